From an optimization exercise on the open Yosys and OpenROAD flow, aimed at small area and a short achievable clock period; shortcuts taken in it are not production practice. Where RTL was checked, it was by simulation tests only, not by an equivalence proof against the original. Runs are listed by start time; runs that overlapped did not see each other's results, and the first one shown may already differ from the original design. Not every run is shown, and edits may drop behaviour that the tests do not exercise. For run 2, only the layout was checked, not whether the RTL still works. Power figures rest on the tool's default switching activity, not on a simulated workload.

<file path="flow/run.sh">
#!/bin/bash
# synth_recipe.tcl (not shown) runs the flow's synth.tcl, then flattens the netlist and writes it again
# the make line also repeats each setting of config.mk as NAME=value (left out here)
make -C /OpenROAD-flow-scripts/flow DESIGN_CONFIG=/design/flow/config.mk WORK_HOME=/design/flow/orfs CLKGATE_MAP_FILE= SYNTH_SCRIPT=/design/flow/synth_recipe.tcl finish
</file>
<file path="flow/config.mk">
export PLATFORM = sky130hd
export DESIGN_NAME = router
export DESIGN_NICKNAME = router
export VERILOG_FILES = /design/flow/design.v
export SDC_FILE = /design/flow/constraint.sdc
export NUM_CORES = 4
export LEC_CHECK = 0
export CAP_MARGIN = 20
export CELL_PAD_IN_SITES_DETAIL_PLACEMENT = 2
export CELL_PAD_IN_SITES_GLOBAL_PLACEMENT = 4
export CORE_MARGIN = 2
export CORE_UTILIZATION = 30
export PLACE_DENSITY = 0.45
export SLEW_MARGIN = 20
</file>
<file path="flow/constraint.sdc">
create_clock -name core_clock -period 11.5 [get_ports {clock}]
set_input_delay 2.3000 -clock core_clock [delete_from_list [all_inputs] [get_ports {clock}]]
set_output_delay 2.3000 -clock core_clock [all_outputs]
set_load 0.01 [all_outputs]
</file>
<file path="flow/design.v">
`default_nettype none
package router_port_pkg;
  typedef logic [4-1:0] port_id_t;
  typedef logic [16-1:0] port_mask_t;
  typedef struct packed {
    logic data;
    logic valid_n;
    logic frame_n;
  } out_lane_t;
endpackage
`default_nettype wire
`default_nettype none
package router_ctrl_pkg;
  typedef enum logic [2:0] {idle, addr, pad, request, connected} slice_state_t;
  typedef struct packed {
    logic active;
    logic [4-1:0] dest;
  } slice_req_t;
  typedef struct packed {
    logic valid;
    logic [4-1:0] src;
  } owner_t;
endpackage
`default_nettype wire
`default_nettype none
module router (
  input  logic        clock,
  input  logic        reset,
  input  logic [15:0] frame_n,
  input  logic [15:0] valid_n,
  input  logic [15:0] din,
  output logic [15:0] busy_n,
  output logic [15:0] dout,
  output logic [15:0] valido_n,
  output logic [15:0] frameo_n
);
  localparam logic [2:0] S_IDLE = 3'd0, S_PAD = 3'd4, S_REQ = 3'd5,
                         S_REQG = 3'd6, S_CONN = 3'd7;
  logic [2:0]  st   [16];
  logic [3:0]  dest [16];
  logic [15:0] post;             
  logic [15:0] l_d, l_v, l_f;    
  logic [3:0]  last [16];        
  logic [15:0] won;
  logic [15:0] req  [16];        
  logic [15:0] own;              
  always_comb begin
    for (int o = 0; o < 16; o++) begin
      own[o] = 1'b0;
      for (int i = 0; i < 16; i++) begin
        req[o][i] = (st[i] == S_REQ) && (dest[i] == 4'(o));
        own[o] = own[o] | (((st[i] == S_REQG) || (st[i] == S_CONN) || post[i]) && (dest[i] == 4'(o)));
      end
    end
  end
  logic [3:0]  win_idx [16];
  logic [15:0] win_any;
  always_comb begin
    won = '0;
    for (int o = 0; o < 16; o++) begin
      logic [31:0] x;
      logic [4:0]  ix;
      x = {req[o], req[o] & (16'hfffe << last[o])};
      ix = '0;
      for (int j = 31; j >= 0; j--) if (x[j]) ix = 5'(j);
      win_idx[o] = ix[3:0];
      win_any[o] = (|req[o]) & !own[o];
      for (int j = 0; j < 16; j++)
        if (win_any[o] && (win_idx[o] == 4'(j))) won[j] = 1'b1;
    end
  end
  always_ff @(posedge clock) begin
    for (int i = 0; i < 16; i++) begin
      if (!reset) begin
        st[i] <= S_IDLE;
        post[i] <= 1'b0;
      end else begin
        post[i] <= (st[i] == S_CONN) && frame_n[i];
        case (st[i])
          S_IDLE:  if (!frame_n[i]) st[i] <= 3'd1;
          S_REQ:   if (won[i]) st[i] <= S_REQG;
          S_CONN:  if (frame_n[i]) st[i] <= S_IDLE;
          default: st[i] <= st[i] + 3'd1;
        endcase
      end
      if ((st[i] == S_IDLE && !frame_n[i]) || (st[i] != S_IDLE && st[i] < S_PAD))
        dest[i] <= {din[i], dest[i][3:1]};
      l_d[i] <= din[i];
      l_v[i] <= valid_n[i] | (st[i] != S_CONN);
      l_f[i] <= frame_n[i] | (st[i] != S_CONN);
    end
  end
  always_ff @(posedge clock) begin
    for (int o = 0; o < 16; o++) begin
      if (!reset) begin
        last[o]     <= 4'd15;
        dout[o]     <= 1'b0;
        valido_n[o] <= 1'b1;
        frameo_n[o] <= 1'b1;
      end else begin
        if (win_any[o]) last[o] <= win_idx[o];
        dout[o]     <= own[o] & l_d[last[o]];
        valido_n[o] <= ~own[o] | l_v[last[o]];
        frameo_n[o] <= ~own[o] | l_f[last[o]];
      end
    end
  end
  always_comb begin
    for (int i = 0; i < 16; i++) busy_n[i] = !((st[i] == S_REQ) || (st[i] == S_REQG));
  end
endmodule
`default_nettype wire
</file>
==> results of run 1 <==
[worst paths after layout]
| kind | end | slack [ps] | depth (start not counted) |
|---|---|---|---|
| max | st[11][1]$_SDFFE_PN0P_ | 4540 | 14 |
| max reg2reg | st[11][1]$_SDFFE_PN0P_ | 4540 | 14 |
| min reg2reg | last[13][2]$_SDFFE_PN1P_ | 490 | 1 |
| min | last[13][2]$_SDFFE_PN1P_ | 490 | 1 |
[power by group through the flow]
stage | combinational [mW] | sequential, mW | clock (mW)
2_1_floorplan | 1.97 | 1.42 | 0
3_3_place_gp | 3.45 | 1.76 | 0
3_5_place_dp | 3.50 | 1.79 | 0
4_1_cts | 3.51 | 1.77 | 1.56
5_1_grt | 3.73 | 1.81 | 1.60
6_report | 3.77 | 1.80 | 1.55
[critical path, cell delays in order (launching register included)]
cell and delay (ps):
dfxtp_1 360, inv_1 120, ha_1 630, nand4b_1 1160, o22ai_1 740, nand2_1 180, o221a_2 310, a211oi_1 600
nand3b_1 320, nor3b_1 120, a2111oi_0 520, nand4_1 320, o21ai_1 970, a31oi_1 140, o221a_2 330
[area by class of cell]
cell class              count  area (µm²)
diodes                     20        50.0
clock buffers              52        1190
clock inverters            28         394
fillers                 14000       81200
inverters                 114         428
multi-input cells        3770       28700
flip-flops and latches    288        6410
well taps                1637        2050
repair buffers            352        2930
[Yosys cell counts (110+ instances only)]
library cell,n,area (µm²)
a211oi_1,118,886
a21oi_1,163,816
buf_2,110,551
clkbuf_1,285,1070
dfxtp_1,224,4480
mux4_2,238,5360
nand2_1,405,1520
nand2b_1,122,763
nand3_1,167,836
nor2_1,306,1150
nor3_1,140,701
o211ai_1,122,916
o21ai_0,178,891
o22ai_1,155,970
[logic make-up (layout without fill, tap and decap cells)]
| kind of cell | after synthesis | count (layout) | share of synthesized area, % |
|---|---|---|---|
| buf+inv | 571 | 546 | 6.26 |
| compound gates | 1501 | 1501 | 29.8 |
| mux | 261 | 261 | 15.0 |
| simple gates | 1928 | 1928 | 28.9 |
| flops | 288 | 288 | 17.2 |
| fa+ha+maj | 80 | 80 | 2.69 |
| other cells | 0 | 20 | 0 |
[layer usage]
metal / vias up / GRT usage, % / part of all wire [%]
li1: 18400 / - / -
met3: 1036 / 18.4 / 13
met4: 36 / 39.3 / 9.5
met1: 24600 / 61.8 / 38
met2: 3757 / 67.8 / 39
met5: - / 0 / 0.081
[sequential cells by signal, indices dropped and copies added (netlist names)]
signal    flops
dest         64
dout         16
frameo_n     16
l_d          16
l_f          16
l_v          16
last         64
post         16
st           48
valido_n     16
[stage by stage]
step	util (%)	power, mW
3_5_place_dp	32.8	5.28
6_report	34.2	7.12
3_3_place_gp	32.8	5.21
4_1_cts	34.1	6.84
5_1_grt	34.1	7.15
2_1_floorplan	-	3.39
==> impl_metrics.yaml, run 1 <==
sta:
  hold_viol: 0
  setup_tns_ps: 0
  hold_slack_ps: 485
  fin_skew_ps: 30.8
  setup_ws_ps: 4540
  period_share_pct: 60.5
  worstMarginPinSlew_ps: 1410
  finalMaxSlewViolations: 0
  timing.fmax_mhz: 144
  relSlewSlack_pct: 5.79
  finalCriticalPeriod_ps: 6960
  setup_viol: 0
  grt_setup_unrepaired: "no"
critical_path:
  critPathKind: "register to register"
  crit_path_end_kind: "register"
  cp.required_ps: 12080
  cp-start-kind: "register"
  arrival_ps: 7530
  timing.rr.start: "st[4][1]$_SDFFE_PN0P_"
  critPathLaunch: "st[4][1]$_SDFFE_PN0P_"
  crit_fanout: 13
detailed_routing:
  wl_mm: 323
  vias: 47800
  remaining_drc_errors: 0
  drt-vias-per-instance: 7.64
  wl_per_cell_um: 51.6
  ant_nets: 0
  firstDrtPassIters: 5
  drtIter0Drc: 7943
cells_and_area:
  final_cell_mix: "404 x nand2_1, 304 x nor2_1, 238 x mux4_2, 236 x buf_4, 224 x dfxtp_1"
  drive_gt1_share_pct: 16.8
  final_common_cell: "nand2_1"
  synthToLayoutAreaGrowth_pct: 13.4
  final_area_um2: 42100
  layoutNonFillerInstCount: 6261
  nets: 4699
floorplanning:
  die_width_um: 356
  core_um2: 123000
  row_count: 129
  die_y_um: 356
  num_io_pins: 114
  die-area_um2: 127000
  start_util_pct: 30.1
logic_synthesis:
  syn-cell-area_um2: 37200
  avgSynthCellArea_um2: 8.03
  ys_warn_count: 6
  synth-async-reset-ratio_pct: 0
  synth_seq_area_share_pct: 17.2
  synthCells: 4629
  synth_edf_count: 64
  synth.distinct_cells: 126
  synth-main-ff-cell: "dfxtp_1"
  syn_nets: 4759
  ys_seq_elements: 288
clocking:
  ctsResizeCount: 0
  clock_path_buffers: 3
  cts_buffers: 43
  hold_buffers: 0
  postCtsSetupBuffers: 0
  cts_tree: "built"
  cts_root_buf: "clkbuf_16"
  clk_latency_ps: 680
  cts_sinks: 288
  clk_pin_slew_ps: 70
  cts_htree_levels: 2
global_routing:
  track_usage_pct: 49.5
  grt_pass1_vias: 45900
  antenna_found_initial: 56
  grt-ovfl-total: 0
  grt_pass1_wl_mm: 426
  grt_max_degree: 52
power_and_ir_drop:
  peakVddDrop_uv: 141
  p_leak_nw: 14.2
  p_clk_share_pct: 21.8
  power_frac_seq_pct: 25.3
  combPwrFrac_pct: 52.9
  power.density_nw_per_um2: 169
  p_sw_share_pct: 56.2
  intPower_mw: 3.12
  switchingPower_mw: 4.00
run:
  drv_cap: 0
worst_hold_path:
  min_from: "last[13][2]$_SDFFE_PN1P_"
  min_path_type: "register to register"
placement:
  place_area_um2: 40500
  dp_hpwl_mm: 251
  place_inst: 6159
  portBuffers: 113
  place_congestion: 1.13
  post-place-ws_ps: 5010
outcome:
  status: "complete, no violations"
==> inputs of run 2 (changes only) <==
--- a/flow/design.v
+++ b/flow/design.v
@@ -36,7 +36,8 @@
 );
-  localparam logic [2:0] S_IDLE = 3'd0, S_PAD = 3'd4, S_REQ = 3'd5,
-                         S_REQG = 3'd6, S_CONN = 3'd7;
+  localparam logic [2:0] S_IDLE = 3'b000, S_PAD = 3'b100, S_REQ = 3'b110,
+                         S_REQG = 3'b111, S_CONN = 3'b101;
   logic [2:0]  st   [16];
   logic [3:0]  dest [16];
-  logic [15:0] post;             
+  logic [15:0] owns;             
+  logic [15:0] wait_g;           
   logic [15:0] l_d, l_v, l_f;    
@@ -47,2 +48,3 @@
   always_comb begin
+    for (int i = 0; i < 16; i++) wait_g[i] = st[i][2] & st[i][1];
     for (int o = 0; o < 16; o++) begin
@@ -50,4 +52,4 @@
       for (int i = 0; i < 16; i++) begin
-        req[o][i] = (st[i] == S_REQ) && (dest[i] == 4'(o));
-        own[o] = own[o] | (((st[i] == S_REQG) || (st[i] == S_CONN) || post[i]) && (dest[i] == 4'(o)));
+        req[o][i] = wait_g[i] && (dest[i] == 4'(o));
+        own[o] = own[o] | (owns[i] && (dest[i] == 4'(o)));
       end
@@ -74,10 +76,12 @@
       if (!reset) begin
-        st[i] <= S_IDLE;
-        post[i] <= 1'b0;
+        st[i]   <= S_IDLE;
+        owns[i] <= 1'b0;
       end else begin
-        post[i] <= (st[i] == S_CONN) && frame_n[i];
+        owns[i] <= won[i] | (st[i] == S_REQG) | (st[i] == S_CONN);
         case (st[i])
-          S_IDLE:  if (!frame_n[i]) st[i] <= 3'd1;
+          S_IDLE:  if (!frame_n[i]) st[i] <= 3'b001;
           S_REQ:   if (won[i]) st[i] <= S_REQG;
+          S_REQG:  st[i] <= S_CONN;
           S_CONN:  if (frame_n[i]) st[i] <= S_IDLE;
+          S_PAD:   st[i] <= S_REQ;
           default: st[i] <= st[i] + 3'd1;
@@ -85,3 +89,3 @@
       end
-      if ((st[i] == S_IDLE && !frame_n[i]) || (st[i] != S_IDLE && st[i] < S_PAD))
+      if (!st[i][2] && (st[i] != S_IDLE || !frame_n[i]))
         dest[i] <= {din[i], dest[i][3:1]};
@@ -108,3 +112,3 @@
   always_comb begin
-    for (int i = 0; i < 16; i++) busy_n[i] = !((st[i] == S_REQ) || (st[i] == S_REQG));
+    for (int i = 0; i < 16; i++) busy_n[i] = !wait_g[i];
   end
==> flow/flow/run.sh (new file) <==
#!/bin/bash
# Own layout flow: the standard flow, with an area-oriented ABC mapping
# script for synthesis (same registers as the standard synthesis) and a
# setup margin for timing repair.
set -euo pipefail
here=$(pwd)
mkdir -p "$here/scripts_abc"
for f in "$FLOW_HOME"/scripts/*; do ln -sf "$f" "$here/scripts_abc/"; done
rm -f "$here/scripts_abc/abc_area.script" "$here/scripts_abc/abc_speed.script"
cp "$here/flow/abc.script" "$here/scripts_abc/abc_area.script"
cp "$here/flow/abc.script" "$here/scripts_abc/abc_speed.script"
MARGIN=${SETUP_MARGIN:-$(cat "$here/flow/setup_margin" 2>/dev/null || echo 0)}
bash standard.sh SCRIPTS_DIR="$here/scripts_abc" synth > "$here/synth_run.log" 2>&1
bash standard.sh SETUP_SLACK_MARGIN="$MARGIN" finish > "$here/layout_run.log" 2>&1
==> flow/flow/abc.script (new file) <==
strash
&get -n
&deepsyn -T 60
&put
dch -f
map -a
topo
==> flow/flow/setup_margin (new file) <==
5
==> flow/standard.sh (new file) <==
#!/bin/bash
# synth_recipe.tcl (not shown) runs the flow's synth.tcl, then flattens the netlist and writes it again
# the make line also repeats each setting of config.mk as NAME=value (left out here)
make -C /OpenROAD-flow-scripts/flow DESIGN_CONFIG=/design/flow/config.mk WORK_HOME=/design/flow/orfs CLKGATE_MAP_FILE= SYNTH_SCRIPT=/design/flow/synth_recipe.tcl "${@:-finish}"
==> flow/config.mk (replaced) <==
export PLATFORM = sky130hd
export DESIGN_NAME = router
export DESIGN_NICKNAME = router
export VERILOG_FILES = /design/flow/design.v
export SDC_FILE = /design/flow/constraint.sdc
export NUM_CORES = 4
export LEC_CHECK = 0
export ABC_AREA = 1
export CAP_MARGIN = 20
export CELL_PAD_IN_SITES_DETAIL_PLACEMENT = 1
export CELL_PAD_IN_SITES_GLOBAL_PLACEMENT = 2
export CORE_MARGIN = 2
export CORE_UTILIZATION = 55
export PLACE_DENSITY = 0.65
export SLEW_MARGIN = 20
removed: flow/run.sh
==> run 2 against run 1 <==
  * The run now fails in global placement without I/O (3_1_place_gp_skip_io)
  * Synthesized area is 23% lower
  * Synthesized cell count is 4.1% higher
==> impl_metrics.yaml, run 2 <==
logic_synthesis:
  synth_most_common_cell: "nor2_1"
  ys_seq_elements: 288
  synth.distinct_cells: 44
  synthCells: 4821
  synth-main-ff-cell: "dfxtp_1"
  syn_nets: 4935
  synth_seq_area_share_pct: 22.3
  synth_adder_area_share_pct: 2.78
  syn-cell-area_um2: 28800
  synth_common_cells: "1136 x nor2_1, 973 x clkinv_1, 454 x nand2_1, 363 x a21oi_1, 312 x o21ai_0"
  muxShareOfSynthArea_pct: 0
  synth_top_area_share_pct: 15.6
  avgSynthCellArea_um2: 5.97
  synthTopCellsByArea: "dfxtp_1 16%, nor2_1 15%, clkinv_1 13%"
  yosys.area.top_type: "dfxtp_1"
  synth_compound_area_share_pct: 34.7
  synth_comb_area_leader: "compound AO/OA/AOI/OAI gates"
  yosys.area_share.simple_pct: 27.6
  ys_warn_count: 6
  synth-async-reset-ratio_pct: 0
  yosys.area_share.xor_xnor_pct: 0
  synth_edf_count: 64
outcome:
  failing_step: "global placement without I/O (3_1_place_gp_skip_io)"
  status: "stopped before the end"
  error_line: "[ERROR GPL-0301] Utilization 117.565 % exceeds 100%."
floorplanning:
  start_util_pct: 55.9
  die_width_um: 233
  die_y_um: 233
  row_count: 83
[run 2: cell families after synthesis]
family,count (synthesis)
buffers and inverters,973
flip-flops,288
adder cells (fa/ha/maj),64
AND/OR/NAND/NOR,1947
AO/OA/AOI/OAI,1549
==> inputs of run 3 (changes only) <==
==> flow/design.v (replaced) <==
`default_nettype none
package router_port_pkg;
  typedef logic [4-1:0] port_id_t;
  typedef logic [16-1:0] port_mask_t;
  typedef struct packed {
    logic data;
    logic valid_n;
    logic frame_n;
  } out_lane_t;
endpackage
`default_nettype wire
`default_nettype none
package router_ctrl_pkg;
  typedef enum logic [2:0] {idle, addr, pad, request, connected} slice_state_t;
  typedef struct packed {
    logic active;
    logic [4-1:0] dest;
  } slice_req_t;
  typedef struct packed {
    logic valid;
    logic [4-1:0] src;
  } owner_t;
endpackage
`default_nettype wire
`default_nettype none
module router (
  input  logic        clock,
  input  logic        reset,
  input  logic [15:0] frame_n,
  input  logic [15:0] valid_n,
  input  logic [15:0] din,
  output logic [15:0] busy_n,
  output logic [15:0] dout,
  output logic [15:0] valido_n,
  output logic [15:0] frameo_n
);
  localparam logic [2:0] S_IDLE = 3'b000, S_PAD = 3'b100, S_REQ = 3'b110,
                         S_REQG = 3'b111, S_CONN = 3'b101;
  logic [2:0]  st   [16];
  logic [3:0]  dest [16];
  logic [15:0] owns;             
  logic [15:0] wait_g;           
  logic [15:0] l_d, l_v, l_f;    
  logic [3:0]  last [16];        
  logic [15:0] won;
  logic [15:0] req  [16];        
  logic [15:0] own;              
  logic [15:0] hold [16];        
  always_comb begin
    for (int i = 0; i < 16; i++) wait_g[i] = st[i][2] & st[i][1];
    for (int o = 0; o < 16; o++) begin
      for (int i = 0; i < 16; i++) begin
        req[o][i] = wait_g[i] && (dest[i] == 4'(o));
        hold[o][i] = owns[i] && (dest[i] == 4'(o));
      end
    end
  end
  always_comb begin
    for (int o = 0; o < 16; o++) own[o] = |hold[o];
  end
  logic [3:0]  win_idx [16];
  logic [15:0] win_any;
  logic [15:0] gnt [16];
  for (genvar o = 0; o < 16; o++) begin : g_arb
    logic [31:0]       x;
    logic [15:0]       a1, i1;
    logic [7:0]        a2;
    logic [15:0]       i2;
    logic [3:0]        a3;
    logic [11:0]       i3;
    logic [1:0]        a4;
    logic [7:0]        i4;
    always_comb begin
      x = {req[o], req[o] & (16'hfffe << last[o])};
      for (int k = 0; k < 16; k++) begin
        a1[k] = x[2*k] | x[2*k+1];
        i1[k] = !x[2*k];
      end
      for (int k = 0; k < 8; k++) begin
        a2[k] = a1[2*k] | a1[2*k+1];
        i2[2*k +: 2] = a1[2*k] ? {1'b0, i1[2*k]} : {1'b1, i1[2*k+1]};
      end
      for (int k = 0; k < 4; k++) begin
        a3[k] = a2[2*k] | a2[2*k+1];
        i3[3*k +: 3] = a2[2*k] ? {1'b0, i2[4*k +: 2]} : {1'b1, i2[4*k+2 +: 2]};
      end
      for (int k = 0; k < 2; k++) begin
        a4[k] = a3[2*k] | a3[2*k+1];
        i4[4*k +: 4] = a3[2*k] ? {1'b0, i3[6*k +: 3]} : {1'b1, i3[6*k+3 +: 3]};
      end
      win_idx[o] = a4[0] ? i4[3:0] : i4[7:4];
      win_any[o] = a4[1] & !own[o];
      for (int j = 0; j < 16; j++) gnt[o][j] = win_any[o] && (win_idx[o] == 4'(j));
    end
  end
  logic [15:0] gcol [16];
  always_comb begin
    for (int i = 0; i < 16; i++) begin
      for (int o = 0; o < 16; o++) gcol[i][o] = gnt[o][i];
      won[i] = |gcol[i];
    end
  end
  logic [2:0] st_d [16];
  always_comb begin
    for (int i = 0; i < 16; i++) begin
      case (st[i])
        S_IDLE:  st_d[i] = frame_n[i] ? S_IDLE : 3'b001;
        S_REQ:   st_d[i] = won[i] ? S_REQG : S_REQ;
        S_REQG:  st_d[i] = S_CONN;
        S_CONN:  st_d[i] = frame_n[i] ? S_IDLE : S_CONN;
        S_PAD:   st_d[i] = S_REQ;
        default: st_d[i] = st[i] + 3'd1;
      endcase
      if (!reset) st_d[i] = S_IDLE;
    end
  end
  always_ff @(posedge clock) begin
    for (int i = 0; i < 16; i++) begin
      st[i] <= st_d[i];
      owns[i] <= reset & (won[i] | (st[i] == S_REQG) | (st[i] == S_CONN));
      if (!st[i][2] && (st[i] != S_IDLE || !frame_n[i]))
        dest[i] <= {din[i], dest[i][3:1]};
      l_d[i] <= din[i];
      l_v[i] <= !valid_n[i] & (st[i] == S_CONN);
      l_f[i] <= !frame_n[i] & (st[i] == S_CONN);
    end
  end
  always_ff @(posedge clock) begin
    for (int o = 0; o < 16; o++) begin
      if (!reset) last[o] <= 4'd15;
      else if (win_any[o]) last[o] <= win_idx[o];
      dout[o]     <= reset & |(hold[o] & l_d);
      valido_n[o] <= ~reset | ~|(hold[o] & l_v);
      frameo_n[o] <= ~reset | ~|(hold[o] & l_f);
    end
  end
  always_comb begin
    for (int i = 0; i < 16; i++) busy_n[i] = !wait_g[i];
  end
endmodule
`default_nettype wire
==> flow/run.sh (new file) <==
#!/bin/bash
# synth_recipe.tcl (not shown) runs the flow's synth.tcl, then flattens the netlist and writes it again
# the make line also repeats each setting of config.mk as NAME=value (left out here)
make -C /OpenROAD-flow-scripts/flow DESIGN_CONFIG=/design/flow/config.mk WORK_HOME=/design/flow/orfs CLKGATE_MAP_FILE= SYNTH_SCRIPT=/design/flow/synth_recipe.tcl finish
--- a/flow/config.mk
+++ b/flow/config.mk
@@ -12,4 +12,5 @@
 export CORE_MARGIN = 2
-export CORE_UTILIZATION = 55
-export PLACE_DENSITY = 0.65
+export CORE_UTILIZATION = 35
+export PLACE_DENSITY = 0.55
+export SETUP_SLACK_MARGIN = 5
 export SLEW_MARGIN = 20
removed: flow/flow/run.sh
removed: flow/flow/abc.script
removed: flow/flow/setup_margin
removed: flow/standard.sh
==> run 3 against run 2 <==
  * The run now finishes clean
  * Synthesized cell count grew 24%
  * Synthesized area grew 12%
==> impl_metrics.yaml, run 3 <==
outcome:
  status: "complete, no violations"
sta:
  worstMarginPinSlew_ps: 1370
  hold_slack_ps: 543
  finalMaxSlewViolations: 0
  fin_skew_ps: 18.5
  setup_tns_ps: 0
  setup_viol: 0
  finalCriticalPeriod_ps: 5470
  grt_setup_unrepaired: "no"
  timing.fmax_mhz: 183
  period_share_pct: 47.6
  relSlewSlack_pct: 8.51
  hold_viol: 0
cells_and_area:
  nets: 6207
  top_regs: "dest (64), last (64), st (48)"
  final_cell_mix: "2034 x nand2_1, 988 x nor2_1, 625 x inv_1, 557 x nand3_1, 359 x o22ai_1"
  synthToLayoutAreaGrowth_pct: 12.3
  register_area_um2: 6410
  drive_gt1_share_pct: 5.61
  utilization_pct: 39.5
  final_common_cell: "nand2_1"
  multi_input_area_um2: 22300
  fillers: 12800
logic_synthesis:
  synth_edf_count: 64
  synth_common_cells: "2034 x nand2_1, 1001 x nor2_1, 631 x inv_1, 557 x nand3_1, 359 x o22ai_1"
  synth-main-ff-cell: "dfxtp_1"
  avgSynthCellArea_um2: 5.35
  ys_seq_elements: 288
  syn_nets: 6131
  synth_most_common_cell: "nand2_1"
  synthCells: 6001
  synthTopCellsByArea: "nand2_1 24%, dfxtp_1 14%, nor2_1 12%"
  synth-async-reset-ratio_pct: 0
  synth.distinct_cells: 48
  ys_warn_count: 10
  synth_top_area_share_pct: 23.8
  yosys.area.top_type: "nand2_1"
  synth_seq_area_share_pct: 19.9
  syn-cell-area_um2: 32100
critical_path:
  critPathTopFamily: "simple AND/OR/NAND/NOR gates"
  cp.required_ps: 12050
  crit_path_end_kind: "register"
  critPathKind: "register to register"
  crit_path_max_incr_delay_ps: 1010
  cp_num_buf_inv: 5
  crit_path_frequent_cell: "nand2_1"
  crit_fanout: 21
  cp-start-kind: "register"
  crit_slowest_cell: "inv_2"
  crit_chain: "nand2_2 -> inv_2 -> nand3_1 -> inv_1 -> nand2_1 -> nand2_1 -> inv_1 -> nand2_1 -> nor2_1 -> nand3_1 -> nand2_1 -> nand2_1 -> inv_1 -> nand2_1 -> nand3_1 -> nor2_1 -> nand3_1 -> o21ai_1 -> inv_1"
  arrival_ps: 6020
detailed_routing:
  vias: 47400
  wl_per_cell_um: 34.8
  ant_nets: 0
  firstDrtPassIters: 13
  drt-vias-per-instance: 6.48
  remaining_drc_errors: 0
  drtIter0Drc: 7378
  wl_mm: 254
clocking:
  clk_latency_ps: 670
  cts_buffers: 41
  cts_root_buf: "clkbuf_16"
  ctsResizeCount: 0
  clock_path_buffers: 3
  cts_tree: "built"
  cts_sinks: 288
  cts_htree_levels: 2
  hold_buffers: 0
  clk_pin_slew_ps: 60
  postCtsSetupBuffers: 0
placement:
  place_congestion: 1.15
  portBuffers: 113
  dp_hpwl_mm: 190
power_and_ir_drop:
  p_clk_share_pct: 31.7
  power_frac_seq_pct: 30.6
  combPwrFrac_pct: 37.7
  peakVddDrop_uv: 111
  switchingPower_mw: 2.18
  p_sw_share_pct: 49.8
  power.density_nw_per_um2: 121
  p_leak_nw: 19.0
  intPower_mw: 2.20
floorplanning:
  die_y_um: 307
  die-area_um2: 94200
  row_count: 111
  core_um2: 91200
  num_io_pins: 114
  start_util_pct: 35.2
  die_width_um: 307
global_routing:
  grt-ovfl-total: 0
  grt_max_degree: 55
  grt_pass1_vias: 44700
  track_usage_pct: 52.2
  grt_pass1_wl_mm: 344
  antenna_found_initial: 17
worst_hold_path:
  min_path_type: "register to register"
run:
  drv_cap: 0
-- run 3: area by class of cell --
class | instances | share of cell area [%]
Inverter | 680 | 7.10
Multi-Input combinational cell | 4860 | 62.0
Timing Repair Buffer | 206 | 5.14
Clock buffer | 57 | 3.30
Clock inverter | 18 | 0.545
Antenna cell | 11 | 0.0763
Sequential cell | 288 | 17.8
Tap cell | 1186 | 4.11
-- run 3: final timing paths --
path | startpoint | end | slack, ps | cells past startpoint
worst max register to register | st[13][2]$_SDFF_PN0_ | owns[13]$_DFF_P_ | 6030 | 19
worst min-delay path | dest[2][3]$_DFFE_PP_ | dest[2][2]$_DFFE_PP_ | 540 | 0
worst min register to register | dest[2][3]$_DFFE_PP_ | dest[2][2]$_DFFE_PP_ | 540 | 0
worst max-delay path | st[13][2]$_SDFF_PN0_ | owns[13]$_DFF_P_ | 6030 | 19
-- run 3: metal layers --
metal  track usage (%)  part of all wire, %
met1              61.8                   37
met2              69.0                   37
met3              26.8                   16
met4              42.8                   10
met5              3.46                 0.18
-- run 3: cells by family (layout without fill, tap and decap cells) --
group / count (synthesis) / count (layout) / share of synthesized area (%)
AOI/OAI and AO/OA: 857 / 857 / 15.6
and+or+nand+nor: 3923 / 3923 / 50.7
adders and majority gates: 80 / 80 / 3.12
DFF: 288 / 288 / 19.9
buffers and inverters: 853 / 961 / 10.6
other: 0 / 11 / 0
-- run 3: power groups by stage --
| stage | clock [mW] | sequential (mW) | combinational (mW) |
|---|---|---|---|
| 3_3_place_gp | 0 | 1.34 | 1.41 |
| 6_report | 1.39 | 1.34 | 1.65 |
| 4_1_cts | 1.38 | 1.33 | 1.44 |
| 2_1_floorplan | 0 | 1.30 | 0.602 |
| 5_1_grt | 1.42 | 1.35 | 1.58 |
| 3_5_place_dp | 0 | 1.35 | 1.43 |
-- run 3: worst register-to-register path, cell delays in order, from the launching register on --
cell and delay, ps:
dfxtp_1 470, nand2_2 520, inv_2 1020, nand3_1 410, inv_1 160, nand2_1 80
nand2_1 120, inv_1 50, nand2_1 90, nor2_1 50, nand3_1 60, nand2_1 110
nand2_1 100, inv_1 90, nand2_1 80, nand3_1 290, nor2_1 550, nand3_1 680
o21ai_1 380, inv_1 60
-- run 3: metrics by stage --
step	cells	cell area (µm²)	total power, mW	worst slack (ps)
after floorplan	6001	32100	1.90	8130
after global placement	7218	34600	2.75	6720
after detailed placement	7218	34600	2.78	6750
after CTS	7293	36000	4.14	6710
after global routing	7295	36000	4.34	6160
final	7306	36100	4.38	6030
==> inputs of run 4 (changes only) <==
--- a/flow/design.v
+++ b/flow/design.v
@@ -49,3 +49,2 @@
   always_comb begin
-    for (int i = 0; i < 16; i++) wait_g[i] = st[i][2] & st[i][1];
     for (int o = 0; o < 16; o++) begin
@@ -119,2 +118,3 @@
       st[i] <= st_d[i];
+      wait_g[i] <= st_d[i][2] & st_d[i][1];
       owns[i] <= reset & (won[i] | (st[i] == S_REQG) | (st[i] == S_CONN));
==> flow/flow/run.sh (new file) <==
#!/bin/bash
# Own layout flow: the standard flow, with a different ABC mapping
# script for synthesis (same registers as the standard synthesis), then the
# standard layout steps with a setup margin for timing repair, cell resizing
# across footprints and plain buffers on the ports.
set -euo pipefail
here=$(pwd)
mkdir -p "$here/scripts_abc"
for f in "$FLOW_HOME"/scripts/*; do ln -sf "$f" "$here/scripts_abc/"; done
rm -f "$here/scripts_abc/abc_area.script" "$here/scripts_abc/abc_speed.script"
cp "$here/flow/abc.script" "$here/scripts_abc/abc_area.script"
cp "$here/flow/abc.script" "$here/scripts_abc/abc_speed.script"
MARGIN=$(cat "$here/flow/setup_margin")
bash standard.sh SCRIPTS_DIR="$here/scripts_abc" synth > "$here/synth_run.log" 2>&1
bash standard.sh SETUP_SLACK_MARGIN="$MARGIN" MATCH_CELL_FOOTPRINT=0 \
  BUFFER_PORTS_ARGS="-buffer_cell sky130_fd_sc_hd__buf_2" finish > "$here/layout_run.log" 2>&1
==> flow/flow/abc.script (new file) <==
strash
&get -n
&st
&dch -f
&nf -R 50 -p -F 8 -C 32
&put
topo
==> flow/flow/setup_margin (new file) <==
7
==> flow/standard.sh (new file) <==
#!/bin/bash
# synth_recipe.tcl (not shown) runs the flow's synth.tcl, then flattens the netlist and writes it again
# the make line also repeats each setting of config.mk as NAME=value (left out here)
make -C /OpenROAD-flow-scripts/flow DESIGN_CONFIG=/design/flow/config.mk WORK_HOME=/design/flow/orfs CLKGATE_MAP_FILE= SYNTH_SCRIPT=/design/flow/synth_recipe.tcl "${@:-finish}"
==> flow/config.mk (replaced) <==
export PLATFORM = sky130hd
export DESIGN_NAME = router
export DESIGN_NICKNAME = router
export VERILOG_FILES = /design/flow/design.v
export SDC_FILE = /design/flow/constraint.sdc
export NUM_CORES = 4
export LEC_CHECK = 0
export ABC_AREA = 1
export CAP_MARGIN = 20
export CELL_PAD_IN_SITES_DETAIL_PLACEMENT = 2
export CELL_PAD_IN_SITES_GLOBAL_PLACEMENT = 4
export CORE_MARGIN = 2
export CORE_UTILIZATION = 30
export PLACE_DENSITY = 0.45
export SLEW_MARGIN = 20
removed: flow/run.sh
==> run 4 against run 3 <==
  * Register-to-register slack improved by 760 ps
  * Core utilization fell by 0.25 points
  * Synthesized area fell by 17%
  * Sequential cell count rose by 16
  * Highest routed layer unchanged
  * Count of clock-buffer cells in the layout rose by 1
  * Non-clock buffer count rose by 241
  * Largest cell class unchanged
  * Via count fell by 15%
  * Power rose by 58%
  * Sequential power rose by 29%
  * Sequential share of layout area rose by 1.7 points
  * Global-route usage fell by 4.3 points
  * First-iteration DRC count fell by 12%
  * Critical path type unchanged
==> impl_metrics.yaml, run 4 <==
sta:
  period_share_pct: 40.9
  fin_skew_ps: 45.1
  setup_viol: 0
  worstMarginPinSlew_ps: 1150
  relSlewSlack_pct: 23.3
  finalCriticalPeriod_ps: 4710
  timing.fmax_mhz: 212
  grt_setup_unrepaired: "yes"
  hold_slack_ps: 540
  hold_viol: 0
  setup_ws_ps: 6790
  finalMaxSlewViolations: 0
  setup_tns_ps: 0
logic_synthesis:
  synth_common_cells: "295 x and3_1, 282 x nand3_1, 272 x nand2_1, 240 x dfxtp_1, 230 x nor2_1"
  synth_seq_area_share_pct: 25.2
  ys_seq_elements: 304
  synth_top_area_share_pct: 18.0
  synthCells: 3496
  ys_warn_count: 10
  synthTopCellsByArea: "dfxtp_1 18%, edfxtp_1 7.2%, and3_1 6.9%"
  synth_edf_count: 64
  synth-main-ff-cell: "dfxtp_1"
  avgSynthCellArea_um2: 7.63
  synth.distinct_cells: 66
  synth-async-reset-ratio_pct: 0
  yosys.area.top_type: "dfxtp_1"
  syn-cell-area_um2: 26700
  syn_nets: 3626
  synth_most_common_cell: "and3_1"
floorplanning:
  die_y_um: 302
  die_width_um: 302
  row_count: 109
  die-area_um2: 91400
  core_um2: 88200
  num_io_pins: 114
  start_util_pct: 30.2
worst_hold_path:
  min_path_type: "register to register"
clocking:
  hold_buffers: 0
  cts_sinks: 304
  clk_pin_slew_ps: 60
  cts_buffers: 41
  clock_path_buffers: 3
  cts_root_buf: "clkbuf_16"
  cts_tree: "built"
  cts_htree_levels: 2
  clk_latency_ps: 680
global_routing:
  track_usage_pct: 47.9
  grt_max_degree: 47
  antenna_found_initial: 36
  grt_pass1_vias: 38800
  grt-ovfl-total: 0
  grt_pass1_wl_mm: 309
power_and_ir_drop:
  total_power_mw: 6.93
  intPower_mw: 3.07
  power_frac_seq_pct: 24.9
  p_clk_share_pct: 19.4
  p_sw_share_pct: 55.6
  power.density_nw_per_um2: 200
  switchingPower_mw: 3.86
  p_leak_nw: 13.6
  peakVddDrop_uv: 199
  combPwrFrac_pct: 55.7
cells_and_area:
  drive_gt1_share_pct: 20.1
  top_regs: "dest (64), last (64), st (48)"
  final_area_um2: 34700
  final_common_cell: "buf_4"
  synthToLayoutAreaGrowth_pct: 29.9
  fillers: 10100
  nets: 4116
  final_cell_mix: "304 x buf_4, 289 x and3_1, 265 x nand2_1, 262 x nand3_1, 223 x dfxtp_1"
critical_path:
  cp-start-kind: "register"
  crit_fanout: 8
  crit_path_end_kind: "register"
  cp.required_ps: 12030
  critPathKind: "register to register"
  arrival_ps: 5240
detailed_routing:
  ant_nets: 0
  drt-vias-per-instance: 7.67
  drtIter0Drc: 6498
  wl_mm: 228
  firstDrtPassIters: 13
  wl_per_cell_um: 43.6
  remaining_drc_errors: 0
  vias: 40100
placement:
  place_area_um2: 30300
  portBuffers: 113
  place_congestion: 1.05
  dp_hpwl_mm: 158
  post-place-ws_ps: 5230
run:
  drv_cap: 0
outcome:
  status: "complete, no violations"
run 4: changes by cell type in the layout (fill, tap and decap cells not counted), sizes merged, moves of 68 or more:
cell / change
a222oi: +131
nand2b: +71
nand2: -1795
nand3: -287
clkinv: +103
nor2: -833
inv: -670
and3: +295
a22oi: +177
clkdlybuf4s50: -112
o22ai: -303
and2: +68
nor2b: +118
buf: +351
run 4: metal layers:
| metal | vias up | wire [µm] | GRT usage (%) |
|---|---|---|---|
| met5 | - | 253 | 0 |
| met4 | 22 | 19700 | 33.1 |
| met3 | 1187 | 33800 | 21.7 |
| met2 | 3534 | 89200 | 66.1 |
| met1 | 19900 | 84800 | 58.7 |
| li1 | 15400 | - | - |
run 4: area by class of cell:
type                    instances  area (µm²)  share of cell area, %
clock buffers                  58        1180                   3.41
clock inverters                17         159                  0.458
multi-input cells            3077       21300                   61.5
inverters                     115         433                   1.25
diodes                         36        90.1                  0.260
repair buffers                447        3270                   9.44
well taps                    1165        1460                   4.21
flip-flops and latches        304        6750                   19.5
run 4: power by group through the flow:
stage	clock, mW	sequential (mW)	combinational (mW)
finish	1.34	1.73	3.86
detailed placement	0	1.73	3.01
global route	1.40	1.75	3.74
CTS	1.36	1.73	3.15
global placement	0	1.69	2.91
floorplan	0	1.64	1.04
run 4: path summary, 6_finish.rpt:
check | startpoint | endpoint | slack (ps) | cells after the start
max | dest[15][3]$_DFFE_PP_ | st[11][0]$_SDFF_PN0_ | 6790 | 13
min | dest[2][3]$_DFFE_PP_ | dest[2][2]$_DFFE_PP_ | 540 | 0
max reg2reg | dest[15][3]$_DFFE_PP_ | st[11][0]$_SDFF_PN0_ | 6790 | 13
min reg2reg | dest[2][3]$_DFFE_PP_ | dest[2][2]$_DFFE_PP_ | 540 | 0
run 4: critical path, stage by stage (launching register included):
cell and delay, ps:
edfxtp_1 550, nor2b_2 850, nand3_1 390, a41oi_1 320, nor4_1 90, nand2_1 160
mux2_1 390, nand2b_1 180, or2_4 200, o22ai_1 140, a2111oi_4 380, o2111ai_2 290
nor2b_1 230, o41a_1 410
run 4: what timing repair did:
| item | CTS | global route |
|---|---|---|
| resized for setup | 212 | 213 |
| hold endpoints to repair | 0 | 0 |
| setup buffers | 30 | 113 |
| pin swaps | 19 | 42 |
| setup endpoints to repair | 32 | 32 |
run 4: stage by stage:
| step | util, % | std cells |
|---|---|---|
| final | 39.3 | 5219 |
| after global routing | 39.2 | 5191 |
| after CTS | 37.2 | 5070 |
| after detailed placement | 34.3 | 4965 |
| after global placement | 34.3 | 4964 |
| after floorplan | - | 3496 |
run 4: cell families (layout without fill, tap and decap cells):
| logic type | after synthesis | after routing | synth area share (%) |
|---|---|---|---|
| AOI/OAI and AO/OA | 1211 | 1211 | 32.2 |
| adders and majority gates | 80 | 80 | 3.75 |
| buffers and inverters | 115 | 637 | 1.62 |
| DFF | 304 | 304 | 25.2 |
| muxes | 53 | 53 | 2.03 |
| other | 0 | 36 | 0 |
| and+or+nand+nor | 1733 | 1733 | 35.2 |
==> inputs of run 5 (changes only) <==
--- a/flow/config.mk
+++ b/flow/config.mk
@@ -13,2 +13,3 @@
 export CORE_UTILIZATION = 30
+export CTS_BUF_LIST = sky130_fd_sc_hd__clkbuf_4 sky130_fd_sc_hd__clkbuf_8
 export PLACE_DENSITY = 0.45
==> run 5 against run 4 <==
  * Register-to-register slack better by 80 ps
  * Largest power group unchanged
  * First-iteration DRC count is 3.7% higher
  * Largest cell class unchanged
  * Power is 0.74% higher
  * Clock skew is 38 ps higher
  * Critical path type unchanged
  * Via count hardly changed
  * Cell area is 0.47% lower
==> impl_metrics.yaml, run 5 <==
critical_path:
  arrival_ps: 5260
  r2r_end: "st[11][0]$_SDFF_PN0_"
  critPathKind: "register to register"
  critPathLaunch: "dest[8][1]$_DFFE_PP_"
  timing.rr.start: "dest[8][1]$_DFFE_PP_"
  crit_path_frequent_cell: "nor2b_1"
  cp.required_ps: 12140
  reg2reg_depth: 14
  crit_chain: "nor2b_4 -> buf_4 -> buf_12 -> nand3_2 -> o22ai_1 -> or3b_1 -> o31ai_1 -> or2_0 -> nor2b_1 -> a32o_1 -> a2111oi_4 -> o2111ai_2 -> nor2b_1 -> o41a_1"
  crit_fanout: 5
  crit_path_max_incr_delay_ps: 520
  crit_path_end_kind: "register"
  reg2reg_slack_ps: 6870
  crit_slowest_cell: "edfxtp_1"
  cp-start-kind: "register"
sta:
  timing.fmax_mhz: 216
  period_share_pct: 40.2
  setup_viol: 0
  hold_viol: 0
  worstMarginPinSlew_ps: 1280
  relSlewSlack_pct: 15.0
  grt_setup_unrepaired: "yes"
  fin_skew_ps: 83.3
  finalMaxSlewViolations: 0
  setup_tns_ps: 0
  finalCriticalPeriod_ps: 4630
detailed_routing:
  ant_nets: 0
  wl_per_cell_um: 43.4
  wl_mm: 227
  drtIter0Drc: 6740
  vias: 40000
  remaining_drc_errors: 0
  firstDrtPassIters: 12
  drt-vias-per-instance: 7.64
logic_synthesis:
  synth.distinct_cells: 66
  synth_common_cells: "295 x and3_1, 282 x nand3_1, 272 x nand2_1, 240 x dfxtp_1, 230 x nor2_1"
  synth_edf_count: 64
  syn_nets: 3626
  ys_warn_count: 10
  syn-cell-area_um2: 26700
  synth_top_area_share_pct: 18.0
  synth_seq_area_share_pct: 25.2
  synth-async-reset-ratio_pct: 0
  yosys.area.top_type: "dfxtp_1"
  synthCells: 3496
  avgSynthCellArea_um2: 7.63
  synth-main-ff-cell: "dfxtp_1"
  synth_most_common_cell: "and3_1"
  ys_seq_elements: 304
  synthTopCellsByArea: "dfxtp_1 18%, edfxtp_1 7.2%, and3_1 6.9%"
global_routing:
  antenna_found_initial: 43
  grt-ovfl-total: 0
  grt_pass1_wl_mm: 310
  grt_max_degree: 47
  track_usage_pct: 48.0
  grt_pass1_vias: 39000
cells_and_area:
  top_regs: "dest (64), last (64), st (48)"
  fillers: 10100
  final_cell_mix: "294 x buf_4, 290 x and3_1, 265 x nand2_1, 264 x nand3_1, 227 x dfxtp_1"
  final_common_cell: "buf_4"
  synthToLayoutAreaGrowth_pct: 29.2
  multi_input_area_um2: 21200
  register_area_um2: 6740
  final_area_um2: 34500
  drive_gt1_share_pct: 20.6
  nets: 4118
clocking:
  cts_htree_levels: 2
  hold_buffers: 0
  clk_latency_ps: 830
  cts_root_buf: "clkbuf_8"
  cts_sinks: 304
  cts_tree: "built"
  cts_buffers: 61
  clock_path_buffers: 3
  clk_pin_slew_ps: 70
worst_hold_path:
  min_from: "st[13][0]$_SDFF_PN0_"
  whs_endpoint: "st[13][0]$_SDFF_PN0_"
  min_path_type: "register to register"
  whs_path_depth: 1
floorplanning:
  start_util_pct: 30.2
  die_width_um: 302
  row_count: 109
  core_um2: 88200
  die-area_um2: 91400
  num_io_pins: 114
  die_y_um: 302
power_and_ir_drop:
  power_frac_seq_pct: 24.7
  p_leak_nw: 13.6
  combPwrFrac_pct: 54.6
  peakVddDrop_uv: 192
  p_sw_share_pct: 55.0
  p_clk_share_pct: 20.7
  intPower_mw: 3.14
  power.density_nw_per_um2: 202
  switchingPower_mw: 3.84
outcome:
  status: "complete, no violations"
placement:
  dp_hpwl_mm: 158
  place_area_um2: 30300
  portBuffers: 113
  place_congestion: 1.05
run:
  drv_cap: 0
run 5: cell count changes in the layout (fill, tap and decap cells not counted), sizes merged:
cell      change
clkbuf       +33
clkinvlp      -2
diode         -2
clkinv        -1
bufinv        +7
inv           -1
buf          -17
run 5: cell type report:
cell class / count / area share, %
Clock buffer: 92 / 3.42
Inverter: 115 / 1.26
Clock inverter: 20 / 0.958
Sequential cell: 304 / 19.5
Timing Repair Buffer: 429 / 9.01
Multi-Input combinational cell: 3077 / 61.3
Tap cell: 1165 / 4.23
Antenna cell: 34 / 0.247
run 5: power by group through the flow:
stage	registers [mW]	clock network (mW)	logic, mW
detailed placement	1.73	0	3.01
floorplan	1.64	0	1.04
finish	1.72	1.45	3.81
global route	1.75	1.51	3.69
global placement	1.69	0	2.91
CTS	1.73	1.47	3.15
run 5: critical path: cells and delay by family (launching register included):
kind	cells	cell delay [ps]
flip-flops	1	520
AND/OR/NAND/NOR	6	1510
AO/OA/AOI/OAI	6	2070
buffers and inverters	2	330
run 5: metrics by stage:
step                instances  setup WS [ps]  util [%]  hold slack, ps  total power, mW
detailed placement       4965           5230      34.3             510             4.73
finish                   5236           6870      39.1             541             6.98
CTS                      5112           6900      37.4             521             6.36
global placement         4964           5530      34.3             490             4.60
floorplan                3496           7270         -             482             2.68
global route             5209           6810      39.0             565             6.96
run 5: cells by family after synthesis:
kind of cell    after synthesis  synth area share [%]
compound gates             1211                  32.2
fa+ha+maj                    80                  3.75
buf+inv                     115                  1.62
flops                       304                  25.2
mux                          53                  2.03
simple gates               1733                  35.2
run 5: worst max path at each step:
stage | end | cells after the start | slack (ps)
after detailed placement | st[11][0]$_SDFF_PN0_ | 13 | 5230
after global routing | st[6][0]$_SDFF_PN0_ | 18 | 6810
after global placement | st[11][0]$_SDFF_PN0_ | 13 | 5530
final | st[11][0]$_SDFF_PN0_ | 14 | 6870
after floorplan | st[12][0]$_SDFF_PN0_ | 15 | 7270
after CTS | st[11][0]$_SDFF_PN0_ | 15 | 6900
run 5: routing by layer:
metal  GRT usage [%]  wire (µm)
met3            21.7      33100
met5               0        219
met1            59.2      85500
met2            66.1      89000
met4            32.9      19700
run 5: repair_timing:
action | in CTS | in global routing
endpoints found under the setup margin | 33 | 32
pin swaps | 19 | 40
setup buffers | 35 | 90
resized for setup | 210 | 181
==> inputs of run 6 (changes only) <==
--- a/flow/design.v
+++ b/flow/design.v
@@ -37,3 +37,3 @@
   localparam logic [2:0] S_IDLE = 3'b000, S_PAD = 3'b100, S_REQ = 3'b110,
-                         S_REQG = 3'b111, S_CONN = 3'b101;
+                         S_CONN = 3'b101;
   logic [2:0]  st   [16];
@@ -45,2 +45,3 @@
   logic [15:0] won;
+  logic [15:0] granted;          
   logic [15:0] req  [16];        
@@ -106,4 +107,3 @@
         S_IDLE:  st_d[i] = frame_n[i] ? S_IDLE : 3'b001;
-        S_REQ:   st_d[i] = won[i] ? S_REQG : S_REQ;
-        S_REQG:  st_d[i] = S_CONN;
+        S_REQ:   st_d[i] = granted[i] ? S_CONN : S_REQ;
         S_CONN:  st_d[i] = frame_n[i] ? S_IDLE : S_CONN;
@@ -119,3 +119,4 @@
       wait_g[i] <= st_d[i][2] & st_d[i][1];
-      owns[i] <= reset & (won[i] | (st[i] == S_REQG) | (st[i] == S_CONN));
+      owns[i] <= reset & (won[i] | granted[i] | (st[i] == S_CONN));
+      granted[i] <= reset & won[i];
       if (!st[i][2] && (st[i] != S_IDLE || !frame_n[i]))
--- a/flow/config.mk
+++ b/flow/config.mk
@@ -13,3 +13,2 @@
 export CORE_UTILIZATION = 30
-export CTS_BUF_LIST = sky130_fd_sc_hd__clkbuf_4 sky130_fd_sc_hd__clkbuf_8
 export PLACE_DENSITY = 0.45
==> run 6 against run 5 <==
  * Sequential power fell by 9.9%
  * Cell count did not move
  * Critical endpoint is now owns[2]$_DFF_P_
  * Clock power barely moved
  * Critical path depth rose by 1
  * Maximum frequency fell by 3.5%
  * Non-clock buffer count fell by 76
  * Synthesized cell count rose by 2.5%
  * Critical path type unchanged
  * Cell area fell by 2.1%
==> impl_metrics.yaml, run 6 <==
outcome:
  status: "complete, no violations"
placement:
  place_inst: 5053
  post-place-ws_ps: 6050
  portBuffers: 113
  place_congestion: 1.07
  dp_hpwl_mm: 158
cells_and_area:
  final_common_cell: "nand2_1"
  drive_gt1_share_pct: 14.8
  nets: 4096
  synthToLayoutAreaGrowth_pct: 23.6
  final_cell_mix: "284 x nand2_1, 283 x nand3_1, 269 x and3_1, 243 x a21oi_1, 243 x dfxtp_1"
  layoutNonFillerInstCount: 5236
  top_regs: "dest (64), last (64), st (48)"
critical_path:
  crit_path_end_kind: "register"
  crit_chain: "nor4_1 -> buf_4 -> a22oi_1 -> nand3_1 -> nand4b_1 -> a311oi_1 -> a2111oi_0 -> o211ai_1 -> buf_4 -> buf_4 -> nand2b_1 -> o22ai_1 -> a221oi_1 -> nand4_1 -> o31a_1"
  crit_path_frequent_cell: "buf_4"
  crit_fanout: 11
  crit_path_max_incr_delay_ps: 690
  reg2reg_depth: 15
  cp.required_ps: 12000
  arrival_ps: 5290
  timing.rr.start: "dest[0][0]$_DFFE_PP_"
  critPathKind: "register to register"
  crit_slowest_cell: "a2111oi_0"
  cp-start-kind: "register"
  r2r_end: "owns[2]$_DFF_P_"
  reg2reg_slack_ps: 6710
detailed_routing:
  firstDrtPassIters: 14
  drt-vias-per-instance: 7.66
  wl_per_cell_um: 43.1
  wl_mm: 226
  drtIter0Drc: 6870
  ant_nets: 0
  remaining_drc_errors: 0
  vias: 40100
clocking:
  clk_pin_slew_ps: 70
  cts_root_buf: "clkbuf_16"
  cts_htree_levels: 2
  clk_latency_ps: 690
  clock_path_buffers: 3
  cts_buffers: 43
  cts_tree: "built"
  hold_buffers: 0
  cts_sinks: 320
logic_synthesis:
  synth_edf_count: 64
  synth-main-ff-cell: "dfxtp_1"
  avgSynthCellArea_um2: 7.62
  synth_compound_area_share_pct: 31.7
  muxShareOfSynthArea_pct: 2.03
  synth.distinct_cells: 62
  syn_nets: 3698
  yosys.area_share.xor_xnor_pct: 0.513
  ys_warn_count: 10
  syn-cell-area_um2: 27300
  synth_comb_area_leader: "simple AND/OR/NAND/NOR gates"
  synth_seq_area_share_pct: 25.8
  yosys.area.top_type: "dfxtp_1"
  synth_top_area_share_pct: 18.8
  ys_seq_elements: 320
  synthCells: 3584
  synth_adder_area_share_pct: 2.93
  yosys.area_share.simple_pct: 35.6
  synth_most_common_cell: "nand3_1"
  synth_common_cells: "288 x nand3_1, 284 x nand2_1, 270 x and3_1, 256 x dfxtp_1, 252 x a21oi_1"
  synthTopCellsByArea: "dfxtp_1 19%, edfxtp_1 7.0%, and3_1 6.2%"
  synth-async-reset-ratio_pct: 0
sta:
  worstMarginPinSlew_ps: 1340
  setup_viol: 0
  finalCriticalPeriod_ps: 4790
  fin_skew_ps: 57.3
  hold_viol: 0
  grt_setup_unrepaired: "yes"
  period_share_pct: 41.7
  relSlewSlack_pct: 9.71
  finalMaxSlewViolations: 0
  timing.fmax_mhz: 209
  setup_tns_ps: 0
  setup_ws_ps: 6710
worst_hold_path:
  min_from: "dest[12][3]$_DFFE_PP_"
  whs_path_depth: 0
  min_path_type: "register to register"
  whs_endpoint: "dest[12][2]$_DFFE_PP_"
floorplanning:
  core_um2: 90100
  die_width_um: 306
  num_io_pins: 114
  die_y_um: 306
  row_count: 110
  die-area_um2: 93500
  start_util_pct: 30.3
global_routing:
  antenna_found_initial: 46
  grt_pass1_vias: 39600
  grt_max_degree: 40
  track_usage_pct: 46.2
  grt_pass1_wl_mm: 311
  grt-ovfl-total: 0
power_and_ir_drop:
  p_leak_nw: 13.0
  peakVddDrop_uv: 111
  power.density_nw_per_um2: 153
  combPwrFrac_pct: 42.2
  p_sw_share_pct: 49.9
  intPower_mw: 2.59
  power_frac_seq_pct: 29.9
  switchingPower_mw: 2.59
  p_clk_share_pct: 27.9
run:
  drv_cap: 0
-- run 6: metal layers --
metal / track usage, % / wire length, µm / part of all wire (%) / vias up
met4: 31.9 / 19000 / 8.4 / 16
met5: 0.155 / 117 / 0.052 / -
met3: 19.8 / 31600 / 14 / 1146
met2: 65.6 / 90900 / 40 / 3477
met1: 56.0 / 84100 / 37 / 19900
li1: - / - / - / 15500
-- run 6: power by group through the flow --
| stage | Clock (mW) | Combinational, mW | Sequential (mW) |
|---|---|---|---|
| after CTS | 1.46 | 1.87 | 1.54 |
| final | 1.44 | 2.19 | 1.55 |
| after global routing | 1.51 | 2.11 | 1.56 |
| after global placement | 0 | 1.77 | 1.53 |
| after detailed placement | 0 | 1.82 | 1.56 |
| after floorplan | 0 | 0.610 | 1.48 |
-- run 6: repair_timing --
item,in CTS,in global routing
endpoints found under the setup margin,32,32
gates cloned,0,0
setup buffers,16,44
pin swaps,10,20
hold endpoints to repair,0,0
gates resized for setup,109,115
-- run 6: worst max-delay path: cells and delay by family (launching register included) --
family	cells	cell delay, ps
AND/OR/NAND/NOR	5	1320
buffers and inverters	3	590
flip-flops	1	560
AO/OA/AOI/OAI	7	2130
-- run 6: area by class of cell --
class                   count  area, µm²
diodes                     44        110
clock buffers              63       1230
clock inverters            16        199
fillers                 10400      56400
inverters                 102        384
multi-input cells        3162      20900
flip-flops and latches    320       7060
well taps                1176       1470
repair buffers            353       2390
-- run 6: kinds of logic after synthesis --
kind of cell             count (synthesis)
AND/OR/NAND/NOR                       1781
AO/OA/AOI/OAI                         1247
flip-flops                             320
buffers and inverters                  102
adder cells (fa/ha/maj)                 64
multiplexers                            54
XOR/XNOR                                16
-- run 6: per-stage QoR --
stage / utilization [%] / total power, mW / hold WS (ps) / instance area [µm²]
2_1_floorplan: - / 2.09 / 475 / 27300
3_3_place_gp: 34.2 / 3.30 / 499 / 30800
3_5_place_dp: 34.2 / 3.38 / 514 / 30800
4_1_cts: 36.4 / 4.87 / 517 / 32800
5_1_grt: 37.4 / 5.18 / 551 / 33700
6_report: 37.5 / 5.18 / 508 / 33800
-- run 6: how the worst max path moves through the flow --
stage / start / end / slack (ps) / cells after the start
6_report: dest[0][0]$_DFFE_PP_ / owns[2]$_DFF_P_ / 6710 / 15
5_1_grt: dest[8][1]$_DFFE_PP_ / owns[2]$_DFF_P_ / 6570 / 16
4_1_cts: dest[8][1]$_DFFE_PP_ / owns[2]$_DFF_P_ / 6960 / 12
3_5_place_dp: dest[2][1]$_DFFE_PP_ / owns[1]$_DFF_P_ / 6050 / 13
3_3_place_gp: dest[2][1]$_DFFE_PP_ / owns[1]$_DFF_P_ / 6160 / 13
2_1_floorplan: reset / wait_g[13]$_DFF_P_ / 7620 / 3
==> inputs of run 7 (changes only) <==
--- a/flow/config.mk
+++ b/flow/config.mk
@@ -13,2 +13,3 @@
 export CORE_UTILIZATION = 30
+export CTS_BUF_LIST = sky130_fd_sc_hd__clkbuf_4 sky130_fd_sc_hd__clkbuf_8
 export PLACE_DENSITY = 0.45
==> run 7 against run 6 <==
  * Combinational power hardly changed
  * Critical path depth unchanged
  * Non-clock buffer count is 2 higher
  * Cell area hardly changed
  * Sequential share of layout area about the same
  * Routed wire length up 0.14%
  * Setup slack got worse by 69 ps
  * Critical path type unchanged
==> impl_metrics.yaml, run 7 <==
outcome:
  status: "complete, no violations"
critical_path:
  crit_path_frequent_cell: "buf_4"
  critPathTopFamily: "compound AO/OA/AOI/OAI gates"
  cp.required_ps: 12150
  cp-start-kind: "register"
  crit_fanout: 8
  arrival_ps: 5510
  crit_path_max_incr_delay_ps: 780
  cp_num_buf_inv: 4
  critPathKind: "register to register"
  crit_chain: "buf_4 -> nor4_1 -> buf_4 -> a21boi_0 -> nand4b_1 -> a311oi_1 -> a2111oi_0 -> o211ai_1 -> buf_4 -> buf_4 -> nand2_1 -> o22ai_1 -> a221oi_1 -> nand4_1 -> o31a_1"
  crit_path_end_kind: "register"
  crit_slowest_cell: "a2111oi_0"
  timing.rr.start: "dest[5][1]$_DFFE_PP_"
  critPathLaunch: "dest[5][1]$_DFFE_PP_"
sta:
  finalMaxSlewViolations: 0
  hold_viol: 0
  setup_tns_ps: 0
  setup_ws_ps: 6640
  finalCriticalPeriod_ps: 4860
  hold_slack_ps: 509
  grt_setup_unrepaired: "yes"
  fin_skew_ps: 44.9
  period_share_pct: 42.3
  relSlewSlack_pct: 8.62
  timing.fmax_mhz: 206
  setup_viol: 0
  worstMarginPinSlew_ps: 1370
logic_synthesis:
  synthTopCellsByArea: "dfxtp_1 19%, edfxtp_1 7.0%, and3_1 6.2%"
  synthCells: 3584
  syn_nets: 3698
  synth-main-ff-cell: "dfxtp_1"
  synth_edf_count: 64
  synth_common_cells: "288 x nand3_1, 284 x nand2_1, 270 x and3_1, 256 x dfxtp_1, 252 x a21oi_1"
  yosys.area.top_type: "dfxtp_1"
  synth_seq_area_share_pct: 25.8
  synth_top_area_share_pct: 18.8
  synth_most_common_cell: "nand3_1"
  syn-cell-area_um2: 27300
  synth-async-reset-ratio_pct: 0
  avgSynthCellArea_um2: 7.62
  ys_seq_elements: 320
  synth.distinct_cells: 62
  ys_warn_count: 10
floorplanning:
  num_io_pins: 114
  start_util_pct: 30.3
  die_width_um: 306
  die_y_um: 306
  die-area_um2: 93500
  row_count: 110
  core_um2: 90100
clocking:
  cts_buffers: 69
  clock_path_buffers: 3
  cts_htree_levels: 3
  cts_tree: "built"
  hold_buffers: 0
  cts_sinks: 320
  clk_latency_ps: 780
  cts_root_buf: "clkbuf_8"
  clk_pin_slew_ps: 70
global_routing:
  grt_pass1_vias: 40000
  grt-ovfl-total: 0
  grt_pass1_wl_mm: 312
  antenna_found_initial: 43
  track_usage_pct: 46.4
  grt_max_degree: 40
cells_and_area:
  synthToLayoutAreaGrowth_pct: 23.6
  drive_gt1_share_pct: 15.9
  final_area_um2: 33800
  final_cell_mix: "284 x nand2_1, 284 x nand3_1, 270 x and3_1, 245 x a21oi_1, 244 x dfxtp_1"
  layoutNonFillerInstCount: 5283
  nets: 4124
  fillers: 10500
  utilization_pct: 37.5
  top_regs: "dest (64), last (64), st (48)"
placement:
  place_inst: 5053
  place_area_um2: 30800
  portBuffers: 113
  dp_hpwl_mm: 158
  place_congestion: 1.07
  post-place-ws_ps: 6050
run:
  drv_cap: 0
power_and_ir_drop:
  p_leak_nw: 13.0
  peakVddDrop_uv: 106
  total_power_mw: 5.11
  power.density_nw_per_um2: 151
detailed_routing:
  vias: 40200
  wl_mm: 226
  drt-vias-per-instance: 7.60
  wl_per_cell_um: 42.8
  remaining_drc_errors: 0
  ant_nets: 0
  drtIter0Drc: 6741
  firstDrtPassIters: 17
worst_hold_path:
  min_from: "dest[12][3]$_DFFE_PP_"
  min_path_type: "register to register"
run 7: cell families (layout without fill, tap and decap cells):
group | after synthesis | in the layout | share of synthesized area (%)
simple gates | 1781 | 1781 | 35.6
compound gates | 1247 | 1247 | 31.7
flops | 320 | 320 | 25.8
buf+inv | 102 | 583 | 1.40
fa+ha+maj | 64 | 64 | 2.93
mux | 54 | 54 | 2.03
xor+xnor | 16 | 16 | 0.513
other cells | 0 | 42 | 0
run 7: final timing paths:
kind	slack [ps]	to	depth (start not counted)
setup reg to reg	6640	owns[12]$_DFF_P_	15
hold reg to reg	510	dest[12][2]$_DFFE_PP_	0
setup / recovery	6640	owns[12]$_DFF_P_	15
hold / removal	510	dest[12][2]$_DFFE_PP_	0
run 7: area by class of cell:
cell class	count	area [µm²]	area share, %
Antenna cell	42	105	0.311
Clock buffer	105	1310	3.87
Clock inverter	21	135	0.400
Inverter	102	384	1.14
Multi-Input combinational cell	3162	20900	61.9
Sequential cell	320	7060	20.9
Tap cell	1176	1470	4.36
Timing Repair Buffer	355	2410	7.14
run 7: power by group:
group          internal (mW)  switching, mW  total [mW]
clock                  0.731          0.648        1.38
sequential              1.31          0.237        1.55
combinational          0.465           1.71        2.18
run 7: repair_timing:
item                       CTS  global route
setup buffers               16            46
pin swaps                   10            19
setup endpoints to repair   32            33
gates resized for setup    111           108
run 7: metal layers:
metal  global-route usage [%]  up-vias  part of all wire (%)
met5                    0.517        -                 0.050
met2                     65.2     3444                    40
met1                     56.1    20000                    37
met3                     20.5     1156                    14
met4                     32.9       16                   8.6
li1                         -    15600                     -
==> inputs of run 8 (changes only) <==
==> flow/flow/setup_margin (replaced) <==
7.5
==> run 8 against run 7 <==
  * Still clean on timing, DRC and antenna
  * Non-clock buffer count up 212
  * Register-to-register slack better by 540 ps
  * Die area unchanged
  * Cell area up 12%
  * Routed wire length up 7.2%
  * Core utilization up 4.5 points
  * Synthesized cell count unchanged
  * Clock skew up 10 ps
  * Largest cell class unchanged
  * Largest power group unchanged
==> impl_metrics.yaml, run 8 <==
outcome:
  status: "complete, no violations"
clocking:
  clk_latency_ps: 800
  hold_buffers: 0
  cts_sinks: 320
  clk_pin_slew_ps: 70
  cts_htree_levels: 3
  cts_root_buf: "clkbuf_8"
  cts_tree: "built"
  clock_path_buffers: 3
  cts_buffers: 69
detailed_routing:
  wl_per_cell_um: 44.1
  drtIter0Drc: 7192
  vias: 42200
  drt-vias-per-instance: 7.69
  wl_mm: 242
  ant_nets: 0
  remaining_drc_errors: 0
  firstDrtPassIters: 11
power_and_ir_drop:
  total_power_mw: 5.52
  peakVddDrop_uv: 113
  power.density_nw_per_um2: 146
  p_leak_nw: 15.0
logic_synthesis:
  ys_seq_elements: 320
  syn-cell-area_um2: 27300
  synth_edf_count: 64
  synth_top_area_share_pct: 18.8
  avgSynthCellArea_um2: 7.62
  synth_seq_area_share_pct: 25.8
  synth_common_cells: "288 x nand3_1, 284 x nand2_1, 270 x and3_1, 256 x dfxtp_1, 252 x a21oi_1"
  yosys.area.top_type: "dfxtp_1"
  synth_most_common_cell: "nand3_1"
  syn_nets: 3698
  synth-async-reset-ratio_pct: 0
  synthCells: 3584
  synth.distinct_cells: 62
  synth-main-ff-cell: "dfxtp_1"
  ys_warn_count: 10
  synthTopCellsByArea: "dfxtp_1 19%, edfxtp_1 7.0%, and3_1 6.2%"
critical_path:
  crit_slowest_cell: "nand4_1"
  critPathKind: "register to register"
  cp.required_ps: 12160
  arrival_ps: 4980
  crit_fanout: 6
  crit_path_max_incr_delay_ps: 630
  cp-start-kind: "register"
  crit_path_end_kind: "register"
  crit_chain: "nor2b_2 -> buf_4 -> and2_2 -> and2_2 -> nor4_1 -> nand4_1 -> a41oi_4 -> nand2b_1 -> nor2_4 -> a221oi_2 -> nand4_1 -> buf_4 -> o31a_1"
cells_and_area:
  layoutNonFillerInstCount: 5489
  final_cell_mix: "377 x buf_4, 271 x nand2_1, 264 x and3_1, 237 x nand3_1, 235 x a21oi_1"
  fillers: 10100
  register_area_um2: 7100
  top_regs: "dest (64), last (64), st (48)"
  multi_input_area_um2: 22700
  final_common_cell: "buf_4"
  drive_gt1_share_pct: 27.0
  synthToLayoutAreaGrowth_pct: 38.6
  nets: 4337
floorplanning:
  die-area_um2: 93500
  num_io_pins: 114
  start_util_pct: 30.3
  die_width_um: 306
  row_count: 110
  die_y_um: 306
  core_um2: 90100
sta:
  setup_tns_ps: 0
  period_share_pct: 37.6
  timing.fmax_mhz: 231
  setup_viol: 0
  hold_viol: 0
  worstMarginPinSlew_ps: 1370
  grt_setup_unrepaired: "yes"
  relSlewSlack_pct: 7.91
  finalCriticalPeriod_ps: 4320
  finalMaxSlewViolations: 0
  fin_skew_ps: 55.2
  hold_slack_ps: 528
global_routing:
  grt-ovfl-total: 0
  grt_max_degree: 40
  track_usage_pct: 47.6
  grt_pass1_vias: 41000
  antenna_found_initial: 45
  grt_pass1_wl_mm: 320
placement:
  portBuffers: 113
  place_congestion: 1.07
  place_inst: 5053
  dp_hpwl_mm: 158
run:
  drv_cap: 0
worst_hold_path:
  min_path_type: "register to register"
==> run 8: changes by cell type in the layout (fill, tap and decap cells not counted), moves of 14 or more <==
cell and delta:
and2_0 -16, and2_2 +14, buf_12 +28, buf_4 +140, buf_6 +27, dfxtp_1 -18, nand2b_1 -14, nand3_1 -47
nand3_2 +41, nor2_1 -20, nor2b_1 -21
==> run 8: final cells by class <==
cell class              count  area share (%)
multi-input cells        3163            59.9
flip-flops and latches    320            18.8
repair buffers            567            12.3
well taps                1176            3.89
clock buffers             105            3.45
inverters                 102            1.05
clock inverters            21           0.357
diodes                     35           0.231
==> run 8: through the flow <==
step	setup WS, ps	cell area (µm²)	util [%]
3_5_place_dp	6050	30800	34.2
3_3_place_gp	6160	30800	34.2
2_1_floorplan	7620	27300	-
5_1_grt	7260	37800	41.9
6_report	7180	37900	42.0
4_1_cts	7330	34900	38.7
==> run 8: critical path: cells and delay by family, from the launching register on <==
family          cells  cell delay, ps
compound gates      3            1040
flops               1             500
buf+inv             2             340
simple gates        8            2280
==> run 8: final timing paths <==
path	cells past startpoint	slack, ps	end	start
worst max-delay path	13	7180	owns[2]$_DFF_P_	dest[8][3]$_DFFE_PP_
worst min-delay path	0	530	dest[12][2]$_DFFE_PP_	dest[12][3]$_DFFE_PP_
worst max register to register	13	7180	owns[2]$_DFF_P_	dest[8][3]$_DFFE_PP_
worst min register to register	0	530	dest[12][2]$_DFFE_PP_	dest[12][3]$_DFFE_PP_
==> run 8: per-layer routing <==
metal	GRT usage [%]	wire length, µm	part of all wire (%)
met5	0.310	290	0.12
met4	34.2	23900	9.9
met3	22.1	36200	15
met2	67.4	95700	40
met1	56.4	86200	36
==> run 8: cell families after synthesis <==
group	Yosys count	synth area share, %
buffers and inverters	102	1.40
muxes	54	2.03
xor gates and xnor gates	16	0.513
adders and majority gates	64	2.93
DFF	320	25.8
and+or+nand+nor	1781	35.6
AOI/OAI and AO/OA	1247	31.7
==> run 8: where the power goes <==
| group | internal (mW) | leakage, nW | switching (mW) |
|---|---|---|---|
| sequential | 1.31 | 2.72 | 0.242 |
| clock | 0.731 | 0.769 | 0.671 |
| combinational | 0.664 | 11.5 | 1.90 |
==> run 8: timing repair <==
action                                 in CTS  in global routing
resized for setup                         400                354
gates cloned                                1                 10
endpoints found under the hold margin       0                  0
setup buffers                             122                141
setup endpoints to repair                  75                 43
pin swaps                                  49                 72
==> inputs of run 9 (changes only) <==
--- a/flow/design.v
+++ b/flow/design.v
@@ -37,3 +37,3 @@
   localparam logic [2:0] S_IDLE = 3'b000, S_PAD = 3'b100, S_REQ = 3'b110,
-                         S_CONN = 3'b101;
+                         S_REQG = 3'b111, S_CONN = 3'b101;
   logic [2:0]  st   [16];
@@ -45,3 +45,2 @@
   logic [15:0] won;
-  logic [15:0] granted;          
   logic [15:0] req  [16];        
@@ -107,3 +106,4 @@
         S_IDLE:  st_d[i] = frame_n[i] ? S_IDLE : 3'b001;
-        S_REQ:   st_d[i] = granted[i] ? S_CONN : S_REQ;
+        S_REQ:   st_d[i] = won[i] ? S_REQG : S_REQ;
+        S_REQG:  st_d[i] = S_CONN;
         S_CONN:  st_d[i] = frame_n[i] ? S_IDLE : S_CONN;
@@ -119,4 +119,3 @@
       wait_g[i] <= st_d[i][2] & st_d[i][1];
-      owns[i] <= reset & (won[i] | granted[i] | (st[i] == S_CONN));
-      granted[i] <= reset & won[i];
+      owns[i] <= reset & (won[i] | (st[i] == S_REQG) | (st[i] == S_CONN));
       if (!st[i][2] && (st[i] != S_IDLE || !frame_n[i]))
==> run 9 against run 8 <==
  * Highest routed layer unchanged
  * Critical endpoint is now st[12][0]$_SDFF_PN0_
  * Largest cell class unchanged
  * Synthesized area decreased by 2.3%
  * Die area is 2.2% lower
  * Largest power group unchanged
  * Clock skew increased by 18 ps
  * Still clean on timing, DRC and antenna
  * Via count shrank 0.95%
  * Sequential cell count shrank 16
  * First-iteration DRC count is 1.3% higher
  * Power rose by 39%
==> impl_metrics.yaml, run 9 <==
logic_synthesis:
  synthTopCellsByArea: "dfxtp_1 18%, edfxtp_1 7.2%, and3_1 6.9%"
  syn_nets: 3626
  synth-main-ff-cell: "dfxtp_1"
  yosys.area.top_type: "dfxtp_1"
  synth_edf_count: 64
  syn-cell-area_um2: 26700
  ys_seq_elements: 304
  synth.distinct_cells: 66
  synth_top_area_share_pct: 18.0
  synth_most_common_cell: "and3_1"
  synth-async-reset-ratio_pct: 0
  synth_common_cells: "295 x and3_1, 282 x nand3_1, 272 x nand2_1, 240 x dfxtp_1, 230 x nor2_1"
  synth_seq_area_share_pct: 25.2
  avgSynthCellArea_um2: 7.63
  synthCells: 3496
  ys_warn_count: 10
sta:
  hold_slack_ps: 542
  fin_skew_ps: 73.4
  finalMaxSlewViolations: 0
  timing.fmax_mhz: 223
  grt_setup_unrepaired: "yes"
  relSlewSlack_pct: 12.6
  hold_viol: 0
  setup_viol: 0
  finalCriticalPeriod_ps: 4470
  period_share_pct: 38.9
  setup_tns_ps: 0
  worstMarginPinSlew_ps: 1310
  setup_ws_ps: 7030
global_routing:
  grt_pass1_wl_mm: 325
  grt-ovfl-total: 0
  grt.met2_usage_pct: 69.8
  track_usage_pct: 50.3
  grt_pass1_vias: 40800
  grt_max_degree: 50
  use_met1_pct: 59.3
  use_met3_pct: 23.7
  antenna_found_initial: 40
  busiest_layer: "met2"
floorplanning:
  num_io_pins: 114
  start_util_pct: 30.2
  die_y_um: 302
  row_count: 109
  die-area_um2: 91400
  core_um2: 88200
  die_width_um: 302
critical_path:
  critPathKind: "register to register"
  cp.required_ps: 12130
  cp-start-kind: "register"
  crit_slowest_cell: "o41ai_4"
  crit_fanout: 5
  arrival_ps: 5110
  crit_path_max_incr_delay_ps: 640
  crit_chain: "buf_4 -> nor2b_4 -> buf_4 -> and3_1 -> a31oi_1 -> nand3_1 -> o41ai_4 -> nand2b_4 -> nand2b_4 -> inv_6 -> a221oi_2 -> o211ai_1 -> nor4_4 -> nor2_1 -> o41a_1"
  crit_path_end_kind: "register"
power_and_ir_drop:
  p_leak_nw: 15.6
  total_power_mw: 7.65
  power_frac_seq_pct: 22.8
  p_clk_share_pct: 19.1
  peakVddDrop_uv: 132
  combPwrFrac_pct: 58.1
  switchingPower_mw: 4.12
  power.density_nw_per_um2: 196
  p_sw_share_pct: 53.8
  intPower_mw: 3.54
outcome:
  status: "complete, no violations"
clocking:
  cts_sinks: 304
  cts_buffers: 67
  clk_latency_ps: 790
  hold_buffers: 0
  cts_tree: "built"
  clock_path_buffers: 3
  clk_pin_slew_ps: 80
  cts_htree_levels: 3
  cts_root_buf: "clkbuf_8"
cells_and_area:
  top_regs: "dest (64), last (64), st (48)"
  final_common_cell: "buf_4"
  register_area_um2: 6780
  final_area_um2: 39000
  fillers: 9658
  drive_gt1_share_pct: 31.9
  multi_input_area_um2: 23300
  utilization_pct: 44.1
  synthToLayoutAreaGrowth_pct: 46.0
  layoutNonFillerInstCount: 5468
  nets: 4355
  final_cell_mix: "434 x buf_4, 264 x and3_1, 245 x nand2_1, 225 x nand3_1, 210 x dfxtp_1"
detailed_routing:
  ant_nets: 0
  wl_mm: 242
  wl_per_cell_um: 44.2
  firstDrtPassIters: 17
  remaining_drc_errors: 0
  drtIter0Drc: 7286
  drt-vias-per-instance: 7.65
  vias: 41800
placement:
  place_area_um2: 30300
  dp_hpwl_mm: 162
  portBuffers: 113
  place_inst: 4964
  place_congestion: 1.06
  post-place-ws_ps: 5240
run:
  drv_cap: 0
worst_hold_path:
  min_path_type: "register to register"
==> run 9: changes by cell type after synthesis, moves of 16 or more <==
cell      before  now
nand4_1      154  111
and2_0       102   69
a21oi_1      252  222
and3_1       270  295
o22ai_1       78   56
nor2b_1       99  119
nand3b_1      13   32
a221oi_1      44   26
a222oi_1     114  131
or3_1         26    9
dfxtp_1      256  240
ha_1          64   80
xor2_1        16    0
==> run 9: path summary, 6_finish.rpt <==
check / from / end / slack (ps) / cells past startpoint
max: dest[12][1]$_DFFE_PP_ / st[12][0]$_SDFF_PN0_ / 7030 / 15
min: dest[6][3]$_DFFE_PP_ / dest[6][2]$_DFFE_PP_ / 540 / 0
max reg2reg: dest[12][1]$_DFFE_PP_ / st[12][0]$_SDFF_PN0_ / 7030 / 15
min reg2reg: dest[6][3]$_DFFE_PP_ / dest[6][2]$_DFFE_PP_ / 540 / 0
==> run 9: area by class of cell <==
class                   instances  area share, %
diodes                         29          0.186
clock buffers                  97           3.17
clock inverters                21          0.678
inverters                     115           1.16
multi-input cells            3078           59.7
flip-flops and latches        304           17.4
well taps                    1165           3.74
repair buffers                659           13.9
==> run 9: logic make-up after synthesis <==
logic type / Yosys count / share of synthesized area [%]
buffers and inverters: 115 / 1.62
adder cells (fa/ha/maj): 80 / 3.75
flip-flops: 304 / 25.2
multiplexers: 53 / 2.03
AND/OR/NAND/NOR: 1733 / 35.2
AO/OA/AOI/OAI: 1211 / 32.2
==> run 9: critical path, delay by kind of cell, from the launching register on <==
kind | cells | cell delay, ps
and+or+nand+nor | 7 | 1550
DFF | 1 | 450
buffers and inverters | 3 | 440
AOI/OAI and AO/OA | 5 | 1860
==> run 9: metal layers <==
layer  up-vias  part of all wire, %
li1      15900                    -
met1     20700                   36
met2      3814                   40
met3      1396                   14
met4        20                  9.9
met5         -                0.094
==> run 9: timing repair <==
item                                    in CTS  in global routing
setup buffers                              222                132
endpoints found under the setup margin      53                 35
gates cloned                                 2                  1
gates resized for setup                    646                351
pin swaps                                   92                 88
==> run 9: power groups by stage <==
stage / Combinational (mW) / Sequential (mW) / Clock, mW
after floorplan: 1.04 / 1.64 / 0
after global placement: 2.83 / 1.69 / 0
after detailed placement: 2.94 / 1.73 / 0
after CTS: 3.62 / 1.71 / 1.46
after global routing: 4.32 / 1.77 / 1.51
final: 4.45 / 1.74 / 1.46
==> inputs of run 10 (changes only) <==
--- a/flow/design.v
+++ b/flow/design.v
@@ -37,3 +37,3 @@
   localparam logic [2:0] S_IDLE = 3'b000, S_PAD = 3'b100, S_REQ = 3'b110,
-                         S_REQG = 3'b111, S_CONN = 3'b101;
+                         S_CONN = 3'b101;
   logic [2:0]  st   [16];
@@ -45,2 +45,3 @@
   logic [15:0] won;
+  logic [15:0] granted;          
   logic [15:0] req  [16];        
@@ -106,4 +107,3 @@
         S_IDLE:  st_d[i] = frame_n[i] ? S_IDLE : 3'b001;
-        S_REQ:   st_d[i] = won[i] ? S_REQG : S_REQ;
-        S_REQG:  st_d[i] = S_CONN;
+        S_REQ:   st_d[i] = granted[i] ? S_CONN : S_REQ;
         S_CONN:  st_d[i] = frame_n[i] ? S_IDLE : S_CONN;
@@ -119,3 +119,4 @@
       wait_g[i] <= st_d[i][2] & st_d[i][1];
-      owns[i] <= reset & (won[i] | (st[i] == S_REQG) | (st[i] == S_CONN));
+      owns[i] <= reset & (won[i] | granted[i] | (st[i] == S_CONN));
+      granted[i] <= reset & won[i];
       if (!st[i][2] && (st[i] != S_IDLE || !frame_n[i]))
==> flow/flow/setup_margin (replaced) <==
6.5
==> run 10 against run 9 <==
  * Sequential power fell by 9.8%
  * Clock power fell by 6%
  * Maximum frequency fell by 11%
  * Setup slack got worse by 580 ps
  * Critical path type unchanged
==> impl_metrics.yaml, run 10 <==
sta:
  grt_setup_unrepaired: "yes"
  finalCriticalPeriod_ps: 5060
  hold_slack_ps: 518
  setup_viol: 0
  period_share_pct: 44.0
  hold_viol: 0
  relSlewSlack_pct: 8.26
  timing.fmax_mhz: 198
  finalMaxSlewViolations: 0
  worstMarginPinSlew_ps: 1360
  setup_tns_ps: 0
  fin_skew_ps: 36.6
global_routing:
  grt_pass1_wl_mm: 311
  grt-ovfl-total: 0
  track_usage_pct: 46.2
  antenna_found_initial: 41
  grt_max_degree: 40
  grt_pass1_vias: 39800
cells_and_area:
  register_area_um2: 7060
  utilization_pct: 36.2
  layoutNonFillerInstCount: 5227
  nets: 4066
  fillers: 10600
  final_common_cell: "nand3_1"
  multi_input_area_um2: 20200
  synthToLayoutAreaGrowth_pct: 19.5
  top_regs: "dest (64), last (64), st (48)"
  drive_gt1_share_pct: 12.5
  final_cell_mix: "288 x nand3_1, 284 x nand2_1, 270 x and3_1, 249 x a21oi_1, 246 x dfxtp_1"
detailed_routing:
  remaining_drc_errors: 0
  drtIter0Drc: 6604
  wl_mm: 223
  ant_nets: 0
  drt-vias-per-instance: 7.61
  firstDrtPassIters: 14
  wl_per_cell_um: 42.6
  vias: 39800
critical_path:
  crit_fanout: 9
  crit_slowest_cell: "and2_0"
  cp-start-kind: "register"
  critPathKind: "register to register"
  critPathLaunch: "dest[15][2]$_DFFE_PP_"
  crit_path_frequent_cell: "and2_0"
  crit_path_end_kind: "register"
  timing.rr.start: "dest[15][2]$_DFFE_PP_"
  r2r_end: "owns[0]$_DFF_P_"
  critPathTopFamily: "simple AND/OR/NAND/NOR gates"
  cp.required_ps: 12140
  reg2reg_depth: 11
  cp_num_buf_inv: 0
  crit_path_max_incr_delay_ps: 1010
  reg2reg_slack_ps: 6440
  cp.depth: 11
  arrival_ps: 5700
  crit_path_end: "owns[0]$_DFF_P_"
  crit_chain: "and2_0 -> nand3_1 -> a41oi_1 -> nor4_1 -> and2_0 -> a221oi_2 -> nand2b_1 -> o22ai_1 -> a221oi_1 -> nand4_1 -> o31a_1"
clocking:
  cts_tree: "built"
  cts_sinks: 320
  clock_path_buffers: 3
  clk_pin_slew_ps: 60
  cts_root_buf: "clkbuf_8"
  cts_htree_levels: 3
  cts_buffers: 69
  clk_latency_ps: 760
placement:
  place_congestion: 1.07
  dp_hpwl_mm: 158
  place_inst: 5053
  portBuffers: 113
power_and_ir_drop:
  power.density_nw_per_um2: 153
  peakVddDrop_uv: 105
  total_power_mw: 4.99
  p_leak_nw: 12.5
floorplanning:
  die_width_um: 306
  die-area_um2: 93500
  core_um2: 90100
  row_count: 110
  die_y_um: 306
  num_io_pins: 114
  start_util_pct: 30.3
logic_synthesis:
  synth_edf_count: 64
  synth_top_area_share_pct: 18.8
  synth_most_common_cell: "nand3_1"
  synth_seq_area_share_pct: 25.8
  synth-async-reset-ratio_pct: 0
  ys_seq_elements: 320
  synth.distinct_cells: 62
  syn-cell-area_um2: 27300
  synth_common_cells: "288 x nand3_1, 284 x nand2_1, 270 x and3_1, 256 x dfxtp_1, 252 x a21oi_1"
  syn_nets: 3698
  synth-main-ff-cell: "dfxtp_1"
  yosys.area.top_type: "dfxtp_1"
  avgSynthCellArea_um2: 7.62
  synthTopCellsByArea: "dfxtp_1 19%, edfxtp_1 7.0%, and3_1 6.2%"
  synthCells: 3584
  ys_warn_count: 10
run:
  drv_cap: 0
outcome:
  status: "complete, no violations"
worst_hold_path:
  min_path_type: "register to register"
-- run 10: repair_timing --
item	CTS	global route
setup buffers	1	3
gates resized for setup	21	38
hold buffers	0	0
setup endpoints to repair	24	28
pin swaps	1	3
-- run 10: final cells by class --
class	count	share of cell area, %
clock inverter	21	0.414
inverter	102	1.18
tap	1176	4.51
antenna	44	0.337
clock buffer	105	4.01
timing repair buffer	297	5.97
multi-input combinational	3162	61.9
sequential	320	21.6
-- run 10: layer usage --
| layer | up-vias | part of all wire (%) | GRT usage (%) |
|---|---|---|---|
| met2 | 3425 | 40 | 64.7 |
| met3 | 1141 | 14 | 20.6 |
| met1 | 19800 | 37 | 55.8 |
| met5 | - | 0.13 | 0 |
| li1 | 15400 | - | - |
| met4 | 24 | 8.6 | 32.9 |
-- run 10: kinds of logic after synthesis --
family	synth area share (%)
and+or+nand+nor	35.6
AOI/OAI and AO/OA	31.7
DFF	25.8
buffers and inverters	1.40
adders and majority gates	2.93
muxes	2.03
xor gates and xnor gates	0.513
-- run 10: how the worst min path moves through the flow --
stage                           from                     to  slack [ps]  cells after the start
2_1_floorplan     granted[5]$_DFF_P_        owns[5]$_DFF_P_         470                      1
3_3_place_gp    dest[6][1]$_DFFE_PP_   dest[6][0]$_DFFE_PP_         500                      0
3_5_place_dp   dest[12][3]$_DFFE_PP_  dest[12][2]$_DFFE_PP_         510                      0
4_1_cts        dest[12][3]$_DFFE_PP_  dest[12][2]$_DFFE_PP_         510                      0
5_1_grt         dest[6][1]$_DFFE_PP_   dest[6][0]$_DFFE_PP_         550                      0
6_report       dest[12][3]$_DFFE_PP_  dest[12][2]$_DFFE_PP_         520                      0
-- run 10: through the flow --
stage	worst slack, ps	instance area [µm²]
2_1_floorplan	7620	27300
3_3_place_gp	6160	30800
3_5_place_dp	6050	30800
4_1_cts	6470	32300
5_1_grt	6440	32500
6_report	6440	32600
-- run 10: report_power, final --
| part | internal (mW) | leakage (nW) | switching, mW |
|---|---|---|---|
| clock network | 0.731 | 0.769 | 0.643 |
| logic | 0.399 | 9.01 | 1.65 |
| registers | 1.31 | 2.72 | 0.251 |
| total | 2.44 | 12.5 | 2.54 |
==> inputs of run 11 (changes only) <==
--- a/flow/design.v
+++ b/flow/design.v
@@ -37,3 +37,3 @@
   localparam logic [2:0] S_IDLE = 3'b000, S_PAD = 3'b100, S_REQ = 3'b110,
-                         S_CONN = 3'b101;
+                         S_REQG = 3'b111, S_CONN = 3'b101;
   logic [2:0]  st   [16];
@@ -45,3 +45,2 @@
   logic [15:0] won;
-  logic [15:0] granted;          
   logic [15:0] req  [16];        
@@ -107,3 +106,4 @@
         S_IDLE:  st_d[i] = frame_n[i] ? S_IDLE : 3'b001;
-        S_REQ:   st_d[i] = granted[i] ? S_CONN : S_REQ;
+        S_REQ:   st_d[i] = won[i] ? S_REQG : S_REQ;
+        S_REQG:  st_d[i] = S_CONN;
         S_CONN:  st_d[i] = frame_n[i] ? S_IDLE : S_CONN;
@@ -119,4 +119,3 @@
       wait_g[i] <= st_d[i][2] & st_d[i][1];
-      owns[i] <= reset & (won[i] | granted[i] | (st[i] == S_CONN));
-      granted[i] <= reset & won[i];
+      owns[i] <= reset & (won[i] | (st[i] == S_REQG) | (st[i] == S_CONN));
       if (!st[i][2] && (st[i] != S_IDLE || !frame_n[i]))
==> run 11 against run 10 <==
  * Still clean on timing, DRC and antenna
  * Power is 34% higher
  * Routed wire length is 0.75% higher
  * Count of clock-buffer cells in the layout shrank 13
  * Register-to-register slack worse by 50 ps
  * Cell area increased by 0.11%
  * Worst hold slack improved by 5.3 ps
  * Combinational power rose by 69%
  * Clock power up 6%
  * Non-clock buffer count increased by 22
  * Sequential cell count down 16
  * Global-route usage grew 1.4 points
  * Sequential share of layout area fell by 1.0 points
==> impl_metrics.yaml, run 11 <==
cells_and_area:
  top_regs: "dest (64), last (64), st (48)"
  drive_gt1_share_pct: 14.2
  nets: 4008
  register_area_um2: 6730
  synthToLayoutAreaGrowth_pct: 22.4
  multi_input_area_um2: 20300
  final_area_um2: 32700
  final_common_cell: "and3_1"
  final_cell_mix: "293 x and3_1, 280 x nand3_1, 272 x nand2_1, 235 x dfxtp_1, 217 x nor2_1"
  fillers: 10200
sta:
  setup_viol: 0
  period_share_pct: 44.4
  worstMarginPinSlew_ps: 1280
  grt_setup_unrepaired: "yes"
  relSlewSlack_pct: 13.9
  fin_skew_ps: 90.9
  timing.fmax_mhz: 196
  hold_viol: 0
  finalCriticalPeriod_ps: 5110
  setup_tns_ps: 0
  finalMaxSlewViolations: 0
power_and_ir_drop:
  p_sw_share_pct: 56.1
  power.density_nw_per_um2: 204
  combPwrFrac_pct: 51.9
  peakVddDrop_uv: 195
  intPower_mw: 2.92
  power_frac_seq_pct: 26.3
  p_leak_nw: 12.7
  switchingPower_mw: 3.74
  p_clk_share_pct: 21.8
run:
  drv_cap: 0
logic_synthesis:
  synth-async-reset-ratio_pct: 0
  synth_top_area_share_pct: 18.0
  synthCells: 3496
  synth_edf_count: 64
  synthTopCellsByArea: "dfxtp_1 18%, edfxtp_1 7.2%, and3_1 6.9%"
  syn-cell-area_um2: 26700
  yosys.area.top_type: "dfxtp_1"
  ys_seq_elements: 304
  avgSynthCellArea_um2: 7.63
  synth.distinct_cells: 66
  synth_most_common_cell: "and3_1"
  synth_seq_area_share_pct: 25.2
  synth_common_cells: "295 x and3_1, 282 x nand3_1, 272 x nand2_1, 240 x dfxtp_1, 230 x nor2_1"
  ys_warn_count: 10
  synth-main-ff-cell: "dfxtp_1"
  syn_nets: 3626
clocking:
  cts_tree: "built"
  clk_pin_slew_ps: 70
  cts_root_buf: "clkbuf_8"
  clk_latency_ps: 850
  clock_path_buffers: 3
  cts_htree_levels: 2
  hold_buffers: 0
  cts_buffers: 61
  cts_sinks: 304
detailed_routing:
  wl_per_cell_um: 43.8
  ant_nets: 0
  drt-vias-per-instance: 7.71
  drtIter0Drc: 6557
  vias: 39500
  firstDrtPassIters: 14
  remaining_drc_errors: 0
  wl_mm: 225
floorplanning:
  start_util_pct: 30.2
  row_count: 109
  die_width_um: 302
  num_io_pins: 114
  die_y_um: 302
  die-area_um2: 91400
  core_um2: 88200
global_routing:
  grt_max_degree: 47
  grt_pass1_wl_mm: 307
  grt-ovfl-total: 0
  grt_pass1_vias: 38600
  track_usage_pct: 47.6
  antenna_found_initial: 38
critical_path:
  crit_path_frequent_cell: "nor2b_1"
  crit_path_max_incr_delay_ps: 570
  crit_fanout: 10
  arrival_ps: 5760
  crit_path_end_kind: "register"
  cp.required_ps: 12150
  crit_slowest_cell: "edfxtp_1"
  cp-start-kind: "register"
  crit_chain: "nor2b_1 -> buf_4 -> and3_1 -> nand2_1 -> or4b_1 -> nor4_1 -> and2_0 -> mux2i_1 -> nand2b_1 -> or2_0 -> o22ai_1 -> a221oi_1 -> o2111ai_2 -> nor2b_1 -> o41a_1"
  critPathKind: "register to register"
placement:
  dp_hpwl_mm: 158
  place_area_um2: 30300
  portBuffers: 113
  place_congestion: 1.05
worst_hold_path:
  min_path_type: "register to register"
outcome:
  status: "complete, no violations"
run 11: critical path: cells and delay by family (launching register included):
kind | cells | cell delay (ps)
mux | 1 | 260
compound gates | 4 | 1260
flops | 1 | 570
simple gates | 9 | 2580
buf+inv | 1 | 230
run 11: logic make-up after synthesis:
logic type | count (synthesis) | share of synthesized area, %
flops | 304 | 25.2
simple gates | 1733 | 35.2
mux | 53 | 2.03
buf+inv | 115 | 1.62
compound gates | 1211 | 32.2
fa+ha+maj | 80 | 3.75
run 11: per-stage QoR:
stage          power, mW  instances  setup WS [ps]  utilization (%)  hold WS, ps
6_report            6.66       5132           6390             37.0          523
3_3_place_gp        4.60       4964           5530             34.3          490
3_5_place_dp        4.73       4965           5230             34.3          510
2_1_floorplan       2.68       3496           7270                -          482
4_1_cts             6.24       5080           6300             36.4          521
5_1_grt             6.64       5094           6420             36.9          554
run 11: power groups by stage:
stage / clock (mW) / combinational [mW] / sequential (mW)
after floorplan: 0 / 1.04 / 1.64
after global placement: 0 / 2.91 / 1.69
after detailed placement: 0 / 3.01 / 1.73
after CTS: 1.47 / 3.04 / 1.72
after global routing: 1.51 / 3.35 / 1.78
final: 1.45 / 3.46 / 1.75
run 11: path summary, 6_finish.rpt:
check / start / end / slack, ps / cells past startpoint
hold reg to reg: dest[3][3]$_DFFE_PP_ / dest[3][2]$_DFFE_PP_ / 520 / 0
setup / recovery: dest[9][2]$_DFFE_PP_ / st[11][0]$_SDFF_PN0_ / 6390 / 15
setup reg to reg: dest[9][2]$_DFFE_PP_ / st[11][0]$_SDFF_PN0_ / 6390 / 15
hold / removal: dest[3][3]$_DFFE_PP_ / dest[3][2]$_DFFE_PP_ / 520 / 0
run 11: routing by layer:
layer,wire [µm],share of wire (%),global-route usage (%)
met1,84200,37,58.6
met2,88000,39,65.4
met3,33100,15,21.3
met4,19100,8.5,33.3
met5,218,0.097,0
run 11: repair_timing:
action | 4_1_cts | 5_1_grt
setup buffers | 3 | 12
resized for setup | 78 | 74
pin swaps | 0 | 9
endpoints found under the setup margin | 32 | 31
run 11: layout make-up:
cell class                      count  share of cell area, %
Antenna cell                       40                  0.306
Clock buffer                       92                   3.61
Clock inverter                     20                   1.01
Inverter                          115                   1.33
Multi-Input combinational cell   3077                   62.2
Sequential cell                   304                   20.6
Tap cell                         1165                   4.46
Timing Repair Buffer              319                   6.48

## port drivers added, routing unchanged
Ports are ideal in the flow. The routed layouts listed here were re-timed in OpenROAD.
Step 1 (the two cells are an assumption about what drives the block):
set clk [get_ports {clock}]
set_driving_cell -lib_cell sky130_fd_sc_hd__clkbuf_16 $clk
set_driving_cell -lib_cell sky130_fd_sc_hd__buf_2 [delete_from_list [all_inputs] $clk]
Step 2 adds t to the input delays and takes it off the output delays; t is the mean of the earliest and latest rising clock arrival at the registers after step 1. Input paths then give back, and output paths get back, about the clock's delay inside the block.
a / b / c = no drivers / after step 1 / after step 2; a / b = the first two.
| run | shift t [ns] | setup slack, ns | hold WS [ns] | worst data-port slew with drivers (ns) | pins driven straight from the clock port |
|---|---|---|---|---|---|
| run 1 | 0.753 | 4.544 / 4.544 / 4.544 | 0.485 / 0.485 / 0.485 | 0.08 | 1 |
| run 3 | 0.732 | 6.032 / 6.032 / 6.032 | 0.543 / 0.543 / 0.543 | 0.07 | 1 |
| run 4 | 0.724 | 6.791 / 6.791 / 6.393 | 0.540 / 0.540 / 0.540 | 0.05 | 1 |
| run 5 | 0.862 | 6.875 / 6.875 / 6.430 | 0.541 / 0.541 / 0.541 | 0.06 | 1 |
| run 6 | 0.728 | 6.709 / 6.709 / 6.400 | 0.508 / 0.508 / 0.508 | 0.11 | 1 |
| run 7 | 0.821 | 6.640 / 6.640 / 6.400 | 0.509 / 0.509 / 0.509 | 0.11 | 1 |
| run 8 | 0.853 | 7.179 / 7.179 / 6.722 | 0.528 / 0.528 / 0.528 | 0.11 | 1 |
| run 9 | 0.825 | 7.025 / 7.025 / 7.025 | 0.542 / 0.542 / 0.542 | 0.08 | 1 |
| run 10 | 0.812 | 6.444 / 6.444 / 6.423 | 0.518 / 0.518 / 0.518 | 0.11 | 1 |
| run 11 | 0.869 | 6.391 / 6.391 / 6.301 | 0.523 / 0.523 / 0.523 | 0.05 | 1 |
After both steps every run listed still meets setup and hold. For run 8, which loses most, drivers alone change the setup slack by 0.000 ns; drivers and shift together by -0.457 ns.
